Context: an optimization exercise on an open-source flow, tuned for small area and a short achievable clock period. The choices shown serve that exercise and are no tape-out recipe.
Only simulation tests tie the RTL to the original design; equivalence was not proved.
Order is by start time. A run may have started before the one above it ended, and the first run may already hold edits.
Not every run is shown, and edits may drop behaviour that the tests do not exercise.
No driver is modelled on the clock port, so clocking that relies on it looks cheaper here than on a real chip.
Power figures rest on the tool's default switching activity, not on a simulated workload.

## flow/run.sh

```bash
#!/bin/bash
# synth_recipe.tcl (not shown) runs the flow's synth.tcl, then flattens the netlist and writes it again
# the make line also repeats each setting of config.mk as NAME=value (left out here)
make -C /OpenROAD-flow-scripts/flow DESIGN_CONFIG=/design/flow/config.mk WORK_HOME=/design/flow/orfs CLKGATE_MAP_FILE= SYNTH_SCRIPT=/design/flow/synth_recipe.tcl finish
```

## flow/config.mk

```make
export PLATFORM = sky130hd
export DESIGN_NAME = fir_out_capture
export DESIGN_NICKNAME = fir_out_capture
export VERILOG_FILES = /design/flow/design.v
export SDC_FILE = /design/flow/constraint.sdc
export NUM_CORES = 4
export LEC_CHECK = 0
export CAP_MARGIN = 20
export CORE_MARGIN = 2
export CORE_UTILIZATION = 40
export SLEW_MARGIN = 20
```

## flow/constraint.sdc

```tcl
create_clock -name core_clock -period 3.2 [get_ports {clk}]
set_input_delay 0.6400 -clock core_clock [delete_from_list [all_inputs] [get_ports {clk}]]
set_output_delay 0.6400 -clock core_clock [all_outputs]
set_load 0.01 [all_outputs]
```

## flow/design.v

```verilog
module fir_out_capture #(
  parameter int DEPTH = 128,
  parameter int IN_W  = 54,
  parameter int OUT_W = 18,
  parameter int SHIFT = 8,
  localparam int ADR_W = $clog2(DEPTH)
) (
  input  logic                    clk,
  input  logic                    rst,
  input  logic                    arm,
  input  logic [ADR_W-1:0]        len,
  input  logic signed [IN_W-1:0]  din,
  input  logic                    din_valid,
  input  logic                    rd_en,
  input  logic [ADR_W-1:0]        rd_adr,
  output logic signed [OUT_W-1:0] rd_data,
  output logic                    rd_valid,
  output logic                    busy,
  output logic                    done,
  output logic                    sat_flag,
  output logic [ADR_W:0]          wr_cnt
);
  typedef enum logic [1:0] {S_IDLE, S_CAPTURE, S_DONE} state_t;
  localparam logic signed [IN_W:0] RND =
    (SHIFT == 0) ? '0 : ((IN_W+1)'(1) << ((SHIFT == 0) ? 0 : SHIFT - 1));
  localparam logic signed [IN_W:0] SAT_MAX = (IN_W+1)'(2**(OUT_W-1) - 1);
  localparam logic signed [IN_W:0] SAT_MIN = ~SAT_MAX;
  localparam logic [ADR_W:0]       CNT_ONE = (ADR_W+1)'(1);
  function automatic logic [OUT_W:0] scale_sat(input logic signed [IN_W-1:0] x);
    logic signed [IN_W:0] t;
    t = $signed({x[IN_W-1], x}) + RND;
    t = t >>> SHIFT;
    if (t > SAT_MAX)      scale_sat = {1'b1, SAT_MAX[OUT_W-1:0]};
    else if (t < SAT_MIN) scale_sat = {1'b1, SAT_MIN[OUT_W-1:0]};
    else                  scale_sat = {1'b0, t[OUT_W-1:0]};
  endfunction
  state_t                  state_q, state_d;
  logic [ADR_W-1:0]        len_q;
  logic [ADR_W:0]          wr_cnt_q;
  logic [ADR_W:0]          acc_cnt_q;
  logic                    sat_q;
  logic                    vld_p0;
  logic signed [OUT_W-1:0] data_p0;
  logic                    sat_p0;
  logic signed [OUT_W-1:0] rd_data_q;
  logic                    rd_valid_q;
  logic [OUT_W:0]          scaled;
  logic                    start, last_wr, accept;
  logic signed [OUT_W-1:0] mem [DEPTH];
  assign scaled = scale_sat(din);
  always_comb begin
    state_d = state_q;
    start   = 1'b0;
    last_wr = 1'b0;
    accept  = (state_q == S_CAPTURE) && din_valid && (acc_cnt_q <= {1'b0, len_q});
    case (state_q)
      S_IDLE, S_DONE: begin
        if (arm) begin
          state_d = S_CAPTURE;
          start   = 1'b1;
        end
      end
      S_CAPTURE: begin
        if (vld_p0 && (wr_cnt_q[ADR_W-1:0] == len_q)) begin
          last_wr = 1'b1;
          state_d = S_DONE;
        end
      end
      default: state_d = S_IDLE;
    endcase
  end
  always_ff @(posedge clk or negedge rst) begin
    if (!rst) begin
      state_q    <= S_IDLE;
      len_q      <= '0;
      wr_cnt_q   <= '0;
      acc_cnt_q  <= '0;
      sat_q      <= 1'b0;
      vld_p0     <= 1'b0;
      data_p0    <= '0;
      sat_p0     <= 1'b0;
      rd_data_q  <= '0;
      rd_valid_q <= 1'b0;
    end else begin
      state_q <= state_d;
      vld_p0  <= accept;
      data_p0 <= scaled[OUT_W-1:0];
      sat_p0  <= accept & scaled[OUT_W];
      if (start) begin
        len_q     <= len;
        wr_cnt_q  <= '0;
        acc_cnt_q <= '0;
        sat_q     <= 1'b0;
      end else begin
        if (accept) acc_cnt_q <= acc_cnt_q + CNT_ONE;
        if (vld_p0) wr_cnt_q  <= wr_cnt_q + CNT_ONE;
        sat_q <= sat_q | sat_p0;
      end
      rd_valid_q <= rd_en;
      if (rd_en) rd_data_q <= mem[rd_adr];
    end
  end
  always_ff @(posedge clk) begin
    if (vld_p0 && (state_q == S_CAPTURE)) mem[wr_cnt_q[ADR_W-1:0]] <= data_p0;
  end
  assign rd_data  = rd_data_q;
  assign rd_valid = rd_valid_q;
  assign busy     = (state_q == S_CAPTURE);
  assign done     = (state_q == S_DONE);
  assign sat_flag = sat_q;
  assign wr_cnt   = wr_cnt_q;
endmodule
```

==> results.cfg, run 1 <==
[final_layout]
synthToLayoutAreaGrowth_pct = 18.27
final_cell_mix = edfxtp_1 (2304), mux4_2 (756), buf_4 (369)
final_common_cell = edfxtp_1
drive_gt1_frac = 0.3664
nNetsFinal = 4617
finish.instance_area_um2 = 108800

[clock_tree]
cts_root_buffer = clkbuf_16
htreeDepth = 4
insertion_delay_ps = 870
clk_path_buf_depth = 3
clk_pin_slew_ps = 60
cts_tree = built
numCtsBuffers = 224
clkSinkCount = 2369

[synth]
async_flop_share = 0.02744
syn_area_per_cell_um2 = 23.42
synth.distinct_cells = 60
ys_ff_latch = 2369
synth_area_um2 = 92010
synth_ff_type = edfxtp_1
synth-seq-area-share = 0.7696
ys_warn_count = 1
synth_edf_count = 2304
synth_cells = 3929

[power_and_ir_drop]
leakage_nw = 34.02
peakVddDrop_mv = 0.5750
powerDensity_nw_per_um2 = 609.9

[timing]
worst_pin_slew_ps = 987.6
relSlewSlack = 0.3416
period_share = 0.9689
finalSetupViolations = 0
hold_viol = 0
rsz0062_at_grt = no
finalSetupTns_ps = 0
final_max_slew_viol_count = 0
fin_skew_ps = 38.84
period_minus_slack_ps = 3101
max_freq_mhz = 322.5

[worst_setup_path]
cp_slowest_stage_delay_ps = 600
arrival_ps = 3840
path_cells = clkdlybuf4s50_1 -> nand4_1 -> or4_4 -> nor4_4 -> nand4_1 -> a22o_1 -> or4_1 -> and4bb_1 -> or2_1 -> buf_12 -> o21ai_0
worst-setup-path-type = input pin to register
critPathSlowestCell = or4_4
worstPathMaxFanout = 17
crit_path_start_kind = input pin
crit_top_cell = nand4_1
worstSetupEndpointType = register
critPathRequiredTime_ps = 3940

[detailed_routing]
dr.pass1.iters = 6
drc = 0
num_vias = 44150
wl_um = 232700
via_per_inst = 5.691
ant_nets = 0
wl_per_cell_um = 30.00
drt_iter0_drc = 5196

[floorplanning]
io_pins = 103
core_area_um2 = 229200
die-area_um2 = 233900
die_w_um = 483.6
rows = 176
start_util = 0.4014
die_h_um = 483.6

[global_routing]
antenna_found_initial = 21
grt_pass1_wl_um = 332200
grt_pass1_vias = 44820
grt-ovfl-total = 0
track_usage = 0.1982
grt_max_degree = 82

[job]
drv_cap = 0

[placement]
hpwl_um = 143400
place_area_um2 = 101700
place_congestion = 0.8488
port_buffers = 95

[status]
outcome = timing/DRC/antenna clean

[hold_path]
min_path_type = input pin to register
[logic make-up after synthesis]
logic type	share of synthesized area
compound gates	0.006405
mux	0.1856
fa+ha+maj	0.001360
buf+inv	0.009832
simple gates	0.02251
xor+xnor	0.004664
flops	0.7696
[Yosys cell counts (3+ instances only)]
master       n  share of area
ha_1        10         0.0014
mux4_2     756           0.19
xor2_1      30         0.0029
nand2b_1    27         0.0018
inv_1       18        0.00073
a31oi_1     19         0.0013
a21oi_1     18        0.00098
buf_2       10        0.00054
edfxtp_1  2304           0.75
or3_1        9        0.00061
dfrtp_1     65          0.018
o21ai_2     10        0.00095
mux2i_1      4        0.00044
nor4_1      15         0.0010
nor2_1     183         0.0075
o22ai_1      4        0.00027
nor3_1       9        0.00049
and3_1       9        0.00061
nand4_1     25         0.0017
and4_1       9        0.00086
clkbuf_1   131         0.0053
o21ai_0     22         0.0012
nand3b_1     4        0.00033
nand2_1     58         0.0024
xnor2_1     19         0.0018
nand4b_1     3        0.00029
a21o_1       4        0.00033
nand3_1     35         0.0019
or4_1        5        0.00041
nor2b_1      8        0.00054
buf_1       69         0.0028
[area by class of cell]
cell class | count | area, um^2
Fill cell | 18400 | 120400
Sequential cell | 2369 | 70880
Multi-Input combinational cell | 1329 | 20680
Timing Repair Buffer | 592 | 6292
Clock buffer | 305 | 6105
Tap cell | 3026 | 3786
Clock inverter | 114 | 999.7
Inverter | 18 | 67.56
Antenna cell | 5 | 12.51
[critical path, delay by kind of cell]
kind,cells,cell delay (ps)
AO/OA/AOI/OAI,2,350
AND/OR/NAND/NOR,7,2180
buffers and inverters,2,660
[layer usage]
layer | GRT usage | up-vias | share of wire
li1 | - | 18050 | -
met1 | 0.2791 | 24170 | 0.42
met2 | 0.3247 | 1633 | 0.49
met3 | 0.02738 | 302 | 0.065
met4 | 0.05665 | 2 | 0.027
met5 | 0 | - | 0.000039
[sequential cells by signal, indices dropped and copies added (netlist names)]
name and cells:
acc_cnt_q 8, data_p0 18, len_q 7, mem 2304, rd_data_q 18, rd_valid_q 1
sat_p0 1, sat_q 1, state_q 2, vld_p0 1, wr_cnt_q 8
[final timing paths]
check                            start  cells after the start          end  slack, ps
max                             din[7]                     11   data_p0[4]        100
min                             len[3]                      3     len_q[3]        370
max reg2reg                wr_cnt_q[4]                      5  mem[106][5]        550
min reg2reg                      sat_q                      2        sat_q        500
max in group asynchronous          rst                      3   rd_valid_q       1980
min in group asynchronous          rst                      2   data_p0[3]        460
[report_power, final]
part           switching (mW)  internal [mW]  total, mW
Sequential              0.622           34.7       35.3
Combinational            3.04           2.21       5.25
Clock                    11.3           14.5       25.8
[stage by stage]
step                      hold slack, ps  setup WS (ps)  power [mW]  cells    util
final                              372.9          99.38       66.37   7758  0.4747
after global placement             457.2         -719.7       41.14   7333  0.4436
after CTS                          314.4          70.57       66.91   7753  0.4746
after global routing               364.6          21.67       68.35   7754  0.4747
after detailed placement           475.3         -744.1       41.25   7333  0.4436
after floorplan                    344.4         -61.71       38.38   3929       -
[repair_timing]
action,in CTS,in global routing
endpoints found under the setup margin,1,1
resized for setup,1,1
hold endpoints to repair,49,0
setup buffers,0,0
cloned,0,0
hold buffers,1,0
==> inputs of run 2 (changes only) <==
==> flow/design.v (replaced) <==
module fir_out_capture #(
  parameter int DEPTH = 128,
  parameter int IN_W  = 54,
  parameter int OUT_W = 18,
  parameter int SHIFT = 8,
  localparam int ADR_W = $clog2(DEPTH)
) (
  input  logic                    clk,
  input  logic                    rst,
  input  logic                    arm,
  input  logic [ADR_W-1:0]        len,
  input  logic signed [IN_W-1:0]  din,
  input  logic                    din_valid,
  input  logic                    rd_en,
  input  logic [ADR_W-1:0]        rd_adr,
  output logic signed [OUT_W-1:0] rd_data,
  output logic                    rd_valid,
  output logic                    busy,
  output logic                    done,
  output logic                    sat_flag,
  output logic [ADR_W:0]          wr_cnt
);
  localparam logic signed [IN_W:0] RND =
    (SHIFT == 0) ? '0 : ((IN_W+1)'(1) << ((SHIFT == 0) ? 0 : SHIFT - 1));
  localparam logic signed [IN_W:0] SAT_MAX = (IN_W+1)'(2**(OUT_W-1) - 1);
  localparam logic signed [IN_W:0] SAT_MIN = ~SAT_MAX;
  function automatic logic [OUT_W:0] scale_sat(input logic signed [IN_W-1:0] x);
    logic signed [IN_W:0] t;
    t = $signed({x[IN_W-1], x}) + RND;
    t = t >>> SHIFT;
    if (t > SAT_MAX)      scale_sat = {1'b1, SAT_MAX[OUT_W-1:0]};
    else if (t < SAT_MIN) scale_sat = {1'b1, SAT_MIN[OUT_W-1:0]};
    else                  scale_sat = {1'b0, t[OUT_W-1:0]};
  endfunction
  logic                    busy_q, done_q;
  logic [ADR_W-1:0]        len_q;
  logic [ADR_W:0]          wr_cnt_q;
  logic                    sat_q;
  logic                    vld_p0;
  logic [OUT_W-1:0]        data_p0;
  logic                    sat_p0;
  logic [OUT_W-1:0]        rd_data_q;
  logic                    rd_valid_q;
  logic [OUT_W:0]          scaled;
  logic                    start, last_wr, accept;
  logic [DEPTH*OUT_W-1:0]  mem_q;
  logic [DEPTH-1:0]        wsel, rsel;
  logic [OUT_W-1:0]        rd_word;
  assign scaled = scale_sat(din);
  assign start   = arm & ~busy_q;
  assign last_wr = vld_p0 & (wr_cnt_q[ADR_W-1:0] == len_q);
  assign accept  = busy_q & din_valid & ~last_wr;
  always_ff @(posedge clk or negedge rst) begin
    if (!rst) begin
      busy_q     <= 1'b0;
      done_q     <= 1'b0;
      len_q      <= '0;
      wr_cnt_q   <= '0;
      sat_q      <= 1'b0;
      vld_p0     <= 1'b0;
      sat_p0     <= 1'b0;
      rd_valid_q <= 1'b0;
    end else begin
      vld_p0 <= accept;
      sat_p0 <= accept & scaled[OUT_W];
      if (start) begin
        busy_q   <= 1'b1;
        done_q   <= 1'b0;
        len_q    <= len;
        wr_cnt_q <= '0;
        sat_q    <= 1'b0;
      end else begin
        if (last_wr) begin
          busy_q <= 1'b0;
          done_q <= 1'b1;
        end
        if (vld_p0) wr_cnt_q <= wr_cnt_q + 1'b1;
        sat_q <= sat_q | sat_p0;
      end
      rd_valid_q <= rd_en;
    end
  end
  always_ff @(posedge clk) begin
    data_p0   <= scaled[OUT_W-1:0];
    rd_data_q <= rd_word;
  end
  always_comb begin
    for (int k = 0; k < DEPTH; k++) begin
      wsel[k] = vld_p0 & (wr_cnt_q[ADR_W-1:0] == ADR_W'(k));
      rsel[k] = (rd_adr == ADR_W'(k));
    end
  end
  always_ff @(posedge clk) begin
    for (int k = 0; k < DEPTH; k++)
      if (wsel[k]) mem_q[k*OUT_W +: OUT_W] <= data_p0;
  end
  localparam int NGRP = (DEPTH + 2) / 3;
  logic [3*NGRP-1:0]       rsel_x;
  logic [3*NGRP*OUT_W-1:0] mem_x;
  logic [OUT_W-1:0]        grp_n [NGRP];
  assign rsel_x = (3*NGRP)'(rsel);
  assign mem_x  = (3*NGRP*OUT_W)'(mem_q);
  for (genvar g = 0; g < NGRP; g++) begin : g_grp
    for (genvar b = 0; b < OUT_W; b++) begin : g_bit
      fir_out_capture_aoi222 u_aoi (
        .a1(rsel_x[3*g]),   .a2(mem_x[(3*g)*OUT_W + b]),
        .b1(rsel_x[3*g+1]), .b2(mem_x[(3*g+1)*OUT_W + b]),
        .c1(rsel_x[3*g+2]), .c2(mem_x[(3*g+2)*OUT_W + b]),
        .y(grp_n[g][b])
      );
    end
  end
  always_comb begin
    rd_word = '0;
    for (int g = 0; g < NGRP; g++) rd_word = rd_word | ~grp_n[g];
  end
  assign rd_data  = rd_data_q;
  assign rd_valid = rd_valid_q;
  assign busy     = busy_q;
  assign done     = done_q;
  assign sat_flag = sat_q;
  assign wr_cnt   = wr_cnt_q;
endmodule
module fir_out_capture_aoi222 (
  input  logic a1, a2, b1, b2, c1, c2,
  output logic y
);
  assign y = ~((a1 & a2) | (b1 & b2) | (c1 & c2));
endmodule
==> flow/flow/run.sh (new file) <==
#!/bin/bash
# Standard ORFS layout, with plain buffers on the ports instead of the delay cells
# buffer_ports picks by default. Every tool's output goes to a log in this folder.
set -o pipefail
bash standard.sh "BUFFER_PORTS_ARGS=-buffer_cell sky130_fd_sc_hd__buf_2" finish > flow_make.log 2>&1
==> flow/standard.sh (new file) <==
#!/bin/bash
# synth_recipe.tcl (not shown) runs the flow's synth.tcl, then flattens the netlist and writes it again
# the make line also repeats each setting of config.mk as NAME=value (left out here)
make -C /OpenROAD-flow-scripts/flow DESIGN_CONFIG=/design/flow/config.mk WORK_HOME=/design/flow/orfs CLKGATE_MAP_FILE= SYNTH_SCRIPT=/design/flow/synth_recipe.tcl "${@:-finish}"
--- a/flow/config.mk
+++ b/flow/config.mk
@@ -8,4 +8,6 @@
 export CAP_MARGIN = 20
 export CORE_MARGIN = 2
-export CORE_UTILIZATION = 40
+export CORE_UTILIZATION = 50
+export SETUP_SLACK_MARGIN = 0.6
 export SLEW_MARGIN = 20
+export SYNTH_HIERARCHICAL = 1
removed: flow/run.sh
==> run 2 against run 1 <==
Effect of this change: clock-buffer cell count decreased by 26; final cell count is 2.0% lower; hold slack lost 160 ps; via count is 13% higher; clock power rose by 2%; global-route usage up 8.4 points; synthesized area is 9.4% lower; largest cell class unchanged; largest power group unchanged.
==> results.cfg, run 2 <==
[detailed_routing]
drc = 0
ant_nets = 0
wl_per_cell_um = 31.74
highest_layer = met5
wl_met3_um = 26420
drt_iter0_drc = 8685
met2_length_um = 112400
dr.pass1.iters = 9
m1WireLength_um = 94490
via_per_inst = 6.577
num_vias = 49980
wl_um = 241200

[placement]
hpwl_um = 152200
port_buffers = 95
place_congestion = 0.9057

[global_routing]
grt_pass1_wl_um = 341000
antenna_found_initial = 12
grt_max_degree = 105
grt-ovfl-total = 0
track_usage = 0.2820
grt_pass1_vias = 47670

[synth]
ys_ff_latch = 2361
ys_warn_count = 8
synth-seq-area-share = 0.8448
synth_edf_count = 2304
synth_area_um2 = 83370
synth_cells = 4077
synth_top_area_frac = 0.8298
synth.most_common_cell = edfxtp_1
synth.area.mux_share = 0.001441
synth_xor_xnor_area_share = 0.004412
async_flop_share = 0.008895
synth.distinct_cells = 64
synthSimpleGateAreaFrac = 0.04697
synth_comb_area_leader = compound AO/OA/AOI/OAI gates
synth_ff_type = edfxtp_1
synthTopCellsByCount = edfxtp_1 (2304), a222oi_1 (774), nor2_1 (286), nand4_1 (212), nand3_1 (76)
syn_area_per_cell_um2 = 20.45
synthAdderAreaFrac = 0.0007503
post-synth-top-area-cell = edfxtp_1
synth_area_leaders = edfxtp_1 (83%), a222oi_1 (9.3%), nand4_1 (1.6%)
synth_compound_area_frac = 0.09875

[worst_setup_path]
rr_endpoint = mem_q[851]
critPathSlowestCell = a222oi_1
crit_path_start_kind = input pin
cp_slowest_stage_delay_ps = 510
crit_top_cell = buf_4
arrival_ps = 3350
endpoint = rd_data_q[14]
path_cells = buf_4 -> buf_4 -> nand3b_1 -> buf_12 -> buf_6 -> nor2_1 -> clkbuf_16 -> a222oi_1 -> nand4_1 -> nor4_4 -> nand3_2
worstSetupEndpointType = register
crit_start = rd_adr[6]
worstPathMaxFanout = 7
worst-setup-path-type = input pin to register
ff2ff_setup_slack_ps = 680
reg2regPathDepth = 3
worstReg2RegStart = wr_cnt_q[5]
critPathRequiredTime_ps = 3880

[final_layout]
final_cell_mix = edfxtp_1 (2304), a222oi_1 (774), buf_4 (705)
synthToLayoutAreaGrowth_pct = 22.42
drive_gt1_frac = 0.2662
nNetsFinal = 5282
largest_register_ffs = 2304
final_common_cell = edfxtp_1

[timing]
hold_slack_ps = 209.3
finalSetupViolations = 0
finalSetupTns_ps = 0
period_share = 0.8347
hold_viol = 0
relSlewSlack = 0.2324
max_freq_mhz = 374.4
final_max_slew_viol_count = 0
period_minus_slack_ps = 2671
rsz0062_at_grt = yes
fin_skew_ps = 45.78
worst_pin_slew_ps = 1147

[floorplanning]
die_w_um = 412.4
start_util = 0.5042
rows = 149
core_area_um2 = 165400
die-area_um2 = 170000
io_pins = 103
die_h_um = 412.4

[power_and_ir_drop]
leakage_nw = 33.04
powerDensity_nw_per_um2 = 636.9
peakVddDrop_mv = 0.6515

[clock_tree]
clkSinkCount = 2361
cts_tree = built
numCtsBuffers = 224
htreeDepth = 4
clk_pin_slew_ps = 60
clk_path_buf_depth = 3
cts_root_buffer = clkbuf_16
insertion_delay_ps = 870

[status]
outcome = timing/DRC/antenna clean

[hold_path]
min_path_type = input pin to register

[job]
drv_cap = 0
## run 2: through the flow
step / utilization / power, mW / setup slack [ps] / cells / cell area [um^2]
floorplan: - / 37.04 / 116.8 / 4112 / 83710
finish: 0.6172 / 65.01 / 528.9 / 7599 / 102100
CTS: 0.6156 / 65.24 / 464.6 / 7581 / 101800
detailed placement: 0.5694 / 39.19 / -1072 / 7144 / 94170
global route: 0.6171 / 66.73 / 587.6 / 7591 / 102000
global placement: 0.5693 / 39.11 / -1157 / 7142 / 94140
## run 2: cells by family after synthesis
| kind of cell | after synthesis |
|---|---|
| flops | 2361 |
| compound gates | 844 |
| simple gates | 758 |
| buf+inv | 55 |
| xor+xnor | 42 |
| mux | 11 |
| fa+ha+maj | 5 |
| other cells | 1 |
## run 2: where the power goes
group          total, mW  switching (mW)  internal [mW]
clock               26.3            11.3           15.0
combinational       3.33            2.33           1.01
sequential          35.3           0.686           34.6
total               65.0            14.3           50.7
## run 2: worst min path at each step
stage               cells after the start    start  slack [ps]         end
global placement                        2   sat_p0         450       sat_q
global route                            4  din[10]         200  data_p0[2]
detailed placement                      2   sat_p0         460       sat_q
floorplan                               0      rst         340      busy_q
CTS                                     4  din[10]         150  data_p0[2]
finish                                  4  din[10]         210  data_p0[2]
## run 2: critical path, delay by kind of cell
| kind | cells | cell delay [ps] |
|---|---|---|
| and+or+nand+nor | 5 | 1420 |
| buffers and inverters | 5 | 740 |
| AOI/OAI and AO/OA | 1 | 510 |
## run 2: what timing repair did
action                     in CTS  in global routing
setup buffers                   3                  8
setup endpoints to repair     267                326
hold endpoints to repair       30                  0
gates resized for setup        23                 39
pin swaps                      10                 18
hold buffers                   10                  0
gates cloned                    0                  0
## run 2: cell type report
class,instances,area [um^2]
fill,11720,63300
tap,2189,2739
inverter,8,30.03
multi-input combinational,1696,13470
antenna,8,20.02
timing repair buffer,913,7933
clock buffer,279,5884
clock inverter,145,1484
sequential,2361,70500
## run 2: Yosys stat by module (local to each module, per instance)
| module | area [um^2] | cells inside | times used | flip-flops and latches |
|---|---|---|---|---|
| fir_out_capture_aoi222 | 10.01 | 1 | 774 | 0 |
| fir_out_capture | 75630 | 3303 | 1 | 2361 |
## run 2: per-layer routing
layer,up-vias,global-route usage
met2,2929,0.4349
li1,20970,-
met3,349,0.04917
met1,25730,0.4105
met4,6,0.09489
met5,-,0
==> inputs of run 3 (changes only) <==
--- a/flow/design.v
+++ b/flow/design.v
@@ -21,33 +21,33 @@
   output logic [ADR_W:0]          wr_cnt
 );
-  localparam logic signed [IN_W:0] RND =
-    (SHIFT == 0) ? '0 : ((IN_W+1)'(1) << ((SHIFT == 0) ? 0 : SHIFT - 1));
-  localparam logic signed [IN_W:0] SAT_MAX = (IN_W+1)'(2**(OUT_W-1) - 1);
-  localparam logic signed [IN_W:0] SAT_MIN = ~SAT_MAX;
-  function automatic logic [OUT_W:0] scale_sat(input logic signed [IN_W-1:0] x);
-    logic signed [IN_W:0] t;
-    t = $signed({x[IN_W-1], x}) + RND;
-    t = t >>> SHIFT;
-    if (t > SAT_MAX)      scale_sat = {1'b1, SAT_MAX[OUT_W-1:0]};
-    else if (t < SAT_MIN) scale_sat = {1'b1, SAT_MIN[OUT_W-1:0]};
-    else                  scale_sat = {1'b0, t[OUT_W-1:0]};
-  endfunction
+  localparam int HI_LO = SHIFT + OUT_W;    
   logic                    busy_q, done_q;
   logic [ADR_W-1:0]        len_q;
   logic [ADR_W:0]          wr_cnt_q;
+  logic [ADR_W-1:0]        wa_q;
   logic                    sat_q;
   logic                    vld_p0;
+  logic [OUT_W-1:0]        xlo;
+  logic                    c, hi1, hi0;
+  logic                    carry, in_range, sat;
+  logic [OUT_W-1:0]        scaled;
   logic [OUT_W-1:0]        data_p0;
   logic                    sat_p0;
   logic [OUT_W-1:0]        rd_data_q;
   logic                    rd_valid_q;
-  logic [OUT_W:0]          scaled;
   logic                    start, last_wr, accept;
   logic [DEPTH*OUT_W-1:0]  mem_q;
   logic [DEPTH-1:0]        wsel, rsel;
   logic [OUT_W-1:0]        rd_word;
-  assign scaled = scale_sat(din);
+  assign xlo      = din[HI_LO-1:SHIFT];
+  assign c        = din[SHIFT-1];
+  assign hi1      = &din[IN_W-1:HI_LO];
+  assign hi0      = ~|din[IN_W-1:HI_LO];
+  assign carry    = c & (&xlo[OUT_W-2:0]);
+  assign in_range = carry ? hi1 : (hi1 & xlo[OUT_W-1]) | (hi0 & ~xlo[OUT_W-1]);
+  assign sat      = ~in_range;
+  assign scaled   = sat ? {din[IN_W-1], {(OUT_W-1){~din[IN_W-1]}}} : (xlo + OUT_W'(c));
   assign start   = arm & ~busy_q;
-  assign last_wr = vld_p0 & (wr_cnt_q[ADR_W-1:0] == len_q);
+  assign last_wr = vld_p0 & (wa_q == len_q);
   assign accept  = busy_q & din_valid & ~last_wr;
   always_ff @(posedge clk or negedge rst) begin
@@ -63,5 +63,5 @@
     end else begin
       vld_p0 <= accept;
-      sat_p0 <= accept & scaled[OUT_W];
+      sat_p0 <= accept & sat;
       if (start) begin
         busy_q   <= 1'b1;
@@ -82,10 +82,12 @@
   end
   always_ff @(posedge clk) begin
-    data_p0   <= scaled[OUT_W-1:0];
+    data_p0   <= scaled;
+    if (start)       wa_q <= '0;
+    else if (vld_p0) wa_q <= wa_q + 1'b1;
     rd_data_q <= rd_word;
   end
   always_comb begin
     for (int k = 0; k < DEPTH; k++) begin
-      wsel[k] = vld_p0 & (wr_cnt_q[ADR_W-1:0] == ADR_W'(k));
+      wsel[k] = vld_p0 & (wa_q == ADR_W'(k));
       rsel[k] = (rd_adr == ADR_W'(k));
     end
@@ -95,18 +97,28 @@
       if (wsel[k]) mem_q[k*OUT_W +: OUT_W] <= data_p0;
   end
-  localparam int NGRP = (DEPTH + 2) / 3;
-  logic [3*NGRP-1:0]       rsel_x;
-  logic [3*NGRP*OUT_W-1:0] mem_x;
+  localparam int NG3 = DEPTH / 3;
+  localparam int NGRP = NG3 + ((DEPTH % 3) != 0 ? 1 : 0);
   logic [OUT_W-1:0]        grp_n [NGRP];
-  assign rsel_x = (3*NGRP)'(rsel);
-  assign mem_x  = (3*NGRP*OUT_W)'(mem_q);
-  for (genvar g = 0; g < NGRP; g++) begin : g_grp
+  for (genvar g = 0; g < NG3; g++) begin : g_grp
     for (genvar b = 0; b < OUT_W; b++) begin : g_bit
       fir_out_capture_aoi222 u_aoi (
-        .a1(rsel_x[3*g]),   .a2(mem_x[(3*g)*OUT_W + b]),
-        .b1(rsel_x[3*g+1]), .b2(mem_x[(3*g+1)*OUT_W + b]),
-        .c1(rsel_x[3*g+2]), .c2(mem_x[(3*g+2)*OUT_W + b]),
+        .a1(rsel[3*g]),   .a2(mem_q[(3*g)*OUT_W + b]),
+        .b1(rsel[3*g+1]), .b2(mem_q[(3*g+1)*OUT_W + b]),
+        .c1(rsel[3*g+2]), .c2(mem_q[(3*g+2)*OUT_W + b]),
         .y(grp_n[g][b])
       );
+    end
+  end
+  if (DEPTH % 3 == 2) begin : g_rem2
+    for (genvar b = 0; b < OUT_W; b++) begin : g_bit
+      fir_out_capture_aoi22 u_aoi (
+        .a1(rsel[3*NG3]),   .a2(mem_q[(3*NG3)*OUT_W + b]),
+        .b1(rsel[3*NG3+1]), .b2(mem_q[(3*NG3+1)*OUT_W + b]),
+        .y(grp_n[NG3][b])
+      );
+    end
+  end else if (DEPTH % 3 == 1) begin : g_rem1
+    for (genvar b = 0; b < OUT_W; b++) begin : g_bit
+      assign grp_n[NG3][b] = ~(rsel[3*NG3] & mem_q[(3*NG3)*OUT_W + b]);
     end
   end
@@ -128,2 +140,8 @@
   assign y = ~((a1 & a2) | (b1 & b2) | (c1 & c2));
 endmodule
+module fir_out_capture_aoi22 (
+  input  logic a1, a2, b1, b2,
+  output logic y
+);
+  assign y = ~((a1 & a2) | (b1 & b2));
+endmodule
==> flow/flow/run.sh (replaced) <==
#!/bin/bash
# Standard ORFS layout (standard.sh, standard synthesis unchanged) with:
#  - plain buf_2 cells on the ports instead of the delay cells buffer_ports picks;
#  - the buffer's flip-flops and read gates pre-placed as a regular array after the
#    floorplan (place_mem.tcl), with free sites between the columns and the first
#    read-tree levels beside their gates, released after global placement
#    (unfix_mem.tcl);
#  - a clock tree of clkbuf_8 cells over clusters of up to 30 flip-flops, without
#    dummy loads;
#  - the nets from the input ports to their port buffers kept free of hold buffers
#    (pre_cts.tcl).
# The make output goes to flow_make.log; ORFS keeps each step's log under orfs/logs.
set -o pipefail
F=$PWD/flow
bash standard.sh \
  "BUFFER_PORTS_ARGS=-buffer_cell sky130_fd_sc_hd__buf_2" \
  "POST_PDN_TCL=$F/place_mem.tcl" \
  "POST_GLOBAL_PLACE_TCL=$F/unfix_mem.tcl" \
  "PRE_CTS_TCL=$F/pre_cts.tcl" \
  "CTS_ARGS=-sink_clustering_enable -repair_clock_nets -dont_use_dummy_load -buf_list sky130_fd_sc_hd__clkbuf_8 -sink_clustering_size 30 -sink_clustering_max_diameter 60" \
  finish > flow_make.log 2>&1
==> flow/flow/place_mem.tcl (new file) <==
# Places the buffer's flip-flops and their read AND-OR-INVERT gates as a regular array:
# one placement row per word, one column per data bit, the gate that merges words
# 3g..3g+2 of a bit beside the flip-flop of word 3g+1. The cells are placed FIRM so that
# global placement arranges the rest of the logic around them; unfix_mem.tcl releases
# them after global placement.
namespace eval ::place_mem {
set block [ord::get_db_block]
set NW 128
set NB 18
set FW 24   ;# edfxtp_1 width in sites

# rows, bottom to top
set rows {}
foreach row [$block getRows] {
  lassign [$row getOrigin] rx ry
  lappend rows [list $ry $rx [$row getSiteCount] [$row getOrient] [[$row getSite] getWidth]]
}
set rows [lsort -integer -index 0 $rows]
set nrows [llength $rows]
set sitew [lindex $rows 0 4]
set rowx0 [lindex $rows 0 1]
set nsites [lindex $rows 0 2]

# occupied sites per row (tap cells)
array set occ {}
set ridx {}
for {set i 0} {$i < $nrows} {incr i} { dict set ridx [lindex $rows $i 0] $i }
foreach inst [$block getInsts] {
  set m [$inst getMaster]
  if {[$m getType] eq "CORE_WELLTAP" || [string match "*tapvpwrvgnd*" [$m getName]]} {
    lassign [$inst getLocation] x y
    set i [dict get $ridx $y]
    set s [expr {($x - $rowx0) / $sitew}]
    for {set j 0} {$j < [$m getWidth] / $sitew} {incr j} { set occ($i,[expr {$s+$j}]) 1 }
  }
}

# find memory flops and their gates
array set flop {}
foreach inst [$block getInsts] {
  set n [string map {"\\" ""} [$inst getName]]
  if {[regexp {^mem_q\[(\d+)\]} $n -> idx]} {
    set flop([expr {$idx / $NB}],[expr {$idx % $NB}]) $inst
  }
}
if {[array size flop] != $NW * $NB} { error "place_mem: found [array size flop] memory flops" }

array set gate {}
for {set k 0} {$k < $NW} {incr k} {
  for {set b 0} {$b < $NB} {incr b} {
    set q [[$flop($k,$b) findITerm Q] getNet]
    foreach it [$q getITerms] {
      if {[$it isInputSignal]} {
        set gi [$it getInst]
        set mn [[$gi getMaster] getName]
        if {[string match "*a222oi*" $mn] || [string match "*a22oi*" $mn]} {
          set g [expr {$k / 3}]
          set gate($g,$b) $gi
        }
      }
    }
  }
}
puts "place_mem: [array size gate] read gates"

set GAP [expr {[info exists ::env(MEM_GAP)] ? $::env(MEM_GAP) : 8}]
set r0 [expr {($nrows - $NW) / 2}]

# Every row holds, per bit, the word's flip-flop then an 8-site slot: the slot takes the
# read gate in rows 3g+1 and stays free for other logic in the others. GAP free sites
# follow each column to leave room for routing. Rows are packed left to right from the
# same start, skipping tap cells, so columns stay aligned.
proc place_rows {x0 commit} {
  foreach v {NW NB FW GAP r0 rows occ flop gate sitew} { variable $v }
  variable used
  array unset used
  array set used {}
  for {set k 0} {$k < $NW} {incr k} {
    set r [expr {$r0 + $k}]
    lassign [lindex $rows $r] ry rx rn orient
    set s $x0
    set lo 0
    for {set b 0} {$b < $NB} {incr b} {
      set items [list [list $FW $flop($k,$b)]]
      set g [expr {$k / 3}]
      if {[info exists gate($g,$b)] && $k == min(3 * $g + 1, $NW - 1)} {
        lappend items [list [expr {[[$gate($g,$b) getMaster] getWidth] / $sitew}] $gate($g,$b)]
      } else {
        lappend items [list 8 {}]
      }
      lappend items [list $GAP {}]
      foreach it $items {
        lassign $it w inst
        if {$w == 0} continue
        # free slots and gaps may cover tap cells; a cell goes to the free spot nearest
        # its place, right of the previous cell
        if {$inst eq {}} { incr s $w; continue }
        set best -1
        for {set t [expr {max($lo, $s - $w)}]} {$t <= $s + 2 * $w} {incr t} {
          set ok 1
          for {set j 0} {$j < $w} {incr j} {
            set q "$r,[expr {$t+$j}]"
            if {[info exists occ($q)] || [info exists used($q)]} { set ok 0; break }
          }
          if {$ok && ($best < 0 || abs($t - $s) < abs($best - $s))} { set best $t }
        }
        if {$best < 0 || $best + $w > $rn} { return 0 }
        set s $best
        for {set j 0} {$j < $w} {incr j} { set used($r,[expr {$s+$j}]) 1 }
        if {$commit} {
          $inst setOrient $orient
          $inst setLocation [expr {$rx + $s * $sitew}] $ry
          $inst setPlacementStatus FIRM
          if {$inst eq $flop($k,$b)} {
            set ::place_mem::fstart($k,$b) $s
            set ::place_mem::fend($k,$b) [expr {$s + $w}]
          }
        }
        incr s $w
        set lo $s
      }
    }
  }
  return 1
}

set x0 [expr {($nsites - $NB * ($FW + 8 + $GAP)) / 2}]
while {$x0 > 0 && ![place_rows $x0 0]} { incr x0 -4 }
if {$x0 <= 0} { error "place_mem: the array does not fit the rows" }
place_rows $x0 1
puts "place_mem: array at site $x0 row $r0, gap $GAP"

# The first two levels of each bit's read tree go into the free sites of that bit's
# column, next to the gates they combine.
proc region_free {k b w} {
  variable fend; variable fstart; variable NB; variable occ; variable used; variable r0
  variable rows
  set r [expr {$r0 + $k}]
  set lo $fend($k,$b)
  set hi [expr {$b + 1 < $NB ? $fstart($k,[expr {$b + 1}]) : [lindex $rows $r 2]}]
  for {set t $lo} {$t + $w <= $hi} {incr t} {
    set ok 1
    for {set j 0} {$j < $w} {incr j} {
      set q "$r,[expr {$t+$j}]"
      if {[info exists occ($q)] || [info exists used($q)]} { set ok 0; break }
    }
    if {$ok} { return $t }
  }
  return -1
}
proc place_near {inst k0 b} {
  variable NW; variable r0; variable rows; variable used; variable sitew
  set w [expr {[[$inst getMaster] getWidth] / $sitew}]
  for {set d 0} {$d < $NW} {incr d} {
    foreach k [list [expr {$k0 - $d}] [expr {$k0 + $d}]] {
      if {$k < 0 || $k >= $NW} continue
      set t [region_free $k $b $w]
      if {$t >= 0} {
        set r [expr {$r0 + $k}]
        lassign [lindex $rows $r] ry rx rn orient
        for {set j 0} {$j < $w} {incr j} { set used($r,[expr {$t+$j}]) 1 }
        $inst setOrient $orient
        $inst setLocation [expr {$rx + $t * $sitew}] $ry
        $inst setPlacementStatus FIRM
        return $k
      }
    }
  }
  return -1
}
proc loads_of {inst} {
  set out {}
  foreach it [$inst getITerms] {
    if {![$it isOutputSignal]} continue
    set net [$it getNet]
    if {$net eq "NULL"} continue
    foreach lt [$net getITerms] {
      if {[$lt isInputSignal]} { lappend out [$lt getInst] }
    }
  }
  return $out
}
set ntree 0
for {set b 0} {$b < $NB} {incr b} {
  # level by level: place each load cell at the mean word row of its placed drivers
  set level {}
  foreach key [array names gate *,$b] {
    lassign [split $key ,] g bb
    lappend level [list $gate($key) [expr {min(3 * $g + 1, $NW - 1)}]]
  }
  for {set lv 0} {$lv < 2} {incr lv} {
    array unset acc
    foreach e $level {
      lassign $e inst k
      foreach ld [loads_of $inst] {
        set mn [[$ld getMaster] getName]
        if {[string match "*df*" $mn] || [$ld getPlacementStatus] eq "FIRM"} continue
        lappend acc([$ld getName]) [list $ld $k]
      }
    }
    set next {}
    foreach n [array names acc] {
      set ld [lindex $acc($n) 0 0]
      set ks [lmap e $acc($n) {lindex $e 1}]
      set km [expr {int(round(double([tcl::mathop::+ {*}$ks]) / [llength $ks]))}]
      set k [place_near $ld $km $b]
      if {$k >= 0} { lappend next [list $ld $k]; incr ntree }
    }
    set level $next
  }
}
puts "place_mem: $ntree read tree cells placed"

}
==> flow/flow/pre_cts.tcl (new file) <==
# Keeps hold buffers off the nets between the input ports and their port buffers: a
# hold buffer there would delay every path from that input, where one on the short
# branch that needs it delays only that branch.
foreach bt [[ord::get_db_block] getBTerms] {
  if {[$bt getIoType] ne "INPUT" || [$bt getName] eq "clk"} continue
  [$bt getNet] setDoNotTouch 1
}
==> flow/flow/unfix_mem.tcl (new file) <==
# Releases the array cells placed by place_mem.tcl so later steps may legalize around them.
foreach inst [[ord::get_db_block] getInsts] {
  if {[$inst getPlacementStatus] eq "FIRM"} { $inst setPlacementStatus PLACED }
}
--- a/flow/config.mk
+++ b/flow/config.mk
@@ -7,7 +7,8 @@
 export LEC_CHECK = 0
 export CAP_MARGIN = 20
-export CORE_MARGIN = 2
-export CORE_UTILIZATION = 50
-export SETUP_SLACK_MARGIN = 0.6
+export CORE_AREA = 5 5 395 386
+export DIE_AREA = 0 0 400 391
+export PLACE_DENSITY = 0.7
+export SETUP_SLACK_MARGIN = 0.8
 export SLEW_MARGIN = 20
 export SYNTH_HIERARCHICAL = 1
==> run 3 against run 2 <==
Effect of this change: the flow now stops in detailed routing; global-route usage decreased by 3.7 points; synthesized area shrank 0.82%; synthesized cell count fell by 3.3%.
==> results.cfg, run 3 <==
[timing]
worst_endpoint = rd_data_q[3]$_DFF_P_/D
endpoint_type = sequential cell input

[synth]
async_flop_share = 0.008868
synth_area_um2 = 82690
synth_cells = 3942
synth_top_area_frac = 0.8367
ys_ff_latch = 2368
synth.most_common_cell = edfxtp_1
synth-seq-area-share = 0.8534
syn_area_per_cell_um2 = 20.98
synth_edf_count = 2304
ys_warn_count = 8
synth.distinct_cells = 43
post-synth-top-area-cell = edfxtp_1
synth_area_leaders = edfxtp_1 (84%), a222oi_1 (9.2%), nand4_1 (1.5%)
synthTopCellsByCount = edfxtp_1 (2304), a222oi_1 (756), nor2_1 (277), nand4_1 (202), nand3_1 (62)
synth_ff_type = edfxtp_1

[global_routing]
grt_max_degree = 129
grt-ovfl-total = 0
grt_pass1_wl_um = 266900
track_usage = 0.2452
grt_pass1_vias = 34690
antenna_found_initial = 6

[placement]
hpwl_um = 154000
port_buffers = 95
place_worst_setup_slack_ps = -396.2
place_area_um2 = 88190

[floorplanning]
die_h_um = 391
io_pins = 103
die_w_um = 400
rows = 139
start_util = 0.5614

[clock_tree]
numCtsBuffers = 132
clkSinkCount = 2368
post_cts_buffers = 0

[status]
stop_stage = detailed routing
tool.error = [ERROR ODB-0373] Attempt to connect iterm to dont_touch net rd_en
outcome = did not finish
run 3: changes by cell type after synthesis, moves of 7 or more:
cell,previous run,this run
a222oi_1,774,756
a22oi_2,0,18
o21a_1,20,2
mux2i_1,3,20
nand2_1,43,28
a21oi_1,17,3
nand3_1,76,62
xnor2_1,24,13
nand4_1,212,202
nor2_1,286,277
and2_1,8,0
dfxtp_1,36,43
run 3: stage by stage:
step                      cells  setup TNS (ps)
after floorplan            3942               0
after global placement     6231           -2893
after detailed placement   6231           -3219
after CTS                  6373               0
after global routing       6388               0
run 3: cells by family after synthesis:
| family | after synthesis | share of synthesized area |
|---|---|---|
| muxes | 28 | 0.003510 |
| AOI/OAI and AO/OA | 783 | 0.09490 |
| DFF | 2368 | 0.8534 |
| adders and majority gates | 7 | 0.001059 |
| buffers and inverters | 52 | 0.002739 |
| xor gates and xnor gates | 32 | 0.003389 |
| and+or+nand+nor | 672 | 0.04096 |
run 3: modules after synthesis, one instance, submodules excluded:
module	area (um^2)	times used	flops+latches
fir_out_capture_aoi22	12.51	18	0
fir_out_capture	74900	1	2368
fir_out_capture_aoi222	10.01	756	0
run 3: how the worst min path moves through the flow:
stage	cells past startpoint	start	endpoint	slack, ps
CTS	2	din[53]	data_p0[0]	8
global placement	2	sat_p0	sat_q	450
global route	2	din[53]	data_p0[0]	90
detailed placement	2	sat_p0	sat_q	470
floorplan	0	rst	busy_q	340
run 3: layer usage:
metal / GRT usage
met1: 0.4506
met2: 0.2772
met3: 0.05242
met4: 0.08825
met5: 0
run 3: repair_timing:
action	CTS	global route
pin swaps	0	1
hold endpoints to repair	31	0
cloned	0	0
endpoints found under the setup margin	444	596
hold buffers	10	0
gates resized for setup	8	28
run 3: power groups by stage:
stage | logic [mW] | clock network [mW] | registers [mW]
global route | 2.63 | 13.3 | 35.4
CTS | 2.37 | 12.0 | 35.4
detailed placement | 2.34 | 0 | 36.1
global placement | 2.30 | 0 | 36.1
floorplan | 1.15 | 0 | 35.9
==> inputs of run 4 (changes only) <==
==> flow/flow/run.sh (replaced) <==
#!/bin/bash
# Standard ORFS layout (standard.sh, standard synthesis unchanged) with:
#  - plain buf_2 cells on the ports instead of the delay cells buffer_ports picks;
#  - a clock tree of clkbuf_8 cells over clusters of up to 30 flip-flops, without
#    dummy loads;
#  - the nets from the input ports to their port buffers kept free of hold buffers
#    (pre_cts.tcl).
# The make output goes to flow_make.log; ORFS keeps each step's log under orfs/logs.
set -o pipefail
F=$PWD/flow
bash standard.sh \
  "BUFFER_PORTS_ARGS=-buffer_cell sky130_fd_sc_hd__buf_2" \
  "PRE_CTS_TCL=$F/pre_cts.tcl" \
  "CTS_ARGS=-sink_clustering_enable -repair_clock_nets -dont_use_dummy_load -buf_list sky130_fd_sc_hd__clkbuf_8 -sink_clustering_size 30 -sink_clustering_max_diameter 60" \
  finish > flow_make.log 2>&1
--- a/flow/config.mk
+++ b/flow/config.mk
@@ -7,8 +7,7 @@
 export LEC_CHECK = 0
 export CAP_MARGIN = 20
-export CORE_AREA = 5 5 395 386
-export DIE_AREA = 0 0 400 391
-export PLACE_DENSITY = 0.7
-export SETUP_SLACK_MARGIN = 0.8
+export CORE_MARGIN = 2
+export CORE_UTILIZATION = 50
+export SETUP_SLACK_MARGIN = 0.6
 export SLEW_MARGIN = 20
 export SYNTH_HIERARCHICAL = 1
removed: flow/flow/place_mem.tcl
removed: flow/flow/unfix_mem.tcl
==> run 4 against run 3 <==
Effect of this change: the run fails in global routing; synthesized area unchanged; synthesized cell count unchanged.
==> results.cfg, run 4 <==
[status]
outcome = did not finish
stop_stage = global routing
tool.error = [ERROR ODB-0373] Attempt to connect iterm to dont_touch net rd_adr[6]

[placement]
port_buffers = 95
hpwl_um = 151800
dp.cells = 6972
place_worst_setup_slack_ps = -334.3
place_congestion = 0.8714

[clock_tree]
numCtsBuffers = 135
clkSinkCount = 2368
post_cts_buffers = 0

[floorplanning]
die_w_um = 410.7
die_h_um = 410.7
start_util = 0.5023
rows = 149
io_pins = 103

[synth]
synth_area_um2 = 82690
synth.most_common_cell = edfxtp_1
async_flop_share = 0.008868
ys_warn_count = 8
ys_ff_latch = 2368
synth_area_leaders = edfxtp_1 (84%), a222oi_1 (9.2%), nand4_1 (1.5%)
synth_edf_count = 2304
synth_top_area_frac = 0.8367
post-synth-top-area-cell = edfxtp_1
synth.distinct_cells = 43
synthTopCellsByCount = edfxtp_1 (2304), a222oi_1 (756), nor2_1 (277), nand4_1 (202), nand3_1 (62)
synth-seq-area-share = 0.8534
synth_ff_type = edfxtp_1
syn_area_per_cell_um2 = 20.98
synth_cells = 3942

[global_routing]
antenna_found_initial = 16
grt_max_degree = 93

[timing]
worst_endpoint = rd_data_q[7]$_DFF_P_/D
endpoint_type = sequential cell input
run 4: cell counts after synthesis:
Identical to the previous run, type by type.
run 4: cells by family after synthesis:
logic type / after synthesis / share of synthesized area
flops: 2368 / 0.8534
compound gates: 783 / 0.09490
simple gates: 672 / 0.04096
buf+inv: 52 / 0.002739
xor+xnor: 32 / 0.003389
mux: 28 / 0.003510
fa+ha+maj: 7 / 0.001059
run 4: power by group through the flow:
stage	logic, mW	registers (mW)	clock network [mW]
floorplan	1.14	35.9	0
global placement	2.87	36.1	0
detailed placement	2.91	36.1	0
CTS	2.94	35.4	12.6
run 4: how the worst max path moves through the flow:
| stage | to | cells past startpoint | slack (ps) | startpoint |
|---|---|---|---|---|
| CTS | mem_q[1000] | 4 | 620 | vld_p0 |
| detailed placement | rd_data_q[15] | 13 | -330 | rd_adr[1] |
| global placement | rd_data_q[15] | 13 | -330 | rd_adr[1] |
| floorplan | rd_data_q[3] | 9 | 590 | rd_adr[4] |
run 4: what timing repair did:
item	4_1_cts
resized for setup	0
hold endpoints to repair	42
hold buffers	26
setup endpoints to repair	0
run 4: modules after synthesis, one instance, submodules excluded:
module | copies in the design | flops+latches
fir_out_capture_aoi222 | 756 | 0
fir_out_capture | 1 | 2368
fir_out_capture_aoi22 | 18 | 0
run 4: through the flow:
stage	hold WS (ps)	TNS, ps	utilization	cell area (um^2)
CTS	0.5549	0	0.5776	95080
detailed placement	488.9	-3277	0.5647	92960
global placement	461.0	-3563	0.5647	92950
floorplan	344.4	0	-	82740
==> inputs of run 5 (changes only) <==
==> flow/flow/run.sh (replaced) <==
#!/bin/bash
# Standard ORFS layout (standard.sh, standard synthesis unchanged) with:
#  - plain buf_2 cells on the ports instead of the delay cells buffer_ports picks;
#  - the buffer's flip-flops and read gates pre-placed as a regular array after the
#    floorplan (place_mem.tcl), with free sites between the columns and the first
#    read-tree levels beside their gates, released after global placement
#    (unfix_mem.tcl);
#  - a clock tree of clkbuf_8 cells over clusters of up to 18 flip-flops, without
#    dummy loads;
#  - the nets from the input ports to their port buffers kept free of hold buffers
#    during the clock tree step's timing repair (pre_cts.tcl, post_cts.tcl).
# The make output goes to flow_make.log; ORFS keeps each step's log under orfs/logs.
set -o pipefail
F=$PWD/flow
bash standard.sh \
  "BUFFER_PORTS_ARGS=-buffer_cell sky130_fd_sc_hd__buf_2" \
  "POST_PDN_TCL=$F/place_mem.tcl" \
  "POST_GLOBAL_PLACE_TCL=$F/unfix_mem.tcl" \
  "PRE_CTS_TCL=$F/pre_cts.tcl" \
  "POST_CTS_TCL=$F/post_cts.tcl" \
  "CTS_ARGS=-sink_clustering_enable -repair_clock_nets -dont_use_dummy_load -buf_list sky130_fd_sc_hd__clkbuf_8 -sink_clustering_size 18 -sink_clustering_max_diameter 45" \
  finish > flow_make.log 2>&1
==> flow/flow/place_mem.tcl: back to that of run 3 <==
==> flow/flow/post_cts.tcl (new file) <==
# Releases the port nets that pre_cts.tcl kept free of hold buffers, once the clock
# tree's timing repair is done, so that later steps (antenna repair) may use them.
foreach bt [[ord::get_db_block] getBTerms] {
  if {[$bt getIoType] ne "INPUT" || [$bt getName] eq "clk"} continue
  [$bt getNet] setDoNotTouch 0
}
==> flow/flow/unfix_mem.tcl (new file) <==
# Releases the array cells placed by place_mem.tcl so later steps may legalize around them.
foreach inst [[ord::get_db_block] getInsts] {
  if {[$inst getPlacementStatus] eq "FIRM"} { $inst setPlacementStatus PLACED }
}
--- a/flow/config.mk
+++ b/flow/config.mk
@@ -7,7 +7,8 @@
 export LEC_CHECK = 0
 export CAP_MARGIN = 20
-export CORE_MARGIN = 2
-export CORE_UTILIZATION = 50
-export SETUP_SLACK_MARGIN = 0.6
+export CORE_AREA = 5 5 395 386
+export DIE_AREA = 0 0 400 391
+export PLACE_DENSITY = 0.7
+export SETUP_SLACK_MARGIN = 0.8
 export SLEW_MARGIN = 20
 export SYNTH_HIERARCHICAL = 1
==> run 5 against run 4 <==
Effect of this change: the run now finishes clean; synthesized area is the same; synthesized cell count is the same.
==> results.cfg, run 5 <==
[timing]
rsz0062_at_grt = yes
relSlewSlack = 0.1450
worst_pin_slew_ps = 1281
max_freq_mhz = 393.9
hold_slack_ps = 124.6
fin_skew_ps = 88.79
hold_viol = 0
final_max_slew_viol_count = 0
period_minus_slack_ps = 2538
finalSetupTns_ps = 0
period_share = 0.7933
finalSetupViolations = 0

[worst_setup_path]
arrival_ps = 3380
crit_top_cell = buf_4
path_cells = buf_2 -> nor2b_1 -> nand2_1 -> buf_4 -> nor2_2 -> a222oi_1 -> buf_4 -> nand4_1 -> nor4_1 -> nand3_1
worst-setup-path-type = input pin to register
critPathRequiredTime_ps = 4040
critPathSlowestCell = nor2_2
cp_slowest_stage_delay_ps = 930
worstPathMaxFanout = 18
crit_path_start_kind = input pin
worstSetupEndpointType = register

[global_routing]
grt_pass1_wl_um = 269300
antenna_found_initial = 7
grt_pass1_vias = 35190
track_usage = 0.2475
grt_max_degree = 129
grt-ovfl-total = 0

[job]
drv_cap = 0

[detailed_routing]
ant_nets = 0
num_vias = 44090
highest_layer = met5
drt_iter0_drc = 11900
via_per_inst = 6.835
wl_met3_um = 36890
met2_length_um = 69630
drc = 0
wl_per_cell_um = 30.65
wl_um = 197700
dr.pass1.iters = 10
m1WireLength_um = 84210

[floorplanning]
start_util = 0.5614
core_area_um2 = 147300
rows = 139
die_h_um = 391
die-area_um2 = 156400
die_w_um = 400
io_pins = 103

[final_layout]
regArea_um2 = 70640
final_common_cell = edfxtp_1
fillers = 9496
finish.instance_area_um2 = 91330
final_cell_mix = edfxtp_1 (2304), a222oi_1 (756), buf_4 (260)
multi_input_area_um2 = 12860
drive_gt1_frac = 0.1968
synthToLayoutAreaGrowth_pct = 10.45
largest_register_ffs = 2304
nNetsFinal = 4548
instances_no_fill = 6450

[power_and_ir_drop]
p_comb_frac = 0.049
switching_share = 0.2104
leakage_nw = 27.42
power.internal_mw = 40.52
p_clk_frac = 0.263
peakVddDrop_mv = 0.4292
powerDensity_nw_per_um2 = 561.9
pwr-share-seq = 0.689
p_switching_mw = 10.80

[status]
outcome = timing/DRC/antenna clean

[synth]
synth-seq-area-share = 0.8534
post-synth-top-area-cell = edfxtp_1
synth.distinct_cells = 43
synth_edf_count = 2304
ys_ff_latch = 2368
synth_area_leaders = edfxtp_1 (84%), a222oi_1 (9.2%), nand4_1 (1.5%)
async_flop_share = 0.008868
synthTopCellsByCount = edfxtp_1 (2304), a222oi_1 (756), nor2_1 (277), nand4_1 (202), nand3_1 (62)
ys_warn_count = 8
synth_area_um2 = 82690
synth.most_common_cell = edfxtp_1
synth_ff_type = edfxtp_1
synth_top_area_frac = 0.8367
synth_cells = 3942
syn_area_per_cell_um2 = 20.98

[placement]
place_area_um2 = 88190
hpwl_um = 154000
dp.cells = 6231
port_buffers = 95

[clock_tree]
clk_pin_slew_ps = 90
cts_tree = built
clkSinkCount = 2368
insertion_delay_ps = 890

[hold_path]
min_path_type = input pin to register
-- run 5: cell counts after synthesis --
Identical to the previous run, type by type.
-- run 5: cell families (layout without fill, tap and decap cells) --
| logic type | Yosys count | count (layout) | synth area share |
|---|---|---|---|
| compound gates | 783 | 783 | 0.09490 |
| flops | 2368 | 2368 | 0.8534 |
| mux | 28 | 28 | 0.003510 |
| buf+inv | 52 | 576 | 0.002739 |
| other cells | 0 | 10 | 0 |
| fa+ha+maj | 7 | 7 | 0.001059 |
| simple gates | 672 | 672 | 0.04096 |
| xor+xnor | 32 | 32 | 0.003389 |
-- run 5: worst max-delay path, delay by kind of cell --
family                 cells  cell delay, ps
buffers and inverters      3             640
AOI/OAI and AO/OA          1             340
and+or+nand+nor            6            1720
-- run 5: power groups by stage --
stage | Combinational (mW) | Sequential (mW) | Clock, mW
floorplan | 1.15 | 35.9 | 0
global placement | 2.30 | 36.1 | 0
detailed placement | 2.34 | 36.1 | 0
global route | 2.64 | 35.4 | 15.2
finish | 2.50 | 35.3 | 13.5
-- run 5: path summary, 6_finish.rpt --
kind                                 from            to  depth (start not counted)  slack (ps)
max in group asynchronous             rst      len_q[1]                          2        2130
worst min-delay path              din[53]    data_p0[0]                          2         120
worst max register to register    wa_q[2]   mem_q[2021]                          5         780
min in group asynchronous             rst      len_q[0]                          2         440
worst max-delay path            rd_adr[3]  rd_data_q[3]                         10         660
worst min register to register     sat_p0         sat_q                          2         480
-- run 5: modules after synthesis (local to each module, per instance) --
module | flops+latches | area [um^2] | copies in the design | cells inside
fir_out_capture | 2368 | 74900 | 1 | 3168
fir_out_capture_aoi22 | 0 | 12.51 | 18 | 1
fir_out_capture_aoi222 | 0 | 10.01 | 756 | 1
-- run 5: per-layer routing --
metal	global-route usage	vias up
met5	0	-
met4	0.08220	2
met3	0.05254	328
met2	0.2830	3983
met1	0.4550	20840
li1	-	18940
-- run 5: final cells by class --
type | instances | share of cell area
Multi-Input combinational cell | 1522 | 0.1408
Inverter | 10 | 0.0004110
Timing Repair Buffer | 384 | 0.03066
Antenna cell | 10 | 0.0002740
Sequential cell | 2368 | 0.7734
Tap cell | 1974 | 0.02704
Clock buffer | 182 | 0.02743
-- run 5: metrics by stage --
stage | setup WS, ps | utilization | power (mW)
global route | 766.4 | 0.6199 | 53.23
finish | 661.6 | 0.6200 | 51.32
global placement | -373.3 | 0.5987 | 38.37
floorplan | 775.8 | - | 37.07
detailed placement | -396.2 | 0.5987 | 38.42
==> inputs of run 6 (changes only) <==
--- a/flow/design.v
+++ b/flow/design.v
@@ -26,4 +26,6 @@
   logic [ADR_W:0]          wr_cnt_q;
   logic [ADR_W-1:0]        wa_q;
+  logic [7:0]              wlo_q;    
+  logic [DEPTH/8-1:0]      whi_q;    
   logic                    sat_q;
   logic                    vld_p0;
@@ -38,5 +40,6 @@
   logic                    start, last_wr, accept;
   logic [DEPTH*OUT_W-1:0]  mem_q;
-  logic [DEPTH-1:0]        wsel, rsel;
+  logic [DEPTH-1:0]        wsel;
+  logic [DEPTH-1:0]        rsel_a, rsel_b;
   logic [OUT_W-1:0]        rd_word;
   assign xlo      = din[HI_LO-1:SHIFT];
@@ -83,12 +86,18 @@
   always_ff @(posedge clk) begin
     data_p0   <= scaled;
-    if (start)       wa_q <= '0;
-    else if (vld_p0) wa_q <= wa_q + 1'b1;
+    if (start) begin
+      wa_q  <= '0;
+      wlo_q <= 8'd1;
+      whi_q <= (DEPTH/8)'(1);
+    end else if (vld_p0) begin
+      wa_q  <= wa_q + 1'b1;
+      wlo_q <= {wlo_q[6:0], wlo_q[7]};
+      if (wlo_q[7]) whi_q <= {whi_q[DEPTH/8-2:0], whi_q[DEPTH/8-1]};
+    end
     rd_data_q <= rd_word;
   end
   always_comb begin
     for (int k = 0; k < DEPTH; k++) begin
-      wsel[k] = vld_p0 & (wa_q == ADR_W'(k));
-      rsel[k] = (rd_adr == ADR_W'(k));
+      wsel[k] = vld_p0 & wlo_q[k % 8] & whi_q[k / 8];
     end
   end
@@ -97,4 +106,7 @@
       if (wsel[k]) mem_q[k*OUT_W +: OUT_W] <= data_p0;
   end
+  localparam int HALF = OUT_W / 2;
+  fir_out_capture_dec #(.N(DEPTH)) u_rdec_a (.a(rd_adr), .sel(rsel_a));
+  fir_out_capture_dec #(.N(DEPTH)) u_rdec_b (.a(rd_adr), .sel(rsel_b));
   localparam int NG3 = DEPTH / 3;
   localparam int NGRP = NG3 + ((DEPTH % 3) != 0 ? 1 : 0);
@@ -102,8 +114,9 @@
   for (genvar g = 0; g < NG3; g++) begin : g_grp
     for (genvar b = 0; b < OUT_W; b++) begin : g_bit
+      wire [DEPTH-1:0] rs = (b < HALF) ? rsel_a : rsel_b;
       fir_out_capture_aoi222 u_aoi (
-        .a1(rsel[3*g]),   .a2(mem_q[(3*g)*OUT_W + b]),
-        .b1(rsel[3*g+1]), .b2(mem_q[(3*g+1)*OUT_W + b]),
-        .c1(rsel[3*g+2]), .c2(mem_q[(3*g+2)*OUT_W + b]),
+        .a1(rs[3*g]),   .a2(mem_q[(3*g)*OUT_W + b]),
+        .b1(rs[3*g+1]), .b2(mem_q[(3*g+1)*OUT_W + b]),
+        .c1(rs[3*g+2]), .c2(mem_q[(3*g+2)*OUT_W + b]),
         .y(grp_n[g][b])
       );
@@ -112,7 +125,8 @@
   if (DEPTH % 3 == 2) begin : g_rem2
     for (genvar b = 0; b < OUT_W; b++) begin : g_bit
+      wire [DEPTH-1:0] rs = (b < HALF) ? rsel_a : rsel_b;
       fir_out_capture_aoi22 u_aoi (
-        .a1(rsel[3*NG3]),   .a2(mem_q[(3*NG3)*OUT_W + b]),
-        .b1(rsel[3*NG3+1]), .b2(mem_q[(3*NG3+1)*OUT_W + b]),
+        .a1(rs[3*NG3]),   .a2(mem_q[(3*NG3)*OUT_W + b]),
+        .b1(rs[3*NG3+1]), .b2(mem_q[(3*NG3+1)*OUT_W + b]),
         .y(grp_n[NG3][b])
       );
@@ -120,5 +134,6 @@
   end else if (DEPTH % 3 == 1) begin : g_rem1
     for (genvar b = 0; b < OUT_W; b++) begin : g_bit
-      assign grp_n[NG3][b] = ~(rsel[3*NG3] & mem_q[(3*NG3)*OUT_W + b]);
+      wire [DEPTH-1:0] rs = (b < HALF) ? rsel_a : rsel_b;
+      assign grp_n[NG3][b] = ~(rs[3*NG3] & mem_q[(3*NG3)*OUT_W + b]);
     end
   end
@@ -146,2 +161,13 @@
   assign y = ~((a1 & a2) | (b1 & b2));
 endmodule
+module fir_out_capture_dec #(
+  parameter int N = 128,
+  localparam int W = $clog2(N)
+) (
+  input  logic [W-1:0] a,
+  output logic [N-1:0] sel
+);
+  always_comb begin
+    for (int k = 0; k < N; k++) sel[k] = (a == W'(k));
+  end
+endmodule
==> run 6 against run 5 <==
Effect of this change: still clean on timing, DRC and antenna; clock-buffer cell count is 5 higher; via count increased by 4.1%; first-iteration DRC count barely moved; global-route usage increased by 0.50 points; utilization up 0.93 points; non-clock buffer count increased by 48; final cell count up 3.8%; wire length increased by 1.7%; hold slack worse by 30 ps; design area rose by 1.5%; clock power hardly changed.
==> results.cfg, run 6 <==
[floorplanning]
die-area_um2 = 156400
core_area_um2 = 147300
die_w_um = 400
rows = 139
start_util = 0.5747
die_h_um = 391
io_pins = 103

[clock_tree]
cts_tree = built
insertion_delay_ps = 940
clkSinkCount = 2392
clk_pin_slew_ps = 80

[final_layout]
drive_gt1_frac = 0.1483
instances_no_fill = 6694
final_cell_mix = edfxtp_1 (2304), a222oi_1 (756), buf_4 (298)
largest_register_ffs = 2304
final_common_cell = edfxtp_1
fillers = 9403
nNetsFinal = 4793
finish.instance_area_um2 = 92710
final_core_util = 0.6294
synthToLayoutAreaGrowth_pct = 9.515

[detailed_routing]
drt_iter0_drc = 11900
drc = 0
num_vias = 45900
ant_nets = 0
wl_per_cell_um = 30.05
dr.pass1.iters = 12
wl_um = 201100
via_per_inst = 6.857

[synth]
post-synth-top-area-cell = edfxtp_1
synth_cells = 4189
synth_area_leaders = edfxtp_1 (82%), a222oi_1 (8.9%), dfxtp_1 (1.6%)
synth.distinct_cells = 46
synth_area_um2 = 84650
syn_area_per_cell_um2 = 20.21
ys_warn_count = 9
synth_top_area_frac = 0.8173
synth_edf_count = 2304
synth.most_common_cell = edfxtp_1
synth-seq-area-share = 0.8393
async_flop_share = 0.008779
synth_ff_type = edfxtp_1
synthTopCellsByCount = edfxtp_1 (2304), a222oi_1 (756), nor2_1 (252), nand4_1 (200), and3_1 (115)
ys_ff_latch = 2392

[timing]
fin_skew_ps = 74.32
period_minus_slack_ps = 2431
hold_viol = 0
final_max_slew_viol_count = 0
worst_pin_slew_ps = 1077
setup_slack_ps = 769.2
relSlewSlack = 0.2794
rsz0062_at_grt = yes
max_freq_mhz = 411.4
period_share = 0.7596
finalSetupViolations = 0

[global_routing]
track_usage = 0.2525
grt_max_degree = 129
antenna_found_initial = 10
grt_pass1_wl_um = 277900
grt-ovfl-total = 0
grt_pass1_vias = 37700

[power_and_ir_drop]
peakVddDrop_mv = 0.5040
leakage_nw = 28.95
powerDensity_nw_per_um2 = 571.6

[placement]
port_buffers = 95
dp.cells = 6481
place_worst_setup_slack_ps = -158.8
hpwl_um = 156600
place_area_um2 = 89820

[status]
outcome = timing/DRC/antenna clean

[worst_setup_path]
worst-setup-path-type = input pin to register
worstPathMaxFanout = 28
cp_slowest_stage_delay_ps = 440
arrival_ps = 3210
path_cells = buf_2 -> nand4bb_1 -> buf_4 -> nor2_1 -> a222oi_1 -> nand4_1 -> nor4_1 -> nand3_1
crit_path_start_kind = input pin
critPathRequiredTime_ps = 3980
worstSetupEndpointType = register
critPathSlowestCell = nor4_1

[job]
drv_cap = 0

[hold_path]
min_path_type = input pin to register
run 6: cell count changes after synthesis, sizes merged, moves of 13 or more:
cell / previous run / this run
clkbuf: 35 / 48
a21oi: 3 / 19
buf: 7 / 46
nand3: 63 / 43
and3: 1 / 115
nand2: 28 / 46
dfxtp: 43 / 67
run 6: worst max-delay path: cells and delay by family:
kind / cells / cell delay, ps
compound gates: 1 / 420
buf+inv: 2 / 630
simple gates: 5 / 1460
run 6: power by group:
part	leakage, nW	switching, mW	internal [mW]	total, mW
Clock	1.34	8.49	5.20	13.7
Combinational	6.07	1.84	0.819	2.66
Sequential	21.5	1.10	35.5	36.6
Total	28.9	11.4	41.6	53.0
run 6: worst paths after layout:
path	from	to	slack [ps]	cells past startpoint
worst max-delay path	rd_adr[2]	rd_data_q[0]	770	8
worst min-delay path	din[15]	data_p0[7]	90	3
worst max register to register	vld_p0	mem_q[773]	1010	3
worst min register to register	sat_p0	sat_q	470	2
max in group asynchronous	rst	vld_p0	2720	3
min in group asynchronous	rst	len_q[6]	260	3
run 6: routing by layer:
layer  global-route usage  part of all wire  vias to the layer above
met3              0.04659              0.17                      433
met2               0.2988              0.36                     4123
li1                     -                 -                    19810
met1               0.4462              0.41                    21530
met4               0.1133             0.052                        6
met5                    0           0.00020                        -
run 6: cell type report:
class                   instances  area (um^2)  share of cell area
well taps                    1974         2470             0.02664
inverters                      22        82.58           0.0008907
diodes                          6        15.01           0.0001619
multi-input cells            1681        13070              0.1409
flip-flops and latches       2392        71120              0.7672
repair buffers                432         3378             0.03644
clock buffers                 187         2574             0.02776
run 6: cells by family after synthesis:
logic type | share of synthesized area
AND/OR/NAND/NOR | 0.05207
adder cells (fa/ha/maj) | 0.0005912
XOR/XNOR | 0.003414
flip-flops | 0.8393
buffers and inverters | 0.006681
AO/OA/AOI/OAI | 0.09366
multiplexers | 0.004257
run 6: per-module statistics from Yosys (local to each module, per instance), a selection:
module	copies in the design	flops+latches	area, um^2	cells
fir_out_capture_aoi222	756	0	10.01	1
fir_out_capture	1	2392	75050	3051
fir_out_capture_aoi22	18	0	12.51	1
run 6: stage by stage:
step                      hold slack, ps  setup TNS [ps]  power [mW]
after floorplan                    344.4               0       38.30
after global placement             457.4          -645.8       39.82
after detailed placement           471.0           -1239       39.91
after global routing               67.19               0       54.86
final                              94.75               0       52.99
==> inputs of run 7 (changes only) <==
--- a/flow/config.mk
+++ b/flow/config.mk
@@ -10,5 +10,5 @@
 export DIE_AREA = 0 0 400 391
 export PLACE_DENSITY = 0.7
-export SETUP_SLACK_MARGIN = 0.8
+export SETUP_SLACK_MARGIN = 1.3
 export SLEW_MARGIN = 20
 export SYNTH_HIERARCHICAL = 1
==> run 7 against run 6 <==
Effect of this change: maximum frequency is 10% higher; die area stayed put; setup slack improved by 220 ps; sequential power about the same; global-route usage increased by 0.44 points; wire length is 5.2% higher; utilization is 1.3 points higher; hold slack lost 10 ps; via count is 2.4% higher; clock skew grew 26 ps; critical path depth up 2; non-clock buffer count down 15; critical endpoint is now rd_data_q[9]; largest power group unchanged.
==> results.cfg, run 7 <==
[power_and_ir_drop]
leakage_nw = 29.03
power.internal_mw = 41.86
peakVddDrop_mv = 0.5093
p_comb_frac = 0.060
p_clk_frac = 0.258
pwr-share-seq = 0.682
switching_share = 0.2194
p_switching_mw = 11.77
powerDensity_nw_per_um2 = 566.6
fin_total_pwr_mw = 53.63

[timing]
max_freq_mhz = 453.3
relSlewSlack = 0.2927
finalSetupViolations = 0
period_share = 0.6894
fin_skew_ps = 100.7
worst_pin_slew_ps = 1061
final_max_slew_viol_count = 0
hold_viol = 0
rsz0062_at_grt = yes
period_minus_slack_ps = 2206
setup_slack_ps = 993.9

[synth]
ys_ff_latch = 2392
async_flop_share = 0.008779
ys_warn_count = 9
synthTopCellsByCount = edfxtp_1 (2304), a222oi_1 (756), nor2_1 (252), nand4_1 (200), and3_1 (115)
syn_area_per_cell_um2 = 20.21
synth.most_common_cell = edfxtp_1
synth_area_leaders = edfxtp_1 (82%), a222oi_1 (8.9%), dfxtp_1 (1.6%)
synth_top_area_frac = 0.8173
synth.distinct_cells = 46
synth_area_um2 = 84650
synth-seq-area-share = 0.8393
synth_cells = 4189
post-synth-top-area-cell = edfxtp_1
synth_ff_type = edfxtp_1
synth_edf_count = 2304

[global_routing]
use_met2 = 0.3068
busiest_layer = met1
grt-ovfl-total = 0
antenna_found_initial = 6
grt_pass1_wl_um = 283100
track_usage = 0.2569
grt_pass1_vias = 37870
use_met3 = 0.04863
grt_max_degree = 129
grt.met1_usage = 0.4532

[clock_tree]
clkSinkCount = 2392
cts_tree = built
insertion_delay_ps = 950
clk_pin_slew_ps = 100

[placement]
hpwl_um = 156100
place_area_um2 = 89520
port_buffers = 95
place_worst_setup_slack_ps = -177.9

[detailed_routing]
wl_per_cell_um = 31.65
dr.pass1.iters = 13
num_vias = 46980
via_per_inst = 7.028
drt_iter0_drc = 12280
drc = 0
wl_um = 211600
ant_nets = 0

[worst_setup_path]
crit_path_start_kind = input pin
worstPathMaxFanout = 26
arrival_ps = 3000
worst-setup-path-type = input pin to register
worstSetupEndpointType = register
critPathRequiredTime_ps = 4000

[floorplanning]
die-area_um2 = 156400
core_area_um2 = 147300
die_h_um = 391
die_w_um = 400
io_pins = 103
start_util = 0.5747
rows = 139

[job]
drv_cap = 0

[final_layout]
final_common_cell = edfxtp_1
drive_gt1_frac = 0.2230
final_cell_mix = edfxtp_1 (2304), a222oi_1 (756), buf_4 (221)
synthToLayoutAreaGrowth_pct = 11.82
largest_register_ffs = 2304
finish.instance_area_um2 = 94660
final_core_util = 0.6426
nNetsFinal = 4782

[status]
outcome = timing/DRC/antenna clean

[hold_path]
min_path_type = input pin to register
## run 7: worst paths after layout
path	from	endpoint	slack [ps]	depth (start not counted)
min in group asynchronous	rst	len_q[2]	300	3
worst min register to register	sat_p0	sat_q	480	2
worst max register to register	mem_q[549]	rd_data_q[9]	1070	5
worst min-delay path	din_valid	vld_p0	80	3
worst max-delay path	rd_adr[1]	rd_data_q[9]	990	10
max in group asynchronous	rst	busy_q	2660	3
## run 7: worst max-delay path, cell delays in order
cell,delay [ps]
buf_12,140
buf_4,170
nand4b_1,140
buf_6,180
nor2_4,100
a222oi_1,580
nand4_1,350
nor4_2,400
buf_4,210
nand3_1,70
## run 7: per-module statistics from Yosys (local to each module, per instance), a selection
module	cell area (um^2)	times used	flip-flops and latches
fir_out_capture	75050	1	2392
fir_out_capture_aoi22	12.51	18	0
fir_out_capture_aoi222	10.01	756	0
## run 7: cells by family after synthesis
| family | count (synthesis) | synth area share |
|---|---|---|
| compound gates | 799 | 0.09366 |
| xor+xnor | 33 | 0.003414 |
| fa+ha+maj | 4 | 0.0005912 |
| buf+inv | 116 | 0.006681 |
| flops | 2392 | 0.8393 |
| mux | 35 | 0.004257 |
| simple gates | 810 | 0.05207 |
## run 7: area by class of cell
class / instances / area (um^2)
Multi-Input combinational cell: 1685 / 14380
Timing Repair Buffer: 417 / 3969
Antenna cell: 8 / 20.02
Fill cell: 9124 / 52650
Inverter: 22 / 82.58
Tap cell: 1974 / 2470
Clock buffer: 187 / 2574
Sequential cell: 2392 / 71160
## run 7: power by group through the flow
stage	Clock [mW]	Combinational, mW	Sequential, mW
floorplan	0	1.38	36.9
finish	13.8	3.23	36.6
detailed placement	0	2.52	37.3
global route	15.4	3.43	36.7
global placement	0	2.46	37.3
## run 7: routing by layer
metal  vias up  wire (um)
li1      19820          -
met1     22260      86290
met2      4371      77690
met3       531      35940
met4         2      11640
met5         -         13
## run 7: metrics by stage
step / hold slack [ps] / std cells / TNS, ps
2_1_floorplan: 344.4 / 4189 / 0
3_3_place_gp: 449.1 / 6390 / -557.4
3_5_place_dp: 465.1 / 6390 / -1234
5_1_grt: 55.13 / 6678 / 0
6_report: 84.44 / 6685 / 0
==> inputs of run 8 (changes only) <==
--- a/flow/config.mk
+++ b/flow/config.mk
@@ -10,5 +10,5 @@
 export DIE_AREA = 0 0 400 391
 export PLACE_DENSITY = 0.7
-export SETUP_SLACK_MARGIN = 1.3
+export SETUP_SLACK_MARGIN = 1.05
 export SLEW_MARGIN = 20
 export SYNTH_HIERARCHICAL = 1
==> run 8 against run 7 <==
Effect of this change: still clean on timing, DRC and antenna; register-to-register slack lost 40 ps; clock-buffer cell count grew 4; wire length shrank 3.7%; global-route usage shrank 0.27 points; setup slack lost 5.2 ps; utilization shrank 0.66 points; clock skew shrank 13 ps; power shrank 0.54%; clock power is essentially flat; maximum frequency shrank 0.24%; synthesized cell count is the same; critical endpoint is now rd_data_q[15]; largest power group unchanged.
==> results.cfg, run 8 <==
[status]
outcome = timing/DRC/antenna clean

[final_layout]
nNetsFinal = 4822
drive_gt1_frac = 0.1824
synthToLayoutAreaGrowth_pct = 10.67
final_cell_mix = edfxtp_1 (2304), a222oi_1 (756), buf_4 (311)
finish.instance_area_um2 = 93690
fillers = 9292
final_core_util = 0.6360
instances_no_fill = 6721
largest_register_ffs = 2304
final_common_cell = edfxtp_1

[power_and_ir_drop]
peakVddDrop_mv = 0.4685
powerDensity_nw_per_um2 = 569.4
leakage_nw = 29.23

[floorplanning]
die_h_um = 391
die-area_um2 = 156400
rows = 139
die_w_um = 400
io_pins = 103
core_area_um2 = 147300
start_util = 0.5747

[worst_setup_path]
path_buf_inv = 4
critPathSlowestCell = nor2_1
cp_top_family = simple AND/OR/NAND/NOR gates
critPathRequiredTime_ps = 4030
ff2ff_setup_slack_ps = 1030
worstPathMaxFanout = 13
worst-setup-path-type = input pin to register
path_cells = buf_2 -> buf_4 -> or3b_1 -> buf_4 -> nor2_1 -> a222oi_1 -> nand4_1 -> nor4_1 -> buf_4 -> nand3_1
cp_slowest_stage_delay_ps = 770
arrival_ps = 3040
crit_path_start_kind = input pin
crit_top_cell = buf_4
worstSetupEndpointType = register

[detailed_routing]
dr.pass1.iters = 10
wl_um = 203700
drc = 0
ant_nets = 0
wl_per_cell_um = 30.31
via_per_inst = 6.874
num_vias = 46200
drt_iter0_drc = 12180

[synth]
synthTopCellsByCount = edfxtp_1 (2304), a222oi_1 (756), nor2_1 (252), nand4_1 (200), and3_1 (115)
synth_edf_count = 2304
ys_warn_count = 9
synth_cells = 4189
synth.area.mux_share = 0.004257
synth_comb_area_leader = compound AO/OA/AOI/OAI gates
synthSimpleGateAreaFrac = 0.05207
synth_ff_type = edfxtp_1
synth_area_leaders = edfxtp_1 (82%), a222oi_1 (8.9%), dfxtp_1 (1.6%)
ys_ff_latch = 2392
synth_top_area_frac = 0.8173
synth.distinct_cells = 46
post-synth-top-area-cell = edfxtp_1
synth_xor_xnor_area_share = 0.003414
synth_compound_area_frac = 0.09366
async_flop_share = 0.008779
syn_area_per_cell_um2 = 20.21
synth.most_common_cell = edfxtp_1
synthAdderAreaFrac = 0.0005912
synth-seq-area-share = 0.8393
synth_area_um2 = 84650

[timing]
worst_pin_slew_ps = 1172
finalSetupViolations = 0
relSlewSlack = 0.2177
period_share = 0.6910
hold_viol = 0
rsz0062_at_grt = yes
max_freq_mhz = 452.2
fin_skew_ps = 87.83
period_minus_slack_ps = 2211
final_max_slew_viol_count = 0

[placement]
hpwl_um = 157100
dp.cells = 6497
place_area_um2 = 90350
port_buffers = 95

[global_routing]
grt-ovfl-total = 0
antenna_found_initial = 8
grt_pass1_vias = 37670
grt_max_degree = 129
grt_pass1_wl_um = 279300
track_usage = 0.2542

[hold_path]
min_path_type = input pin to register

[clock_tree]
insertion_delay_ps = 930
clkSinkCount = 2392
clk_pin_slew_ps = 90
cts_tree = built

[job]
drv_cap = 0
[run 8: cell types whose count changed in the layout (fill, tap and decap cells not counted), sizes merged]
cell    delta
nor2b      -1
diode      -4
clkbuf     -2
nor2       -3
buf       +46
[run 8: cell type report]
class	instances	area (um^2)	share of cell area
antenna	4	10.01	0.0001068
timing repair buffer	457	3889	0.04151
tap	1974	2470	0.02636
inverter	22	82.58	0.0008814
clock buffer	191	2629	0.02806
multi-input combinational	1681	13480	0.1439
sequential	2392	71130	0.7592
[run 8: cell families (layout without fill, tap and decap cells)]
logic type | Yosys count | count (layout)
DFF | 2392 | 2392
and+or+nand+nor | 810 | 810
AOI/OAI and AO/OA | 799 | 799
buffers and inverters | 116 | 670
muxes | 35 | 35
xor gates and xnor gates | 33 | 33
adders and majority gates | 4 | 4
other | 0 | 4
[run 8: report_power, final]
part	internal, mW	switching (mW)
sequential	35.5	1.05
clock	5.30	8.53
combinational	0.929	1.98
total	41.8	11.6
[run 8: path summary, 6_finish.rpt]
| check | from | to | depth (start not counted) |
|---|---|---|---|
| max in group asynchronous | rst | wr_cnt_q[7] | 3 |
| min | din[14] | data_p0[6] | 3 |
| max reg2reg | wlo_q[5] | mem_q[1403] | 2 |
| min in group asynchronous | rst | len_q[3] | 3 |
| max | rd_adr[6] | rd_data_q[15] | 10 |
| min reg2reg | done_q | done_q | 2 |
[run 8: metrics by stage]
step                hold slack (ps)  TNS, ps  total power, mW  worst slack, ps
floorplan                     344.4        0            38.29             1004
global placement              450.8   -194.7            39.89           -43.33
detailed placement            494.5   -794.9            39.98           -99.53
global route                  51.73        0            55.22             1002
finish                        75.15        0            53.34            988.7
[run 8: modules after synthesis, one instance, submodules excluded, a selection]
module	flip-flops and latches	times used	area, um^2
fir_out_capture	2392	1	75050
fir_out_capture_aoi22	0	18	12.51
fir_out_capture_aoi222	0	756	10.01
[run 8: worst reg2reg max path, cell delays in order (launching register included)]
cell and delay [ps]:
dfxtp_1 1110, and3_1 300, buf_4 330
[run 8: per-layer routing]
layer | GRT usage | vias to the layer above | wire length, um
met3 | 0.04892 | 419 | 35410
li1 | - | 19870 | -
met2 | 0.3028 | 4103 | 74940
met5 | 0 | - | 60
met1 | 0.4477 | 21800 | 83520
met4 | 0.1103 | 10 | 9755

port drivers added, routing unchanged:
The results above use ideal ports. As a check the final layouts listed here were re-extracted and re-timed, cells and wires unchanged. Step 1, drivers: a clkbuf_16 drives clk and a buf_2 each remaining input, both assumed. Step 2 also shifts input and output timing later by t, the mid clock arrival at the registers, as if the neighbouring blocks saw the same clock. Three values: ideal ports, drivers, drivers and shift; two values: the first two.
| run | t (ns) | setup WS [ns] | worst setup path after step 2 | worst data-port slew with drivers (ns) | cell pins on the clock port's net |
|---|---|---|---|---|---|
| run 1 | 0.927 | 0.099 / 0.080 / -0.772 | input to register | 0.15 | 1 |
| run 2 | 0.939 | 0.529 / 0.565 / -0.374 | input to register | 0.15 | 1 |
| run 5 | 0.916 | 0.662 / 0.701 / -0.215 | input to register | 0.37 | 1 |
| run 6 | 0.978 | 0.769 / 0.776 / -0.201 | input to register | 0.18 | 1 |
| run 7 | 0.956 | 0.994 / 0.928 / -0.028 | input to register | 0.28 | 1 |
| run 8 | 0.953 | 0.989 / 0.879 / -0.074 | input to register | 0.25 | 1 |
With both steps, setup timing fails in every run listed, where it was met with ideal ports. For run 8, which loses most, drivers alone change the setup slack by -0.110 ns; drivers and shift together by -1.063 ns.
